Context: an optimization exercise on an open-source flow, tuned for small area. The choices shown serve that exercise and are no tape-out recipe.
Function was checked by simulation only, so behaviour that the tests miss may differ from the original.
Order is by start time. A run may have started before the one above it ended, and the first run may already hold edits.
The series may have gaps, and a smaller design here may also do less where the tests do not look.
Power and IR drop assume default switching activity.

$ cat design.v
package cdec8_bus_pkg;
  typedef enum logic [1:0] {
    ST_LOAD = 2'd0,
    ST_RUN  = 2'd1,
    ST_HALT = 2'd2
  } resp_state_e;
  localparam logic [1:0] MMRW_WR = 2'b01;
  localparam logic [1:0] MMRW_RD = 2'b10;
  localparam logic [7:0]  DEF_IO_ADDR  = 8'hFF;
  localparam logic [7:0]  PROT_TOP     = 8'h80;
  localparam int unsigned DEF_CNT_W    = 16;
  localparam int unsigned MEM_ADDR_W   = 8;
  localparam int unsigned MEM_DATA_W   = 8;
  localparam int unsigned MEM_DEPTH    = 256;
  localparam logic [7:0]  LD_LAST_ADDR = 8'hFE;
endpackage
import cdec8_bus_pkg::*;
module cdec8_ram256 (
  input  logic                                clk,
  input  logic                                i_we,
  input  logic [cdec8_bus_pkg::MEM_ADDR_W-1:0] i_waddr,
  input  logic [cdec8_bus_pkg::MEM_DATA_W-1:0] i_wdata,
  input  logic [cdec8_bus_pkg::MEM_ADDR_W-1:0] i_raddr_a,
  output logic [cdec8_bus_pkg::MEM_DATA_W-1:0] o_rdata_a,
  input  logic [cdec8_bus_pkg::MEM_ADDR_W-1:0] i_raddr_b,
  output logic [cdec8_bus_pkg::MEM_DATA_W-1:0] o_rdata_b
);
  logic [MEM_DATA_W-1:0] r_mem [MEM_DEPTH];
  always_ff @(posedge clk) begin
    if (i_we) begin
      r_mem[i_waddr] <= i_wdata;
    end
  end
  assign o_rdata_a = r_mem[i_raddr_a];
  assign o_rdata_b = r_mem[i_raddr_b];
endmodule
import cdec8_bus_pkg::*;
module cdec8_mem_responder #(
  parameter logic [7:0]  IO_ADDR = cdec8_bus_pkg::DEF_IO_ADDR,
  parameter int unsigned CNT_W   = cdec8_bus_pkg::DEF_CNT_W
) (
  input  logic             clock,
  input  logic             reset,
  input  logic             ld_valid,
  input  logic [7:0]       ld_data,
  input  logic             ld_last,
  output logic             ld_ready,
  output logic             cpu_run,
  input  logic [7:0]       adrs,
  input  logic [7:0]       data_in,
  output logic [7:0]       data_out,
  input  logic             mmwr_en,
  input  logic             endseq,
  input  logic [7:0]       resad,
  output logic [7:0]       resdt,
  input  logic [7:0]       io_in,
  output logic [7:0]       io_out,
  output logic             done,
  output logic [CNT_W-1:0] wr_count,
  output logic             wprot_err
);
  cdec8_bus_pkg::resp_state_e r_state;
  cdec8_bus_pkg::resp_state_e w_state_nxt;
  logic             r_ld_ready;
  logic             r_cpu_run;
  logic             r_done;
  logic [7:0]       r_ld_ptr;
  logic [7:0]       r_io_out;
  logic [CNT_W-1:0] r_wr_count;
  logic             w_ld_xfer;
  logic             w_core_wr;
  logic             w_is_io;
  logic             w_prot_hit;
  logic             w_core_ok;
  logic             w_ram_we;
  logic [7:0]       w_ram_waddr;
  logic [7:0]       w_ram_wdata;
  logic [7:0]       w_rd_core;
  logic [7:0]       w_rd_res;
  assign w_ld_xfer = ld_valid & r_ld_ready;
  assign w_core_wr = (r_state == ST_RUN) & mmwr_en;
  assign w_is_io   = (adrs == IO_ADDR);
  assign w_prot_hit = 1'b0;
  assign wprot_err  = 1'b0;
  assign w_core_ok = w_core_wr & ~w_prot_hit;
  always_comb begin
    w_state_nxt = r_state;
    case (r_state)
      ST_LOAD: begin
        if (w_ld_xfer && (ld_last || (r_ld_ptr == LD_LAST_ADDR))) begin
          w_state_nxt = ST_RUN;
        end
      end
      ST_RUN: begin
        if (endseq) begin
          w_state_nxt = ST_HALT;
        end
      end
      ST_HALT: w_state_nxt = ST_HALT;
      default: w_state_nxt = ST_LOAD;
    endcase
  end
  always_ff @(posedge clock) begin
    if (reset) begin
      r_state    <= ST_LOAD;
      r_ld_ready <= 1'b1;
      r_cpu_run  <= 1'b0;
      r_done     <= 1'b0;
    end else begin
      r_state    <= w_state_nxt;
      r_ld_ready <= (w_state_nxt == ST_LOAD);
      r_cpu_run  <= (w_state_nxt != ST_LOAD);
      r_done     <= (w_state_nxt == ST_HALT);
    end
  end
  always_comb begin
    w_ram_we    = 1'b0;
    w_ram_waddr = adrs;
    w_ram_wdata = data_in;
    if (w_ld_xfer) begin
      w_ram_we    = 1'b1;
      w_ram_waddr = r_ld_ptr;
      w_ram_wdata = ld_data;
    end else if (w_core_ok && !w_is_io) begin
      w_ram_we    = 1'b1;
    end
  end
  always_ff @(posedge clock) begin
    if (reset) begin
      r_ld_ptr   <= 8'h00;
      r_io_out   <= 8'h00;
      r_wr_count <= '0;
    end else begin
      if (w_ld_xfer) begin
        r_ld_ptr <= r_ld_ptr + 8'(1);
      end
      if (w_core_ok && w_is_io) begin
        r_io_out <= data_in;
      end
      if (w_core_ok && (r_wr_count != {CNT_W{1'b1}})) begin
        r_wr_count <= r_wr_count + CNT_W'(1);
      end
    end
  end
  cdec8_ram256 u_ram (
    .clk       (clock),
    .i_we      (w_ram_we),
    .i_waddr   (w_ram_waddr),
    .i_wdata   (w_ram_wdata),
    .i_raddr_a (adrs),
    .o_rdata_a (w_rd_core),
    .i_raddr_b (resad),
    .o_rdata_b (w_rd_res)
  );
  assign data_out = w_is_io ? io_in : w_rd_core;
  assign resdt    = (resad == IO_ADDR) ? r_io_out : w_rd_res;
  assign ld_ready = r_ld_ready;
  assign cpu_run  = r_cpu_run;
  assign done     = r_done;
  assign io_out   = r_io_out;
  assign wr_count = r_wr_count;
endmodule
$ cat config.mk
export PLATFORM = sky130hd
export DESIGN_NAME = cdec8_mem_responder
export DESIGN_NICKNAME = cdec8_mem_responder
export VERILOG_FILES = /design/flow/design.v
export SDC_FILE = /design/flow/constraint.sdc
export NUM_CORES = 4
export LEC_CHECK = 0
export CAP_MARGIN = 20
export CORE_MARGIN = 2
export CORE_UTILIZATION = 40
export SLEW_MARGIN = 20
$ cat run.sh
#!/bin/bash
# synth_recipe.tcl (not shown) runs the flow's synth.tcl, then flattens the netlist and writes it again
# the make line also repeats each setting of config.mk as NAME=value (left out here)
make -C /OpenROAD-flow-scripts/flow DESIGN_CONFIG=/design/flow/config.mk WORK_HOME=/design/flow/orfs CLKGATE_MAP_FILE= SYNTH_SCRIPT=/design/flow/synth_recipe.tcl finish
$ cat constraint.sdc
create_clock -name core_clock -period 12.0 [get_ports {clock}]
set_input_delay 2.4000 -clock core_clock [delete_from_list [all_inputs] [get_ports {clock}]]
set_output_delay 2.4000 -clock core_clock [all_outputs]
set_load 0.01 [all_outputs]
==> flow_metrics.tcl, run 1 <==
set metrics [dict create \
    synthDominantAreaCellType "sky130_fd_sc_hd__edfxtp_1" \
    setup_slack_ns 1.95 \
    timing.critical_path.fanout_max 20 \
    net-switching-power_mw 4.06 \
    unrepaired_setup_endpoints_after_global_routing "no" \
    synthArstFlopShare_pct 0 \
    max_slew.worst_pin.slew_ns 1.32 \
    initial_utilization_pct 40.2 \
    post_synth.cell_area_avg_um2 17.5 \
    ys.warnings.count 2 \
    detail_route.vias_per_cell 6.77 \
    antenna_found_initial 23 \
    synthesis.instances 5648 \
    grt_pass1_wl_um 481000 \
    power.switching_fraction_pct 24.6 \
    power_density_nw_per_um2 150 \
    number_of_slew_limit_violations_in_the_final_report 0 \
    most-common-layout-cells "sky130_fd_sc_hd__edfxtp_1 (2048), sky130_fd_sc_hd__mux4_2 (788), sky130_fd_sc_hd__mux2i_1 (569)" \
    drive_gt1_share_pct 23.4 \
    num_vias 61600 \
    ir_worst_vdd_mv 0.133 \
    detail_route.first_pass.iterations 6 \
    power.share.combinational_pct 9.7 \
    synth-seq-area-share_pct 63.0 \
    yosys-top-cells-area "sky130_fd_sc_hd__edfxtp_1 (62%), sky130_fd_sc_hd__mux4_2 (18%), sky130_fd_sc_hd__mux2i_1 (5.8%), sky130_fd_sc_hd__nor2_1 (1.4%), sky130_fd_sc_hd__a22oi_1 (1.3%)" \
    grt_start_max_net_pins 105 \
    min_period_over_period_pct 83.8 \
    setup_viol 0 \
    wl_per_instance_um 38.3 \
    cp-start-kind "input pin" \
    grt_usage_pct 27.3 \
    syn2layout_area_growth_pct 11.2 \
    post_cts_buffers 0 \
    pwr-share-seq_pct 49.3 \
    design.core.area_um2 246000 \
    total_number_of_nets_in_the_final_design 5727 \
    totalNegativeSetupSlack_ns 0 \
    first_iter_violations 9670 \
    post_cts_hold_buffer_count 0 \
    stdcell_area_um2 110000 \
    fmax_mhz 99.5 \
    timing.reg2reg.setup_slack_ns 6.65 \
    post_cts_resized 0 \
    buffer_ports.inserted 88 \
    globalRouteOverflowTotal 0 \
    dieHeight_um 501 \
    cts-htree-levels 4 \
    holdCritPathClass "flop to flop" \
    floorplan.rows 182 \
    slew_headroom_pct 11.8 \
    critical_path_class "input pin to output port" \
    worstSkewPairLatency_ns 0.90 \
    cts_tree "built" \
    place_worst_setup_slack_ns 2.00 \
    most_frequent_standard_cell_in_the_layout_excluding_fill_and_tap_cells "sky130_fd_sc_hd__edfxtp_1" \
    tritoncts.num_buffers 217 \
    p_leak_nw 34.7 \
    ys_ff_latch 2085 \
    first_global_vias 59900 \
    drv.max_cap_violation_count 0 \
    cp_data_required_time_ns 9.60 \
    die_area_um2 251000 \
    ctsRootBufferMaster "sky130_fd_sc_hd__clkbuf_16" \
    post-route-min-period_ns 10.05 \
    power_report.internal_total_mw 12.4 \
    route.detailed.drc 0 \
    arrival_ns 7.65 \
    hpwl_um 231000 \
    clock_tree.buffer_depth 3 \
    hold_viol 0 \
    synth_ff_type "sky130_fd_sc_hd__edfxtp_1" \
    worst_setup_path_end_kind "output port" \
    power.share.clock_pct 41.0 \
    synth_top_area_share_pct 62.2 \
    yosysUniqueCellTypes 72 \
    ios 90 \
    run_status "complete, no violations" \
    mappedNetlistArea_um2 98900 \
    tritoncts_num_sinks 2085 \
    postRouteWirelength_um 348000 \
    gpl.final_weighted_congestion 1.03 \
    place_area_um2 103000 \
    clock-skew-final_ns 0.0523 \
    antenna_left 0 \
    synth-edff-count 2048 \
    die_width_um 501 \
    path_clk_slew_ns 0.06 \
]
-- registers in the layout, indices dropped and copies added, names as in the netlist --
register     cells
r_io_out         8
r_ld_ptr         8
r_cpu_run        1
r_wr_count      16
u_ram.r_mem   2048
r_state          2
r_ld_ready       1
r_done           1
-- logic make-up (layout without fill, tap and decap cells) --
logic type	after synthesis	after routing	synth area share, %
flip-flops	2085	2085	63.0
multiplexers	1374	1374	24.0
AND/OR/NAND/NOR	904	904	4.15
AO/OA/AOI/OAI	808	808	5.88
buffers and inverters	455	671	2.80
XOR/XNOR	18	18	0.159
adder cells (fa/ha/maj)	3	3	0.0380
other	1	13	0.00379
-- synthesized netlist by cell type, drive strengths merged (21+ instances only) --
| cell | instances |
|---|---|
| edfxtp | 2048 |
| mux4 | 795 |
| mux2i | 569 |
| nor2 | 371 |
| buf | 282 |
| nand2 | 219 |
| a22oi | 170 |
| clkbuf | 168 |
| a21oi | 139 |
| o221ai | 116 |
| o22ai | 79 |
| o21ai | 70 |
| nand3 | 62 |
| nor3 | 53 |
| a211oi | 37 |
| dfxtp | 37 |
| nor2b | 37 |
| nand4 | 36 |
| a221oi | 34 |
| a2111oi | 25 |
| o31ai | 22 |
| nor4 | 21 |
-- layer usage --
layer / wire length (um) / track usage (%)
met1: 128000 / 35.9
met2: 158000 / 41.8
met3: 38100 / 6.34
met4: 23700 / 15.5
met5: 128 / 0
-- critical path, cell delays in order --
cell	delay, ns
sky130_fd_sc_hd__clkdlybuf4s50_1	0.60
sky130_fd_sc_hd__buf_4	0.36
sky130_fd_sc_hd__nand4bb_1	0.57
sky130_fd_sc_hd__nor2_1	0.31
sky130_fd_sc_hd__o2111ai_1	0.38
sky130_fd_sc_hd__o2111ai_1	0.21
sky130_fd_sc_hd__or4_1	0.74
sky130_fd_sc_hd__or4_1	0.63
sky130_fd_sc_hd__nor3_1	0.70
sky130_fd_sc_hd__buf_4	0.22
sky130_fd_sc_hd__clkdlybuf4s50_1	0.52
-- power by group through the flow --
| stage | clock network (mW) | registers, mW | logic [mW] |
|---|---|---|---|
| floorplan | 0 | 8.37 | 0.893 |
| global placement | 0 | 8.30 | 1.54 |
| detailed placement | 0 | 8.30 | 1.56 |
| CTS | 6.81 | 8.15 | 1.56 |
| global route | 7.07 | 8.14 | 1.63 |
| finish | 6.76 | 8.15 | 1.60 |
-- area by class of cell --
class,count,area (um^2)
fill,21200,136000
sequential,2085,62200
timing repair buffer,261,2500
clock buffer,265,5720
tap,3220,4030
multi-input combinational,3108,34100
clock inverter,140,1320
inverter,5,25.0
antenna,12,30.0
-- metrics by stage --
stage / instances / hold slack, ns / power [mW] / utilization, %
after global placement: 8675 / 0.456 / 9.84 / 41.8
after global routing: 9090 / 0.540 / 16.8 / 44.7
after floorplan: 5648 / 0.436 / 9.26 / -
final: 9096 / 0.488 / 16.5 / 44.7
after detailed placement: 8676 / 0.466 / 9.86 / 41.8
after CTS: 9081 / 0.483 / 16.5 / 44.7
-- path summary, 6_finish.rpt --
path / cells after the start / endpoint / from
max: 11 / data_out[5] / adrs[7]
min: 1 / r_state[0] / r_state[1]
max reg2reg: 6 / u_ram.r_mem[104][4] / r_state[0]
min reg2reg: 1 / r_state[0] / r_state[1]
==> run 2: changes to the inputs <==
==> design.v (replaced) <==
package cdec8_bus_pkg;
  typedef enum logic [1:0] {
    ST_LOAD = 2'd0,
    ST_RUN  = 2'd1,
    ST_HALT = 2'd2
  } resp_state_e;
  localparam logic [1:0] MMRW_WR = 2'b01;
  localparam logic [1:0] MMRW_RD = 2'b10;
  localparam logic [7:0]  DEF_IO_ADDR  = 8'hFF;
  localparam logic [7:0]  PROT_TOP     = 8'h80;
  localparam int unsigned DEF_CNT_W    = 16;
  localparam int unsigned MEM_ADDR_W   = 8;
  localparam int unsigned MEM_DATA_W   = 8;
  localparam int unsigned MEM_DEPTH    = 256;
  localparam logic [7:0]  LD_LAST_ADDR = 8'hFE;
endpackage
import cdec8_bus_pkg::*;
module cdec8_ram_wsel (
  input  logic we,
  input  logic d,
  input  logic nwe,
  input  logic q,
  output logic y
);
  assign y = (we & d) | (nwe & q);
endmodule
module cdec8_ram_rsel3 (
  input  logic s0, d0,
  input  logic s1, d1,
  input  logic s2, d2,
  output logic y_n
);
  assign y_n = ~((s0 & d0) | (s1 & d1) | (s2 & d2));
endmodule
module cdec8_ram_predec (
  input  logic [3:0]  i_a,
  input  logic        i_en,
  output logic [15:0] o_sel_n
);
  always_comb begin
    for (int i = 0; i < 16; i++) begin
      o_sel_n[i] = ~((i_a == 4'(i)) & i_en);
    end
  end
endmodule
module cdec8_ram_rowsel (
  input  logic a_n,
  input  logic b_n,
  output logic y
);
  assign y = ~(a_n | b_n);
endmodule
module cdec8_ram_dec (
  input  logic [7:0]   i_a,
  input  logic         i_en,
  output logic [255:0] o_sel
);
  logic [15:0] w_lo_n, w_hi_n;
  cdec8_ram_predec u_lo (.i_a(i_a[3:0]), .i_en(i_en), .o_sel_n(w_lo_n));
  cdec8_ram_predec u_hi (.i_a(i_a[7:4]), .i_en(1'b1), .o_sel_n(w_hi_n));
  for (genvar i = 0; i < 256; i++) begin : g_sel
    cdec8_ram_rowsel u_sel (.a_n(w_hi_n[i / 16]), .b_n(w_lo_n[i % 16]), .y(o_sel[i]));
  end
endmodule
module cdec8_ram_rport (
  input  logic [255:0]  i_sel,
  input  logic [2047:0] i_data,
  output logic [7:0]    o_data
);
  for (genvar b = 0; b < 8; b++) begin : g_bit
    logic [85:0] w_part_n;
    for (genvar k = 0; k < 85; k++) begin : g_grp
      cdec8_ram_rsel3 u_rsel (
        .s0 (i_sel[3*k]),     .d0 (i_data[8*(3*k)+b]),
        .s1 (i_sel[3*k+1]),   .d1 (i_data[8*(3*k+1)+b]),
        .s2 (i_sel[3*k+2]),   .d2 (i_data[8*(3*k+2)+b]),
        .y_n(w_part_n[k])
      );
    end
    assign w_part_n[85] = ~(i_sel[255] & i_data[8*255+b]);
    assign o_data[b] = ~&w_part_n;
  end
endmodule
module cdec8_ram256 (
  input  logic       clk,
  input  logic       i_we,
  input  logic [7:0] i_waddr,
  input  logic [7:0] i_wdata,
  input  logic [7:0] i_raddr_a,
  input  logic [7:0] i_io_a,
  output logic [7:0] o_rdata_a,
  input  logic [7:0] i_raddr_b,
  input  logic [7:0] i_io_b,
  output logic [7:0] o_rdata_b
);
  logic [7:0]    r_mem [255];
  logic [255:0]  w_wsel;
  logic [255:0]  w_wsel_n;
  logic [2047:0] w_flat;
  cdec8_ram_dec u_wdec (.i_a(i_waddr), .i_en(i_we), .o_sel(w_wsel));
  assign w_wsel_n = ~w_wsel;
  for (genvar g = 0; g < 255; g++) begin : g_row
    logic [7:0] w_d;
    for (genvar b = 0; b < 8; b++) begin : g_bit
      cdec8_ram_wsel u_wsel (
        .we (w_wsel[g]),
        .d  (i_wdata[b]),
        .nwe(w_wsel_n[g]),
        .q  (r_mem[g][b]),
        .y  (w_d[b])
      );
    end
    always_ff @(posedge clk) begin
      r_mem[g] <= w_d;
    end
    assign w_flat[8*g +: 8] = r_mem[g];
  end
  logic [255:0]  w_sel_a, w_sel_b;
  logic [2047:0] w_flat_a, w_flat_b;
  cdec8_ram_dec u_adec (.i_a(i_raddr_a), .i_en(1'b1), .o_sel(w_sel_a));
  cdec8_ram_dec u_bdec (.i_a(i_raddr_b), .i_en(1'b1), .o_sel(w_sel_b));
  assign w_flat_a = {i_io_a, w_flat[2039:0]};
  assign w_flat_b = {i_io_b, w_flat[2039:0]};
  cdec8_ram_rport u_rport_a (.i_sel(w_sel_a), .i_data(w_flat_a), .o_data(o_rdata_a));
  cdec8_ram_rport u_rport_b (.i_sel(w_sel_b), .i_data(w_flat_b), .o_data(o_rdata_b));
endmodule
import cdec8_bus_pkg::*;
module cdec8_mem_responder #(
  parameter logic [7:0]  IO_ADDR = cdec8_bus_pkg::DEF_IO_ADDR,
  parameter int unsigned CNT_W   = cdec8_bus_pkg::DEF_CNT_W
) (
  input  logic             clock,
  input  logic             reset,
  input  logic             ld_valid,
  input  logic [7:0]       ld_data,
  input  logic             ld_last,
  output logic             ld_ready,
  output logic             cpu_run,
  input  logic [7:0]       adrs,
  input  logic [7:0]       data_in,
  output logic [7:0]       data_out,
  input  logic             mmwr_en,
  input  logic             endseq,
  input  logic [7:0]       resad,
  output logic [7:0]       resdt,
  input  logic [7:0]       io_in,
  output logic [7:0]       io_out,
  output logic             done,
  output logic [CNT_W-1:0] wr_count,
  output logic             wprot_err
);
  logic             r_ld_ready;
  logic             r_done;
  logic [7:0]       r_ld_ptr;
  logic [7:0]       r_io_out;
  logic [CNT_W-1:0] r_wr_count;
  logic             w_run;
  logic             w_ld_xfer;
  logic             w_ld_end;
  logic             w_core_wr;
  logic             w_is_io;
  logic             w_prot_hit;
  logic             w_core_ok;
  logic             w_ram_we;
  logic [7:0]       w_ram_waddr;
  logic [7:0]       w_ram_wdata;
  assign w_run     = ~r_ld_ready & ~r_done;
  assign w_ld_xfer = ld_valid & r_ld_ready;
  assign w_ld_end  = w_ld_xfer & (ld_last | (r_ld_ptr == LD_LAST_ADDR));
  assign w_core_wr = w_run & mmwr_en;
  assign w_is_io   = (adrs == IO_ADDR);
  assign w_prot_hit = 1'b0;
  assign wprot_err  = 1'b0;
  assign w_core_ok = w_core_wr & ~w_prot_hit;
  always_ff @(posedge clock) begin
    if (reset) begin
      r_ld_ready <= 1'b1;
      r_done     <= 1'b0;
    end else begin
      if (w_ld_end) begin
        r_ld_ready <= 1'b0;
      end
      if (w_run && endseq) begin
        r_done <= 1'b1;
      end
    end
  end
  assign w_ram_we    = w_ld_xfer | w_core_ok;
  assign w_ram_waddr = r_ld_ready ? r_ld_ptr : adrs;
  assign w_ram_wdata = r_ld_ready ? ld_data : data_in;
  always_ff @(posedge clock) begin
    if (reset) begin
      r_ld_ptr   <= 8'h00;
      r_io_out   <= 8'h00;
      r_wr_count <= '0;
    end else begin
      if (w_ld_xfer) begin
        r_ld_ptr <= r_ld_ptr + 8'(1);
      end
      if (w_core_ok && w_is_io) begin
        r_io_out <= data_in;
      end
      if (w_core_ok && (r_wr_count != {CNT_W{1'b1}})) begin
        r_wr_count <= r_wr_count + CNT_W'(1);
      end
    end
  end
  cdec8_ram256 u_ram (
    .clk       (clock),
    .i_we      (w_ram_we),
    .i_waddr   (w_ram_waddr),
    .i_wdata   (w_ram_wdata),
    .i_raddr_a (adrs),
    .i_io_a    (io_in),
    .o_rdata_a (data_out),
    .i_raddr_b (resad),
    .i_io_b    (r_io_out),
    .o_rdata_b (resdt)
  );
  assign ld_ready = r_ld_ready;
  assign cpu_run  = ~r_ld_ready;
  assign done     = r_done;
  assign io_out   = r_io_out;
  assign wr_count = r_wr_count;
endmodule
--- a/config.mk
+++ b/config.mk
@@ -7,5 +7,10 @@
 export LEC_CHECK = 0
 export CAP_MARGIN = 20
 export CORE_MARGIN = 2
-export CORE_UTILIZATION = 40
+export CORE_UTILIZATION = 35
+export CTS_BUF_LIST = sky130_fd_sc_hd__clkbuf_16
+export CTS_CLUSTER_DIAMETER = 100
+export CTS_CLUSTER_SIZE = 25
+export PLACE_DENSITY = 0.45
 export SLEW_MARGIN = 20
+export SYNTH_HIERARCHICAL = 1
==> flow_metrics.tcl, run 2 <==
set metrics [dict create \
    run_status "complete, no violations" \
    postRouteWirelength_um 450000 \
    p_leak_nw 30.8 \
    regMostFlops "u_ram.r_mem" \
    timing.reg2reg.setup_slack_ns 7.41 \
    seqCellArea_um2 41500 \
    min_period_over_period_pct 92.3 \
    buffer_ports.inserted 88 \
    multi_input_comb_area_um2 39900 \
    grt_usage_pct 35.9 \
    fmax_mhz 90.2 \
    place_area_um2 88300 \
    dieHeight_um 487 \
    place_worst_setup_slack_ns 1.13 \
    initial_utilization_pct 35.2 \
    timing.rr.start "r_ld_ready" \
    utilization_pct 39.5 \
    setup_slack_ns 0.919 \
    totalNegativeSetupSlack_ns 0 \
    most-common-layout-cells "sky130_fd_sc_hd__dfxtp_1 (2073), sky130_fd_sc_hd__a22o_1 (2040), sky130_fd_sc_hd__a222oi_1 (1360)" \
    post-route-min-period_ns 11.08 \
    drv.max_cap_violation_count 0 \
    hold-path-cell-count 1 \
    largest_reg_flops 2040 \
    detail_route.first_pass.iterations 15 \
    clock-skew-final_ns 0.0296 \
    power.total_mw 12.4 \
    hold_viol 0 \
    holdCritStartpoint "u_ram.r_mem[226][7]" \
    post_cts_hold_buffer_count 0 \
    first_iter_violations 19700 \
    grt_start_max_net_pins 121 \
    holdCritPathClass "flop to flop" \
    reg.largest.list "u_ram.r_mem x2040, r_wr_count x16" \
    unrepaired_setup_endpoints_after_global_routing "no" \
    timing.critical_path.fanout_max 8 \
    cts-htree-levels 3 \
    syn2layout_area_growth_pct 12.2 \
    stdcell_area_um2 91800 \
    slew_headroom_pct 12.8 \
    cp-start-kind "input pin" \
    worstSkewPairLatency_ns 0.82 \
    hpwl_um 310000 \
    clock_tree.buffer_depth 3 \
    worst_setup_path_end_kind "output port" \
    most_frequent_standard_cell_in_the_layout_excluding_fill_and_tap_cells "sky130_fd_sc_hd__dfxtp_1" \
    die_area_um2 237000 \
    tritoncts_num_sinks 2074 \
    design.core.area_um2 233000 \
    ys.warnings.count 11 \
    ir_worst_vdd_mv 0.103 \
    synthesis.instances 7268 \
    max_slew.worst_pin.slew_ns 1.31 \
    post_synth.cell_area_avg_um2 11.2 \
    cts_tree "built" \
    number_of_slew_limit_violations_in_the_final_report 0 \
    grt_pass1_wl_um 609000 \
    ctsRootBufferMaster "sky130_fd_sc_hd__clkbuf_16" \
    drive_gt1_share_pct 6.02 \
    worst_r2r_endpoint "u_ram.r_mem[130][0]" \
    antenna_left 0 \
    layout.filler_cells 22500 \
    globalRouteOverflowTotal 0 \
    floorplan.rows 177 \
    critical_path_class "input pin to output port" \
    arrival_ns 8.68 \
    num_vias 81600 \
    total_number_of_nets_in_the_final_design 7680 \
    path_clk_slew_ns 0.10 \
    cp_data_required_time_ns 9.60 \
    tritoncts.num_buffers 107 \
    post_cts_buffers 0 \
    first_global_vias 72900 \
    die_width_um 487 \
    detail_route.vias_per_cell 7.59 \
    wl_per_instance_um 41.8 \
    reg2reg_depth 7 \
    antenna_found_initial 35 \
    power_density_nw_per_um2 135 \
    route.detailed.drc 0 \
    gpl.final_weighted_congestion 1.02 \
    ios 90 \
    min_delay_worst_endpoint "u_ram.r_mem[226][7]" \
    setup_viol 0 \
    post_cts_resized 0 \
    mappedNetlistArea_um2 81800 \
]
## run 2: metal layers
| metal | routed length [um] | GRT usage (%) | vias to the layer above |
|---|---|---|---|
| li1 | - | - | 33200 |
| met1 | 182000 | 48.1 | 40900 |
| met2 | 191000 | 53.4 | 6289 |
| met3 | 47700 | 7.59 | 1090 |
| met4 | 29200 | 19.7 | 22 |
| met5 | 215 | 0.265 | - |
## run 2: report_power, final
group          total [mW]  internal (mW)  switching, mW  leakage (nW)
Combinational       0.697          0.182          0.515          12.4
Sequential           7.26           7.05          0.201          16.7
Clock                4.44           1.85           2.60          1.68
Total                12.4           9.08           3.31          30.8
## run 2: per-stage QoR
stage / hold slack (ns) / std cells
6_report: 0.506 / 10800
5_1_grt: 0.518 / 10700
4_1_cts: 0.506 / 10700
3_5_place_dp: 0.477 / 10600
3_3_place_gp: 0.473 / 10600
2_1_floorplan: 0.460 / 7284
## run 2: layout make-up
class,count,share of cell area (%)
flip-flops and latches,2074,45.3
multi-input cells,4941,43.4
well taps,3043,4.15
clock buffers,111,3.03
repair buffers,249,2.30
inverters,258,1.06
clock inverters,54,0.697
diodes,24,0.0655
## run 2: worst max-delay path by stage
| stage | cells after the start | start | end |
|---|---|---|---|
| after floorplan | 8 | adrs[0] | data_out[1] |
| after global placement | 10 | adrs[5] | data_out[0] |
| after detailed placement | 12 | adrs[0] | data_out[0] |
| after CTS | 12 | adrs[0] | data_out[0] |
| after global routing | 10 | adrs[1] | data_out[7] |
| final | 10 | resad[3] | resdt[3] |
## run 2: critical path, stage by stage
cell and delay, ns:
sky130_fd_sc_hd__clkdlybuf4s50_1 0.70, sky130_fd_sc_hd__and2b_2 0.31, sky130_fd_sc_hd__nand2_2 0.62, sky130_fd_sc_hd__nor2_1 0.37
sky130_fd_sc_hd__a222oi_1 0.58, sky130_fd_sc_hd__nand4_1 0.58, sky130_fd_sc_hd__or4_1 0.82, sky130_fd_sc_hd__a2111oi_2 1.17
sky130_fd_sc_hd__nand4_1 0.50, sky130_fd_sc_hd__clkdlybuf4s50_1 0.61
==> run 3: changes to the inputs <==
--- a/config.mk
+++ b/config.mk
@@ -7,10 +7,9 @@
 export LEC_CHECK = 0
 export CAP_MARGIN = 20
 export CORE_MARGIN = 2
-export CORE_UTILIZATION = 35
+export CORE_UTILIZATION = 40
 export CTS_BUF_LIST = sky130_fd_sc_hd__clkbuf_16
 export CTS_CLUSTER_DIAMETER = 100
 export CTS_CLUSTER_SIZE = 25
-export PLACE_DENSITY = 0.45
 export SLEW_MARGIN = 20
 export SYNTH_HIERARCHICAL = 1
==> flow_metrics.tcl, run 3 <==
set metrics [dict create \
    timing.critical_path.fanout_max 9 \
    path_clk_slew_ns 0.10 \
    max_slew.worst_pin.slew_ns 1.29 \
    antenna_found_initial 28 \
    die_width_um 456 \
    ys.warnings.count 11 \
    detail_route.first_pass.iterations 20 \
    buffer_ports.inserted 88 \
    total_number_of_nets_in_the_final_design 7644 \
    design.core.area_um2 203000 \
    worst_r2r_endpoint "u_ram.r_mem[106][6]" \
    initial_utilization_pct 40.3 \
    critical_path.slowest_cell "sky130_fd_sc_hd__a2111oi_1" \
    hold_viol 0 \
    syn2layout_area_growth_pct 10.5 \
    postRouteWirelength_um 406000 \
    dieHeight_um 456 \
    regMostFlops "u_ram.r_mem" \
    cp_data_required_time_ns 9.60 \
    post_cts_hold_buffer_count 0 \
    timing.rr.start "r_ld_ready" \
    die_area_um2 208000 \
    crit_family "simple AND/OR/NAND/NOR gates" \
    setup_viol 0 \
    critical_path_class "input pin to output port" \
    worst_setup_path_end_kind "output port" \
    first_iter_violations 21500 \
    tritoncts.num_buffers 97 \
    floorplan.rows 165 \
    gpl.final_weighted_congestion 1.04 \
    layout.filler_cells 19000 \
    post_cts_buffers 0 \
    worstSkewPairLatency_ns 0.84 \
    holdCritStartpoint "u_ram.r_mem[139][0]" \
    post_synth.cell_area_avg_um2 11.2 \
    cts_tree "built" \
    drv.max_cap_violation_count 0 \
    arrival_ns 8.98 \
    detail_route.vias_per_cell 7.91 \
    cts-htree-levels 3 \
    cp-start-kind "input pin" \
    reg2reg_depth 8 \
    ir_worst_vdd_mv 0.133 \
    first_global_vias 72600 \
    unrepaired_setup_endpoints_after_global_routing "no" \
    run_status "complete, no violations" \
    cell_chain_critical_path "clkdlybuf4s50_1 -> and2b_2 -> nand2_1 -> nor2_1 -> a222oi_1 -> nand4_1 -> or4_1 -> a2111oi_1 -> nand4_1 -> clkdlybuf4s50_1" \
    largest_reg_flops 2040 \
    route.detailed.drc 0 \
    tritoncts_num_sinks 2074 \
    clock-skew-final_ns 0.0483 \
    ctsRootBufferMaster "sky130_fd_sc_hd__clkbuf_16" \
    worstPathBufferInverterCount 2 \
    ios 90 \
    post_cts_resized 0 \
    hold-path-cell-count 1 \
    reg.largest.list "u_ram.r_mem x2040, r_wr_count x16" \
    hpwl_um 273000 \
    power.total_mw 11.8 \
    wl_per_instance_um 39.3 \
    grt_start_max_net_pins 140 \
    num_vias 81500 \
    number_of_slew_limit_violations_in_the_final_report 0 \
    grt_usage_pct 36.6 \
    critical_path_cell_count 10 \
    p_leak_nw 30.3 \
    holdCritPathClass "flop to flop" \
    clock_tree.buffer_depth 3 \
    totalNegativeSetupSlack_ns 0 \
    post-route-min-period_ns 11.38 \
    most-common-layout-cells "sky130_fd_sc_hd__dfxtp_1 (2074), sky130_fd_sc_hd__a22o_1 (2040), sky130_fd_sc_hd__a222oi_1 (1360)" \
    drive_gt1_share_pct 4.72 \
    min_delay_worst_endpoint "u_ram.r_mem[139][0]" \
    slew_headroom_pct 13.5 \
    globalRouteOverflowTotal 0 \
    antenna_left 0 \
    synthesis.instances 7268 \
    timing.reg2reg.setup_slack_ns 7.61 \
    fmax_mhz 87.8 \
    power_density_nw_per_um2 131 \
    mappedNetlistArea_um2 81800 \
    min_period_over_period_pct 94.9 \
    cp_slowest_stage_delay_ns 1.05 \
    most_frequent_standard_cell_in_the_layout_excluding_fill_and_tap_cells "sky130_fd_sc_hd__dfxtp_1" \
    grt_pass1_wl_um 561000 \
]
==> run 3: routing by layer <==
metal  up-vias  part of all wire, %  track usage (%)
met5         -                0.044            0.115
met4        24                  7.1             22.0
met3      1214                   13             10.0
met2      6715                   41             52.9
met1     40400                   39             48.4
li1      33100                    -                -
==> run 3: worst max path at each step <==
stage            start          end  slack [ns]
4_1_cts        adrs[1]  data_out[0]        1.01
2_1_floorplan  adrs[0]  data_out[1]        4.97
3_5_place_dp   adrs[1]  data_out[0]        1.04
3_3_place_gp   adrs[1]  data_out[0]        0.95
5_1_grt        adrs[1]  data_out[0]        0.81
6_report       adrs[1]  data_out[0]        0.62
==> run 3: cell type report <==
class                   instances  area, um^2  area share [%]
clock buffers                  99        2480            2.74
multi-input cells            4941       39700            43.9
flip-flops and latches       2074       41500            46.0
inverters                     258         968            1.07
diodes                         18        45.0          0.0499
clock inverters                26         270           0.299
repair buffers                223        2000            2.21
well taps                    2672        3340            3.70
==> run 3: where the power goes <==
| group | switching [mW] | internal (mW) |
|---|---|---|
| combinational | 0.479 | 0.180 |
| clock | 2.39 | 1.54 |
| sequential | 0.184 | 7.05 |
| total | 3.05 | 8.77 |
==> run 3: per-stage QoR <==
step,setup slack (ns),cell area [um^2],hold slack (ns),util [%],std cells
after floorplan,4.97,81800,0.460,-,7284
after global placement,0.952,87400,0.472,43.1,10200
after global routing,0.808,90300,0.518,44.5,10300
after CTS,1.01,90200,0.507,44.5,10300
after detailed placement,1.04,87400,0.476,43.1,10200
final,0.616,90300,0.507,44.5,10300
==> run 3: worst register-to-register path: cells and delay by family (launching register included) <==
kind | cells | cell delay (ns)
and+or+nand+nor | 5 | 2.88
buffers and inverters | 2 | 0.68
DFF | 1 | 0.42
AOI/OAI and AO/OA | 1 | 0.28
==> run 4: changes to the inputs <==
--- a/config.mk
+++ b/config.mk
@@ -7,7 +7,7 @@
 export LEC_CHECK = 0
 export CAP_MARGIN = 20
 export CORE_MARGIN = 2
-export CORE_UTILIZATION = 40
+export CORE_UTILIZATION = 50
 export CTS_BUF_LIST = sky130_fd_sc_hd__clkbuf_16
 export CTS_CLUSTER_DIAMETER = 100
 export CTS_CLUSTER_SIZE = 25
==> flow_metrics.tcl, run 4 <==
set metrics [dict create \
    cts-htree-levels 3 \
    largest_reg_flops 2040 \
    hold-path-cell-count 1 \
    power.share.clock_pct 32.2 \
    power.switching_fraction_pct 25.3 \
    synthesis.instances 7268 \
    run_status "complete, no violations" \
    die_area_um2 167000 \
    unrepaired_setup_endpoints_after_global_routing "no" \
    hpwl_um 267000 \
    ios 90 \
    drive_gt1_share_pct 4.60 \
    arrival_ns 8.60 \
    most-common-layout-cells "sky130_fd_sc_hd__dfxtp_1 (2073), sky130_fd_sc_hd__a22o_1 (2040), sky130_fd_sc_hd__a222oi_1 (1360)" \
    postRouteWirelength_um 395000 \
    syn2layout_area_growth_pct 9.32 \
    design.core.area_um2 163000 \
    fmax_mhz 90.9 \
    tritoncts.num_buffers 93 \
    worst_hold_slack_ns 0.509 \
    detail_route.first_pass.iterations 17 \
    regMostFlops "u_ram.r_mem" \
    first_iter_violations 22300 \
    most_frequent_standard_cell_in_the_layout_excluding_fill_and_tap_cells "sky130_fd_sc_hd__dfxtp_1" \
    post-route-min-period_ns 11.00 \
    post_cts_buffers 0 \
    worstPathBufferInverterCount 3 \
    slew_headroom_pct 10.9 \
    ctsRootBufferMaster "sky130_fd_sc_hd__clkbuf_16" \
    globalRouteOverflowTotal 0 \
    worst_r2r_endpoint "u_ram.r_mem[30][2]" \
    total_number_of_nets_in_the_final_design 7625 \
    cts_tree "built" \
    cell_total_after_placement 9655 \
    hold_viol 0 \
    worstSkewPairLatency_ns 0.78 \
    num_vias 82300 \
    critical_path_class "input pin to output port" \
    grt_start_max_net_pins 126 \
    power.share.combinational_pct 5.7 \
    worst_setup_path_end_kind "output port" \
    critical_path_cell_count 11 \
    grt_pass1_wl_um 547000 \
    timing.reg2reg.setup_slack_ns 7.73 \
    power_report.internal_total_mw 8.70 \
    antenna_found_initial 36 \
    wl_per_instance_um 40.3 \
    post_cts_hold_buffer_count 0 \
    final_cell_count_no_fill 9797 \
    route.detailed.drc 0 \
    detail_route.vias_per_cell 8.40 \
    cell_chain_critical_path "clkdlybuf4s50_1 -> and3b_1 -> nand2_2 -> buf_4 -> nor2_1 -> a222oi_1 -> nand4_1 -> or4_1 -> a2111oi_0 -> nand4_1 -> clkdlybuf4s50_1" \
    cp_data_required_time_ns 9.60 \
    tritoncts_num_sinks 2074 \
    cp_slowest_stage_delay_ns 0.95 \
    critical_path_startpoint "adrs[0]" \
    power_density_nw_per_um2 130 \
    grt_usage_pct 44.4 \
    setup_viol 0 \
    reg.largest.list "u_ram.r_mem x2040, r_wr_count x16" \
    initial_utilization_pct 50.3 \
    buffer_ports.inserted 88 \
    post_synth.cell_area_avg_um2 11.2 \
    drv.max_cap_violation_count 0 \
    path_clk_slew_ns 0.10 \
    number_of_slew_limit_violations_in_the_final_report 0 \
    reg2reg_depth 8 \
    die_width_um 408 \
    setup_slack_ns 1.00 \
    ys.warnings.count 11 \
    gpl.final_weighted_congestion 1.07 \
    holdCritPathClass "flop to flop" \
    pwr-share-seq_pct 62.1 \
    crit_family "simple AND/OR/NAND/NOR gates" \
    cp-start-kind "input pin" \
    min_delay_worst_endpoint "u_ram.r_mem[223][0]" \
    net-switching-power_mw 2.95 \
    p_leak_nw 30.1 \
    mappedNetlistArea_um2 81800 \
    post_cts_resized 0 \
    dieHeight_um 408 \
    first_global_vias 72300 \
    clock_tree.buffer_depth 3 \
    timing.critical_path.fanout_max 9 \
    critical_path.slowest_cell "sky130_fd_sc_hd__a2111oi_0" \
    timing.rr.start "r_ld_ready" \
    floorplan.rows 148 \
    totalNegativeSetupSlack_ns 0 \
    ir_worst_vdd_mv 0.133 \
    clock-skew-final_ns 0.0424 \
    place_worst_setup_slack_ns 1.19 \
    holdCritStartpoint "u_ram.r_mem[223][0]" \
    max_slew.worst_pin.slew_ns 1.32 \
    min_period_over_period_pct 91.6 \
    antenna_left 0 \
]
==> run 4: cell type report <==
cell class / count / area (um^2)
Multi-Input combinational cell: 4941 / 39700
Timing Repair Buffer: 208 / 1820
Tap cell: 2175 / 2720
Clock buffer: 96 / 2400
Fill cell: 14300 / 73200
Inverter: 258 / 968
Clock inverter: 11 / 108
Antenna cell: 34 / 85.1
Sequential cell: 2074 / 41500
==> run 4: worst max path at each step <==
stage,endpoint,slack [ns]
detailed placement,resdt[0],1.19
floorplan,data_out[1],4.97
global route,data_out[0],1.11
global placement,resdt[4],1.20
finish,data_out[0],1.00
CTS,resdt[0],1.16
==> run 4: layer usage <==
metal	global-route usage [%]	vias up	part of all wire, %
met4	26.9	40	7.3
li1	-	33100	-
met5	0	-	0.075
met3	14.6	1429	16
met1	60.5	40200	38
met2	60.5	7486	39
==> run 4: power groups by stage <==
| stage | clock [mW] | combinational (mW) | sequential [mW] |
|---|---|---|---|
| 2_1_floorplan | 0 | 0.314 | 7.31 |
| 3_3_place_gp | 0 | 0.619 | 7.38 |
| 3_5_place_dp | 0 | 0.631 | 7.38 |
| 4_1_cts | 3.75 | 0.631 | 7.22 |
| 5_1_grt | 3.97 | 0.664 | 7.25 |
| 6_report | 3.76 | 0.659 | 7.24 |
==> run 4: per-stage QoR <==
stage / utilization [%] / total power, mW / instance area [um^2]
3_3_place_gp: 53.3 / 8.00 / 86700
4_1_cts: 54.9 / 11.6 / 89200
5_1_grt: 54.9 / 11.9 / 89300
3_5_place_dp: 53.3 / 8.01 / 86700
6_report: 55.0 / 11.7 / 89400
2_1_floorplan: - / 7.62 / 81800
==> run 5: changes to the inputs <==
--- a/design.v
+++ b/design.v
@@ -32,15 +32,55 @@
 );
   assign y_n = ~((s0 & d0) | (s1 & d1) | (s2 & d2));
 endmodule
+module cdec8_ram_dec2 (
+  input  logic [1:0] i_a,
+  input  logic       i_en,
+  output logic [3:0] o_sel
+);
+  always_comb begin
+    for (int i = 0; i < 4; i++) begin
+      o_sel[i] = (i_a == 2'(i)) & i_en;
+    end
+  end
+endmodule
+module cdec8_ram_dec2_ne (
+  input  logic [1:0] i_a,
+  output logic [3:0] o_sel
+);
+  always_comb begin
+    for (int i = 0; i < 4; i++) begin
+      o_sel[i] = (i_a == 2'(i));
+    end
+  end
+endmodule
+module cdec8_ram_nand2 (
+  input  logic a,
+  input  logic b,
+  output logic y_n
+);
+  assign y_n = ~(a & b);
+endmodule
 module cdec8_ram_predec (
+  input  logic [3:0]  i_a,
+  output logic [15:0] o_sel_n
+);
+  logic [3:0] w_lo, w_hi;
+  cdec8_ram_dec2_ne u_lo (.i_a(i_a[1:0]), .o_sel(w_lo));
+  cdec8_ram_dec2_ne u_hi (.i_a(i_a[3:2]), .o_sel(w_hi));
+  for (genvar i = 0; i < 16; i++) begin : g_sel
+    cdec8_ram_nand2 u_sel (.a(w_hi[i / 4]), .b(w_lo[i % 4]), .y_n(o_sel_n[i]));
+  end
+endmodule
+module cdec8_ram_predec_en (
   input  logic [3:0]  i_a,
   input  logic        i_en,
   output logic [15:0] o_sel_n
 );
-  always_comb begin
-    for (int i = 0; i < 16; i++) begin
-      o_sel_n[i] = ~((i_a == 4'(i)) & i_en);
-    end
+  logic [3:0] w_lo, w_hi;
+  cdec8_ram_dec2_ne u_lo (.i_a(i_a[1:0]), .o_sel(w_lo));
+  cdec8_ram_dec2    u_hi (.i_a(i_a[3:2]), .i_en(i_en), .o_sel(w_hi));
+  for (genvar i = 0; i < 16; i++) begin : g_sel
+    cdec8_ram_nand2 u_sel (.a(w_hi[i / 4]), .b(w_lo[i % 4]), .y_n(o_sel_n[i]));
   end
 endmodule
 module cdec8_ram_rowsel (
@@ -50,14 +90,25 @@
 );
   assign y = ~(a_n | b_n);
 endmodule
-module cdec8_ram_dec (
+module cdec8_ram_dec_en (
   input  logic [7:0]   i_a,
   input  logic         i_en,
   output logic [255:0] o_sel
 );
   logic [15:0] w_lo_n, w_hi_n;
-  cdec8_ram_predec u_lo (.i_a(i_a[3:0]), .i_en(i_en), .o_sel_n(w_lo_n));
-  cdec8_ram_predec u_hi (.i_a(i_a[7:4]), .i_en(1'b1), .o_sel_n(w_hi_n));
+  cdec8_ram_predec_en u_lo (.i_a(i_a[3:0]), .i_en(i_en), .o_sel_n(w_lo_n));
+  cdec8_ram_predec    u_hi (.i_a(i_a[7:4]), .o_sel_n(w_hi_n));
+  for (genvar i = 0; i < 256; i++) begin : g_sel
+    cdec8_ram_rowsel u_sel (.a_n(w_hi_n[i / 16]), .b_n(w_lo_n[i % 16]), .y(o_sel[i]));
+  end
+endmodule
+module cdec8_ram_dec (
+  input  logic [7:0]   i_a,
+  output logic [255:0] o_sel
+);
+  logic [15:0] w_lo_n, w_hi_n;
+  cdec8_ram_predec u_lo (.i_a(i_a[3:0]), .o_sel_n(w_lo_n));
+  cdec8_ram_predec u_hi (.i_a(i_a[7:4]), .o_sel_n(w_hi_n));
   for (genvar i = 0; i < 256; i++) begin : g_sel
     cdec8_ram_rowsel u_sel (.a_n(w_hi_n[i / 16]), .b_n(w_lo_n[i % 16]), .y(o_sel[i]));
   end
@@ -97,7 +148,7 @@
   logic [255:0]  w_wsel;
   logic [255:0]  w_wsel_n;
   logic [2047:0] w_flat;
-  cdec8_ram_dec u_wdec (.i_a(i_waddr), .i_en(i_we), .o_sel(w_wsel));
+  cdec8_ram_dec_en u_wdec (.i_a(i_waddr), .i_en(i_we), .o_sel(w_wsel));
   assign w_wsel_n = ~w_wsel;
   for (genvar g = 0; g < 255; g++) begin : g_row
     logic [7:0] w_d;
@@ -117,8 +168,8 @@
   end
   logic [255:0]  w_sel_a, w_sel_b;
   logic [2047:0] w_flat_a, w_flat_b;
-  cdec8_ram_dec u_adec (.i_a(i_raddr_a), .i_en(1'b1), .o_sel(w_sel_a));
-  cdec8_ram_dec u_bdec (.i_a(i_raddr_b), .i_en(1'b1), .o_sel(w_sel_b));
+  cdec8_ram_dec u_adec (.i_a(i_raddr_a), .o_sel(w_sel_a));
+  cdec8_ram_dec u_bdec (.i_a(i_raddr_b), .o_sel(w_sel_b));
   assign w_flat_a = {i_io_a, w_flat[2039:0]};
   assign w_flat_b = {i_io_b, w_flat[2039:0]};
   cdec8_ram_rport u_rport_a (.i_sel(w_sel_a), .i_data(w_flat_a), .o_data(o_rdata_a));
==> flow/run.sh (new file) <==
#!/bin/bash
# Standard layout with two changes: the port buffers use the smallest buffer
# cell, and clock tree synthesis inserts no dummy loads.
set -o pipefail
cp standard.sh standard_sh.log
export BUFFER_PORTS_ARGS="-buffer_cell sky130_fd_sc_hd__buf_1"
export CTS_ARGS="-sink_clustering_enable -repair_clock_nets -buf_list sky130_fd_sc_hd__clkbuf_16 -sink_clustering_size 25 -sink_clustering_max_diameter 100 -dont_use_dummy_load"
bash standard.sh > standard.log 2>&1
==> standard.sh (new file) <==
#!/bin/bash
# synth_recipe.tcl (not shown) runs the flow's synth.tcl, then flattens the netlist and writes it again
# the make line also repeats each setting of config.mk as NAME=value (left out here)
make -C /OpenROAD-flow-scripts/flow DESIGN_CONFIG=/design/flow/config.mk WORK_HOME=/design/flow/orfs CLKGATE_MAP_FILE= SYNTH_SCRIPT=/design/flow/synth_recipe.tcl "${@:-finish}"
--- a/config.mk
+++ b/config.mk
@@ -5,7 +5,7 @@
 export SDC_FILE = /design/flow/constraint.sdc
 export NUM_CORES = 4
 export LEC_CHECK = 0
-export CAP_MARGIN = 20
+export CAP_MARGIN = 35
 export CORE_MARGIN = 2
 export CORE_UTILIZATION = 50
 export CTS_BUF_LIST = sky130_fd_sc_hd__clkbuf_16
removed: run.sh
==> flow_metrics.tcl, run 5 <==
set metrics [dict create \
    timing.reg2reg.setup_slack_ns 7.54 \
    critical_path_class "input pin to output port" \
    ys.warnings.count 12 \
    critical_path_startpoint "resad[0]" \
    min_period_over_period_pct 83.7 \
    hpwl_um 272000 \
    seqCellArea_um2 41500 \
    syn2layout_area_growth_pct 9.24 \
    post-route-min-period_ns 10.04 \
    grt_pass1_wl_um 549000 \
    regMostFlops "u_ram.r_mem" \
    arrival_ns 7.64 \
    reg.largest.list "u_ram.r_mem x2040, r_wr_count x16" \
    total_number_of_nets_in_the_final_design 7652 \
    largest_reg_flops 2040 \
    p_leak_nw 30.4 \
    most-common-layout-cells "sky130_fd_sc_hd__dfxtp_1 (2074), sky130_fd_sc_hd__a22o_1 (2040), sky130_fd_sc_hd__a222oi_1 (1360)" \
    post_cts_resized 0 \
    unrepaired_setup_endpoints_after_global_routing "no" \
    clock-skew-final_ns 0.0458 \
    ios 90 \
    reg2reg_depth 9 \
    cp-start-kind "input pin" \
    power.total_mw 11.9 \
    post_synth.cell_area_avg_um2 11.2 \
    final_cell_count_no_fill 9797 \
    antenna_found_initial 26 \
    timing.critical_path.fanout_max 10 \
    holdCritPathClass "flop to flop" \
    crit_family "simple AND/OR/NAND/NOR gates" \
    first_global_vias 72500 \
    cp_slowest_stage_delay_ns 1.12 \
    clock_tree.buffer_depth 3 \
    critical_path_cell_count 11 \
    critical_path.slowest_cell "sky130_fd_sc_hd__a2111oi_2" \
    initial_utilization_pct 50.2 \
    multi_input_comb_area_um2 39600 \
    globalRouteOverflowTotal 0 \
    run_status "complete, no violations" \
    grt_usage_pct 44.7 \
    dieHeight_um 408 \
    antenna_left 0 \
    detail_route.first_pass.iterations 17 \
    gpl.final_weighted_congestion 1.09 \
    worstPathBufferInverterCount 3 \
    die_area_um2 167000 \
    first_iter_violations 22300 \
    post_cts_hold_buffer_count 0 \
    floorplan.rows 148 \
    endpoint "resdt[7]" \
    number_of_slew_limit_violations_in_the_final_report 0 \
    stdcell_area_um2 89200 \
    power_density_nw_per_um2 134 \
    post_cts_buffers 0 \
    tritoncts.num_buffers 93 \
    cell_total_after_placement 9664 \
    design.core.area_um2 163000 \
    totalNegativeSetupSlack_ns 0 \
    buffer_ports.inserted 88 \
    max_slew.worst_pin.slew_ns 1.34 \
    layout.filler_cells 14200 \
    cp_data_required_time_ns 9.60 \
    mappedNetlistArea_um2 81700 \
    route.detailed.drc 0 \
    drive_gt1_share_pct 5.00 \
    fmax_mhz 99.6 \
    die_width_um 408 \
    cts_tree "built" \
    synthesis.instances 7270 \
    hold_viol 0 \
    cell_chain_critical_path "buf_1 -> nor2_1 -> nand2_2 -> buf_4 -> nor2_1 -> a222oi_1 -> nand4_1 -> or4_1 -> a2111oi_2 -> nand4_1 -> buf_1" \
    most_frequent_standard_cell_in_the_layout_excluding_fill_and_tap_cells "sky130_fd_sc_hd__dfxtp_1" \
    ctsRootBufferMaster "sky130_fd_sc_hd__clkbuf_16" \
    worst_r2r_endpoint "u_ram.r_mem[192][6]" \
    worst_hold_slack_ns 0.507 \
    wl_per_instance_um 40.5 \
    detail_route.vias_per_cell 8.41 \
    slew_headroom_pct 10.4 \
    grt_start_max_net_pins 84 \
    place_area_um2 86600 \
    worstSkewPairLatency_ns 0.78 \
    path_clk_slew_ns 0.10 \
    ir_worst_vdd_mv 0.139 \
    timing.rr.start "r_ld_ready" \
    cts-htree-levels 3 \
    worst_setup_path_end_kind "output port" \
    drv.max_cap_violation_count 0 \
    num_vias 82400 \
    setup_viol 0 \
    tritoncts_num_sinks 2074 \
    postRouteWirelength_um 397000 \
]
==> run 5: power by group <==
part / switching (mW) / internal (mW) / leakage (nW) / total (mW)
combinational: 0.575 / 0.264 / 12.5 / 0.839
clock: 2.25 / 1.39 / 1.15 / 3.64
sequential: 0.289 / 7.16 / 16.8 / 7.45
total: 3.11 / 8.81 / 30.4 / 11.9
==> run 5: area by class of cell <==
| type | instances | share of cell area (%) |
|---|---|---|
| Multi-Input combinational cell | 4927 | 44.3 |
| Inverter | 258 | 1.09 |
| Tap cell | 2175 | 3.05 |
| Antenna cell | 21 | 0.0589 |
| Timing Repair Buffer | 249 | 2.35 |
| Clock buffer | 93 | 2.61 |
| Sequential cell | 2074 | 46.5 |
==> run 5: worst min-delay path by stage <==
stage | cells after the start | from | to
after floorplan | 1 | u_ram.r_mem[0][0] | u_ram.r_mem[0][0]
after global placement | 1 | u_ram.r_mem[216][3] | u_ram.r_mem[216][3]
after detailed placement | 1 | u_ram.r_mem[237][3] | u_ram.r_mem[237][3]
after CTS | 1 | u_ram.r_mem[238][5] | u_ram.r_mem[238][5]
after global routing | 1 | u_ram.r_mem[32][4] | u_ram.r_mem[32][4]
final | 1 | u_ram.r_mem[109][2] | u_ram.r_mem[109][2]
==> run 5: metal layers <==
layer | wire, um | part of all wire, % | vias up | global-route usage [%]
met4 | 31200 | 7.8 | 30 | 28.5
met1 | 149000 | 37 | 40200 | 59.6
met2 | 158000 | 40 | 7607 | 62.1
met5 | 239 | 0.060 | - | 0
li1 | - | - | 33100 | -
met3 | 58800 | 15 | 1472 | 14.2
==> run 5: stage by stage <==
stage | util, % | setup slack (ns)
after floorplan | - | 4.99
after global placement | 52.8 | 1.93
after detailed placement | 53.3 | 2.45
after CTS | 54.7 | 2.44
after global routing | 54.9 | 2.27
final | 54.9 | 1.96
==> run 5: worst reg2reg max path, cell delays in order, from the launching register on <==
cell	delay [ns]
sky130_fd_sc_hd__dfxtp_1	0.67
sky130_fd_sc_hd__buf_4	0.38
sky130_fd_sc_hd__and2_1	0.34
sky130_fd_sc_hd__or2_2	0.18
sky130_fd_sc_hd__nor3b_2	0.43
sky130_fd_sc_hd__nand2_2	0.61
sky130_fd_sc_hd__buf_4	0.53
sky130_fd_sc_hd__nor2_1	0.61
sky130_fd_sc_hd__inv_1	0.33
sky130_fd_sc_hd__a22o_1	0.28
==> run 6: changes to the inputs <==
==> run.sh (new file) <==
#!/bin/bash
# synth_recipe.tcl (not shown) runs the flow's synth.tcl, then flattens the netlist and writes it again
# the make line also repeats each setting of config.mk as NAME=value (left out here)
make -C /OpenROAD-flow-scripts/flow DESIGN_CONFIG=/design/flow/config.mk WORK_HOME=/design/flow/orfs CLKGATE_MAP_FILE= SYNTH_SCRIPT=/design/flow/synth_recipe.tcl finish
removed: flow/run.sh
removed: standard.sh
==> flow_metrics.tcl, run 6 <==
set metrics [dict create \
    setup_viol 0 \
    worst_r2r_endpoint "u_ram.r_mem[192][5]" \
    drv.max_cap_violation_count 0 \
    post_cts_buffers 0 \
    design.core.area_um2 163000 \
    reg.largest.list "u_ram.r_mem x2040, r_wr_count x16" \
    cts_tree "built" \
    clock_tree.buffer_depth 3 \
    post-route-min-period_ns 10.71 \
    syn2layout_area_growth_pct 9.91 \
    number_of_slew_limit_violations_in_the_final_report 0 \
    gpl.final_weighted_congestion 1.09 \
    tritoncts_num_sinks 2074 \
    min_delay_worst_endpoint "u_ram.r_mem[148][3]" \
    critical_path_class "input pin to output port" \
    grt_pass1_wl_um 550000 \
    cell_total_after_placement 9673 \
    run_status "complete, no violations" \
    timing.reg2reg.setup_slack_ns 7.91 \
    synthesis.instances 7270 \
    stdcell_area_um2 89800 \
    hold_viol 0 \
    timing.critical_path.fanout_max 10 \
    ctsRootBufferMaster "sky130_fd_sc_hd__clkbuf_16" \
    reg2reg_depth 10 \
    first_iter_violations 23000 \
    buffer_ports.inserted 88 \
    utilization_pct 55.2 \
    globalRouteOverflowTotal 0 \
    slew_headroom_pct 11.9 \
    hpwl_um 272000 \
    antenna_found_initial 25 \
    max_slew.worst_pin.slew_ns 1.32 \
    antenna_left 0 \
    die_width_um 408 \
    die_area_um2 167000 \
    min_period_over_period_pct 89.3 \
    postRouteWirelength_um 397000 \
    arrival_ns 8.31 \
    power.total_mw 12.0 \
    ios 90 \
    holdCritStartpoint "u_ram.r_mem[148][3]" \
    cp-start-kind "input pin" \
    holdCritPathClass "flop to flop" \
    fmax_mhz 93.3 \
    place_worst_setup_slack_ns 1.51 \
    first_global_vias 72800 \
    initial_utilization_pct 50.2 \
    post_cts_hold_buffer_count 0 \
    regMostFlops "u_ram.r_mem" \
    floorplan.rows 148 \
    tritoncts.num_buffers 93 \
    detail_route.first_pass.iterations 17 \
    unrepaired_setup_endpoints_after_global_routing "no" \
    drive_gt1_share_pct 5.24 \
    totalNegativeSetupSlack_ns 0 \
    worst_setup_path_end_kind "output port" \
    detail_route.vias_per_cell 8.40 \
    most_frequent_standard_cell_in_the_layout_excluding_fill_and_tap_cells "sky130_fd_sc_hd__dfxtp_1" \
    post_synth.cell_area_avg_um2 11.2 \
    num_vias 82500 \
    clock-skew-final_ns 0.0386 \
    setup_slack_ns 1.29 \
    grt_usage_pct 44.7 \
    power_density_nw_per_um2 134 \
    most-common-layout-cells "sky130_fd_sc_hd__dfxtp_1 (2073), sky130_fd_sc_hd__a22o_1 (2040), sky130_fd_sc_hd__a222oi_1 (1360)" \
    p_leak_nw 30.6 \
    total_number_of_nets_in_the_final_design 7665 \
    worstSkewPairLatency_ns 0.79 \
    dieHeight_um 408 \
    grt_start_max_net_pins 121 \
    timing.rr.start "r_ld_ready" \
    post_cts_resized 0 \
    cts-htree-levels 3 \
    hold-path-cell-count 1 \
    path_clk_slew_ns 0.10 \
    wl_per_instance_um 40.4 \
    largest_reg_flops 2040 \
    final_cell_count_no_fill 9820 \
    cp_data_required_time_ns 9.60 \
    route.detailed.drc 0 \
    ys.warnings.count 12 \
    mappedNetlistArea_um2 81700 \
    place_area_um2 87000 \
    worst_hold_slack_ns 0.505 \
    ir_worst_vdd_mv 0.146 \
]
run 6: layout make-up:
class / instances / area [um^2]
inverter: 258 / 968
clock inverter: 5 / 70.1
antenna: 24 / 60.1
fill: 14200 / 72800
clock buffer: 95 / 2380
sequential: 2074 / 41500
timing repair buffer: 262 / 2550
tap: 2175 / 2720
multi-input combinational: 4927 / 39500
run 6: critical path, cell delays in order:
cell                              delay, ns
sky130_fd_sc_hd__clkdlybuf4s50_1       0.71
sky130_fd_sc_hd__and2b_2               0.33
sky130_fd_sc_hd__nand2_2               0.60
sky130_fd_sc_hd__buf_4                 0.45
sky130_fd_sc_hd__nor2_1                0.25
sky130_fd_sc_hd__a222oi_1              0.48
sky130_fd_sc_hd__nand4_1               0.26
sky130_fd_sc_hd__or4_1                 0.62
sky130_fd_sc_hd__a2111oi_2             0.95
sky130_fd_sc_hd__nand4_1               0.59
sky130_fd_sc_hd__clkdlybuf4s50_1       0.65
run 6: how the worst max path moves through the flow:
| stage | start | endpoint |
|---|---|---|
| CTS | adrs[5] | data_out[0] |
| global route | adrs[7] | data_out[0] |
| floorplan | adrs[2] | data_out[0] |
| finish | adrs[0] | data_out[3] |
| detailed placement | adrs[5] | data_out[0] |
| global placement | adrs[0] | data_out[0] |
run 6: report_power, final:
group	total, mW	internal, mW	switching (mW)
registers	7.44	7.16	0.287
logic	0.836	0.270	0.566
clock network	3.72	1.45	2.27
total	12.0	8.88	3.12
run 6: routing by layer:
metal	vias to the layer above	wire [um]	global-route usage, %
met5	-	414	0.489
met4	40	31500	28.1
met3	1574	58700	15.5
met2	7474	158000	62.2
met1	40300	149000	58.8
li1	33100	-	-
==> run 7: changes to the inputs <==
==> flow/run.sh (new file) <==
#!/bin/bash
# Standard layout with two changes: the port buffers use the smallest buffer
# cell, and clock tree synthesis inserts no dummy loads.
set -o pipefail
cp standard.sh standard_sh.log
export BUFFER_PORTS_ARGS="-buffer_cell sky130_fd_sc_hd__buf_1"
export CTS_ARGS="-sink_clustering_enable -repair_clock_nets -buf_list sky130_fd_sc_hd__clkbuf_16 -sink_clustering_size 25 -sink_clustering_max_diameter 100 -dont_use_dummy_load"
bash standard.sh > standard.log 2>&1
==> standard.sh (new file) <==
#!/bin/bash
# synth_recipe.tcl (not shown) runs the flow's synth.tcl, then flattens the netlist and writes it again
# the make line also repeats each setting of config.mk as NAME=value (left out here)
make -C /OpenROAD-flow-scripts/flow DESIGN_CONFIG=/design/flow/config.mk WORK_HOME=/design/flow/orfs CLKGATE_MAP_FILE= SYNTH_SCRIPT=/design/flow/synth_recipe.tcl "${@:-finish}"
--- a/config.mk
+++ b/config.mk
@@ -7,7 +7,7 @@
 export LEC_CHECK = 0
 export CAP_MARGIN = 35
 export CORE_MARGIN = 2
-export CORE_UTILIZATION = 50
+export CORE_UTILIZATION = 55
 export CTS_BUF_LIST = sky130_fd_sc_hd__clkbuf_16
 export CTS_CLUSTER_DIAMETER = 100
 export CTS_CLUSTER_SIZE = 25
removed: run.sh
==> flow_metrics.tcl, run 7 <==
set metrics [dict create \
    ys.warnings.count 12 \
    endpoint "resdt[1]" \
    postRouteWirelength_um 383000 \
    min_period_over_period_pct 84.3 \
    die_width_um 389 \
    number_of_slew_limit_violations_in_the_final_report 0 \
    first_iter_violations 23900 \
    cts_tree "built" \
    multi_input_comb_area_um2 39500 \
    mappedNetlistArea_um2 81700 \
    worstSkewPairLatency_ns 0.78 \
    dieHeight_um 389 \
    stdcell_area_um2 88600 \
    post_cts_resized 0 \
    worst_hold_slack_ns 0.507 \
    seqCellArea_um2 41500 \
    layout.filler_cells 12300 \
    regMostFlops "u_ram.r_mem" \
    run_status "complete, no violations" \
    unrepaired_setup_endpoints_after_global_routing "no" \
    timing.reg2reg.setup_slack_ns 8.01 \
    fmax_mhz 98.8 \
    antenna_found_initial 32 \
    gpl.final_weighted_congestion 1.12 \
    post_cts_hold_buffer_count 0 \
    slew_headroom_pct 18.4 \
    worst_setup_path_end_kind "output port" \
    cell_total_after_placement 9399 \
    design.core.area_um2 148000 \
    power.total_mw 11.9 \
    initial_utilization_pct 55.3 \
    grt_usage_pct 47.5 \
    route.detailed.drc 0 \
    holdCritPathClass "flop to flop" \
    detail_route.first_pass.iterations 22 \
    timing.critical_path.fanout_max 16 \
    hold_viol 0 \
    post-route-min-period_ns 10.12 \
    drv.max_cap_violation_count 0 \
    die_area_um2 152000 \
    reg.largest.list "u_ram.r_mem x2040, r_wr_count x16" \
    antenna_left 0 \
    post_cts_buffers 0 \
    tritoncts_num_sinks 2074 \
    totalNegativeSetupSlack_ns 0 \
    globalRouteOverflowTotal 0 \
    ctsRootBufferMaster "sky130_fd_sc_hd__clkbuf_16" \
    num_vias 82400 \
    first_global_vias 71200 \
    most-common-layout-cells "sky130_fd_sc_hd__dfxtp_1 (2074), sky130_fd_sc_hd__a22o_1 (2040), sky130_fd_sc_hd__a222oi_1 (1360)" \
    worst_r2r_endpoint "u_ram.r_mem[0][2]" \
    reg2reg_depth 9 \
    post_synth.cell_area_avg_um2 11.2 \
    power_density_nw_per_um2 134 \
    grt_start_max_net_pins 143 \
    critical_path_startpoint "resad[5]" \
    arrival_ns 7.72 \
    final_cell_count_no_fill 9530 \
    tritoncts.num_buffers 93 \
    largest_reg_flops 2040 \
    ios 90 \
    wl_per_instance_um 40.2 \
    detail_route.vias_per_cell 8.65 \
    path_clk_slew_ns 0.10 \
    drive_gt1_share_pct 4.62 \
    clock_tree.buffer_depth 3 \
    most_frequent_standard_cell_in_the_layout_excluding_fill_and_tap_cells "sky130_fd_sc_hd__dfxtp_1" \
    cp-start-kind "input pin" \
    max_slew.worst_pin.slew_ns 1.22 \
    hpwl_um 257000 \
    total_number_of_nets_in_the_final_design 7624 \
    cp_data_required_time_ns 9.60 \
    ir_worst_vdd_mv 0.122 \
    place_area_um2 86000 \
    buffer_ports.inserted 88 \
    floorplan.rows 141 \
    synthesis.instances 7270 \
    p_leak_nw 30.1 \
    setup_viol 0 \
    clock-skew-final_ns 0.0489 \
    cts-htree-levels 3 \
    syn2layout_area_growth_pct 8.43 \
    timing.rr.start "r_ld_ready" \
    critical_path_class "input pin to output port" \
    grt_pass1_wl_um 531000 \
]
-- run 7: changes by cell type in the layout (fill, tap and decap cells not counted), moves of 4 or more --
cell	change
sky130_fd_sc_hd__clkdlybuf4s50_1	-88
sky130_fd_sc_hd__buf_1	+87
sky130_fd_sc_hd__buf_4	-49
sky130_fd_sc_hd__buf_2	+7
sky130_fd_sc_hd__clkbuf_4	-6
sky130_fd_sc_hd__buf_12	+5
sky130_fd_sc_hd__buf_6	-4
sky130_fd_sc_hd__buf_8	+4
sky130_fd_sc_hd__nor4_1	+4
sky130_fd_sc_hd__nor4_2	-4
-- run 7: routing by layer --
metal  vias to the layer above  global-route usage, %  wire, um  share of wire (%)
li1                      33000                      -         -                  -
met1                     39900                   63.0    141000                 37
met2                      7780                   65.8    152000                 40
met3                      1666                   15.6     58700                 15
met4                        20                   30.6     31200                8.2
met5                         -                  0.606       256              0.067
-- run 7: report_power, final --
part / internal [mW] / total [mW] / leakage (nW) / switching, mW
clock: 1.39 / 3.60 / 1.15 / 2.21
sequential: 7.16 / 7.44 / 16.8 / 0.279
combinational: 0.255 / 0.820 / 12.2 / 0.566
-- run 7: worst max-delay path: stages --
cell and delay (ns):
sky130_fd_sc_hd__buf_1 0.38, sky130_fd_sc_hd__nor2_1 0.17, sky130_fd_sc_hd__nand2_1 0.78, sky130_fd_sc_hd__nor2_1 0.40, sky130_fd_sc_hd__a222oi_1 0.58, sky130_fd_sc_hd__nand4_1 0.29, sky130_fd_sc_hd__or4_1 0.68, sky130_fd_sc_hd__a2111oi_1 1.07
sky130_fd_sc_hd__nand4_1 0.65, sky130_fd_sc_hd__buf_1 0.29
-- run 7: per-stage QoR --
step | setup slack, ns | util (%)
final | 1.88 | 60.0
after global routing | 2.19 | 59.9
after CTS | 2.34 | 59.8
after detailed placement | 2.36 | 58.3
after global placement | 2.11 | 57.9
after floorplan | 4.99 | -
-- run 7: worst min path at each step --
stage,start,to,slack (ns),depth (start not counted)
2_1_floorplan,u_ram.r_mem[0][0],u_ram.r_mem[0][0],0.46,1
3_3_place_gp,u_ram.r_mem[120][4],u_ram.r_mem[120][4],0.47,1
3_5_place_dp,u_ram.r_mem[129][2],u_ram.r_mem[129][2],0.47,1
4_1_cts,u_ram.r_mem[133][1],u_ram.r_mem[133][1],0.51,1
5_1_grt,u_ram.r_mem[129][4],u_ram.r_mem[129][4],0.52,1
6_report,u_ram.r_mem[133][1],u_ram.r_mem[133][1],0.51,1
-- run 7: layout make-up --
type	count	area share, %
Antenna cell	27	0.0763
Clock buffer	93	2.63
Inverter	258	1.09
Multi-Input combinational cell	4927	44.6
Sequential cell	2074	46.9
Tap cell	1930	2.73
Timing Repair Buffer	221	2.01
==> run 8: changes to the inputs <==
--- a/config.mk
+++ b/config.mk
@@ -5,9 +5,9 @@
 export SDC_FILE = /design/flow/constraint.sdc
 export NUM_CORES = 4
 export LEC_CHECK = 0
-export CAP_MARGIN = 35
+export CAP_MARGIN = 25
 export CORE_MARGIN = 2
-export CORE_UTILIZATION = 55
+export CORE_UTILIZATION = 50
 export CTS_BUF_LIST = sky130_fd_sc_hd__clkbuf_16
 export CTS_CLUSTER_DIAMETER = 100
 export CTS_CLUSTER_SIZE = 25
==> flow_metrics.tcl, run 8 <==
set metrics [dict create \
    mappedNetlistArea_um2 81700 \
    critical_path_class "input pin to output port" \
    grt_pass1_wl_um 550000 \
    arrival_ns 7.76 \
    tritoncts.num_buffers 93 \
    power_density_nw_per_um2 134 \
    slew_headroom_pct 14.7 \
    cts-htree-levels 3 \
    totalNegativeSetupSlack_ns 0 \
    detail_route.first_pass.iterations 19 \
    clock_tree.buffer_depth 3 \
    first_global_vias 72400 \
    cp-start-kind "input pin" \
    post-route-min-period_ns 10.16 \
    multi_input_comb_area_um2 39600 \
    globalRouteOverflowTotal 0 \
    dieHeight_um 408 \
    clock-skew-final_ns 0.0652 \
    unrepaired_setup_endpoints_after_global_routing "no" \
    grt_start_max_net_pins 96 \
    synthesis.instances 7270 \
    floorplan.rows 148 \
    critical_path_startpoint "adrs[1]" \
    ctsRootBufferMaster "sky130_fd_sc_hd__clkbuf_16" \
    run_status "complete, no violations" \
    post_cts_resized 0 \
    worst_r2r_endpoint "u_ram.r_mem[188][6]" \
    endpoint "data_out[1]" \
    first_iter_violations 22500 \
    antenna_found_initial 27 \
    post_synth.cell_area_avg_um2 11.2 \
    seqCellArea_um2 41500 \
    postRouteWirelength_um 398000 \
    buffer_ports.inserted 88 \
    setup_viol 0 \
    wl_per_instance_um 40.7 \
    reg.largest.list "u_ram.r_mem x2040, r_wr_count x16" \
    holdCritPathClass "flop to flop" \
    num_vias 82400 \
    setup_slack_ns 1.84 \
    post_cts_hold_buffer_count 0 \
    timing.reg2reg.setup_slack_ns 7.55 \
    antenna_left 0 \
    drv.max_cap_violation_count 0 \
    timing.critical_path.fanout_max 16 \
    cp_data_required_time_ns 9.60 \
    max_slew.worst_pin.slew_ns 1.28 \
    min_period_over_period_pct 84.7 \
    worst_setup_path_end_kind "output port" \
    cts_tree "built" \
    reg2reg_depth 8 \
    power.total_mw 11.9 \
    drive_gt1_share_pct 4.52 \
    path_clk_slew_ns 0.10 \
    die_width_um 408 \
    gpl.final_weighted_congestion 1.09 \
    regMostFlops "u_ram.r_mem" \
    largest_reg_flops 2040 \
    hold_viol 0 \
    initial_utilization_pct 50.2 \
    grt_usage_pct 44.8 \
    ios 90 \
    fmax_mhz 98.4 \
    most_frequent_standard_cell_in_the_layout_excluding_fill_and_tap_cells "sky130_fd_sc_hd__dfxtp_1" \
    die_area_um2 167000 \
    timing.rr.start "r_ld_ready" \
    total_number_of_nets_in_the_final_design 7612 \
    number_of_slew_limit_violations_in_the_final_report 0 \
    place_worst_setup_slack_ns 1.92 \
    detail_route.vias_per_cell 8.44 \
    post_cts_buffers 0 \
    holdCritStartpoint "u_ram.r_mem[70][1]" \
    layout.filler_cells 14400 \
    syn2layout_area_growth_pct 8.42 \
    ys.warnings.count 12 \
    tritoncts_num_sinks 2074 \
    ir_worst_vdd_mv 0.135 \
    route.detailed.drc 0 \
    design.core.area_um2 163000 \
    worstSkewPairLatency_ns 0.80 \
    p_leak_nw 30.0 \
    hpwl_um 267000 \
    most-common-layout-cells "sky130_fd_sc_hd__dfxtp_1 (2074), sky130_fd_sc_hd__a22o_1 (2040), sky130_fd_sc_hd__a222oi_1 (1360)" \
    utilization_pct 54.5 \
]
## run 8: cell count changes in the layout (fill, tap and decap cells not counted), moves of 2 or more
| cell | delta |
|---|---|
| sky130_fd_sc_hd__a2111oi_2 | -2 |
| sky130_fd_sc_hd__nor4_2 | +4 |
| sky130_fd_sc_hd__buf_16 | -6 |
| sky130_fd_sc_hd__nand2_2 | -4 |
| sky130_fd_sc_hd__clkdlybuf4s18_2 | -2 |
| sky130_fd_sc_hd__buf_4 | +21 |
| sky130_fd_sc_hd__a2111oi_4 | +2 |
| sky130_fd_sc_hd__buf_8 | -10 |
| sky130_fd_sc_hd__nand2_4 | +5 |
| sky130_fd_sc_hd__nor4_1 | -4 |
| sky130_fd_sc_hd__buf_2 | -4 |
| sky130_fd_sc_hd__clkbuf_2 | -2 |
| sky130_fd_sc_hd__buf_12 | -9 |
## run 8: stage by stage
step / hold WS [ns] / area [um^2] / cells
finish: 0.509 / 88600 / 9763
global route: 0.521 / 88500 / 9740
CTS: 0.506 / 88300 / 9721
detailed placement: 0.477 / 86000 / 9628
global placement: 0.472 / 85800 / 9620
floorplan: 0.460 / 81700 / 7270
## run 8: how the worst min path moves through the flow
| stage | endpoint | slack (ns) | depth (start not counted) |
|---|---|---|---|
| 6_report | u_ram.r_mem[70][1] | 0.51 | 1 |
| 5_1_grt | u_ram.r_mem[250][1] | 0.52 | 1 |
| 4_1_cts | u_ram.r_mem[179][5] | 0.51 | 1 |
| 3_5_place_dp | u_ram.r_mem[109][2] | 0.48 | 1 |
| 3_3_place_gp | u_ram.r_mem[216][3] | 0.47 | 1 |
| 2_1_floorplan | u_ram.r_mem[0][0] | 0.46 | 1 |
## run 8: power breakdown
| group | leakage [nW] | switching (mW) | internal, mW | total [mW] |
|---|---|---|---|---|
| Clock | 1.15 | 2.24 | 1.39 | 3.63 |
| Combinational | 12.1 | 0.570 | 0.246 | 0.817 |
| Sequential | 16.8 | 0.293 | 7.16 | 7.45 |
## run 8: worst max-delay path: stages
cell                        delay, ns
sky130_fd_sc_hd__buf_1           0.31
sky130_fd_sc_hd__nor2_1          0.22
sky130_fd_sc_hd__nand2_2         0.97
sky130_fd_sc_hd__nor2_1          0.41
sky130_fd_sc_hd__a222oi_1        0.63
sky130_fd_sc_hd__nand4_1         0.42
sky130_fd_sc_hd__or4_1           0.64
sky130_fd_sc_hd__a2111oi_2       0.91
sky130_fd_sc_hd__nand4_1         0.57
sky130_fd_sc_hd__buf_1           0.27
## run 8: metal layers
metal  up-vias  share of wire [%]  track usage (%)
met5         -              0.021                0
met4        14                7.7             27.4
met3      1496                 15             14.8
met2      7615                 40             61.8
met1     40300                 38             60.3
li1      33000                  -                -
## run 8: layout make-up
| cell class | count | area share (%) |
|---|---|---|
| Sequential cell | 2074 | 46.9 |
| Multi-Input combinational cell | 4927 | 44.7 |
| Tap cell | 2175 | 3.07 |
| Clock buffer | 93 | 2.63 |
| Timing Repair Buffer | 209 | 1.57 |
| Inverter | 258 | 1.09 |
| Antenna cell | 27 | 0.0763 |

## afterwards: timing with drivers on the ports
The flow's constraints put no driver on any port. The routed layouts listed below were extracted and timed again, unchanged, in two steps. Step 1: set_driving_cell puts a clkbuf_16 on clock and a buf_2 on each other input, an assumption about the parent block. Step 2 moves the port delays by t, midway between the first and last clock arrival at a register: inputs arrive t later, outputs are due t later. That takes back most of the time a late clock gives input paths. Three values: no drivers, after step 1, after step 2; two values: the first two.
| run | t, ns | setup WS [ns] | clock arrival spread, ns | slew at the worst register clock pin (ns) |
|---|---|---|---|---|
| run 1 | 0.966 | 1.945 / 1.924 / 1.924 | 0.052 / 0.053 | 0.07 / 0.07 |
| run 2 | 0.909 | 0.919 / 0.883 / 0.883 | 0.049 / 0.049 | 0.11 / 0.11 |
| run 3 | 0.891 | 0.616 / 0.593 / 0.593 | 0.070 / 0.071 | 0.11 / 0.11 |
| run 4 | 0.847 | 1.002 / 0.973 / 0.973 | 0.048 / 0.048 | 0.11 / 0.11 |
| run 5 | 0.852 | 1.956 / 1.934 / 1.934 | 0.054 / 0.054 | 0.12 / 0.12 |
| run 6 | 0.855 | 1.287 / 1.265 / 1.265 | 0.050 / 0.049 | 0.11 / 0.11 |
| run 7 | 0.830 | 1.882 / 1.856 / 1.856 | 0.068 / 0.067 | 0.11 / 0.11 |
| run 8 | 0.853 | 1.837 / 1.810 / 1.810 | 0.079 / 0.078 | 0.12 / 0.12 |
After both steps every run listed still meets setup and hold. The setup slack of run 2, which loses most, moves by -0.036 ns with the drivers and by -0.036 ns with both steps.
